Background: an optimization exercise with open tools, aiming at small area and a short achievable clock period. Do not read the settings as production practice.
At most, simulation tests tie the RTL to the original design; equivalence was not proved.
Order is by start time. A run may have started before the one above it ended, and the first run may already hold edits.
Not every run is shown, and edits may drop behaviour that the tests do not exercise.
Only the layout flow was run in run 4; the RTL was not checked for function there.
The clock port is modelled as an ideal driver; clocking choices that lean on that would not hold on a real chip.

**design.v**
```verilog
module audio_sample_fifo #(
  parameter int DEPTH   = 64,
  parameter int PREFILL = 32,
  localparam int AW     = $clog2(DEPTH)
) (
  input  logic          i_clk36,
  input  logic          i_rst36,
  input  logic          i_flush,
  input  logic          i_wr_valid,
  input  logic [47:0]   i_wr_data,
  output logic          o_wr_ready,
  input  logic          i_rdreq,
  output logic [47:0]   o_lraudio,
  output logic          o_wait,
  output logic [AW:0]   o_level,
  output logic          o_playing
  ,
  input  logic          i_stats_clr,
  output logic [15:0]   o_overflows,
  output logic [15:0]   o_underruns
);
  localparam logic [0:0]  S_FILL    = 1'b0;
  localparam logic [0:0]  S_PLAY    = 1'b1;
  localparam logic [AW:0] FULL_LVL  = (AW+1)'(DEPTH);
  localparam logic [AW:0] PRE_LVL   = (AW+1)'(PREFILL);
  logic [47:0]   mem_q [DEPTH];
  logic [AW-1:0] wr_ptr_q, wr_ptr_d;
  logic [AW-1:0] rd_ptr_q, rd_ptr_d;
  logic [AW:0]   level_q, level_d;
  logic [0:0]    state_q, state_d;
  logic          wait_q, playing_q;
  logic          wr_acc, rd_acc;
  assign o_wr_ready = (level_q != FULL_LVL) && !i_flush;
  assign wr_acc     = i_wr_valid && o_wr_ready;
  assign rd_acc     = i_rdreq && (level_q != '0) && !i_flush;
  always_comb begin
    wr_ptr_d = wr_ptr_q;
    rd_ptr_d = rd_ptr_q;
    level_d  = level_q;
    if (i_flush) begin
      wr_ptr_d = '0;
      rd_ptr_d = '0;
      level_d  = '0;
    end else begin
      if (wr_acc) wr_ptr_d = wr_ptr_q + AW'(1);
      if (rd_acc) rd_ptr_d = rd_ptr_q + AW'(1);
      if (wr_acc && !rd_acc)      level_d = level_q + (AW+1)'(1);
      else if (rd_acc && !wr_acc) level_d = level_q - (AW+1)'(1);
    end
  end
  always_comb begin
    state_d = state_q;
    if (i_flush) begin
      state_d = S_FILL;
    end else if (state_q == S_FILL) begin
      if (level_d >= PRE_LVL) state_d = S_PLAY;
    end else if (rd_acc && !wr_acc && (level_d == '0)) begin
      state_d = S_FILL;
    end
  end
  always_ff @(posedge i_clk36 or posedge i_rst36) begin
    if (i_rst36) begin
      wr_ptr_q  <= '0;
      rd_ptr_q  <= '0;
      level_q   <= '0;
      state_q   <= S_FILL;
      wait_q    <= 1'b1;
      playing_q <= 1'b0;
    end else begin
      wr_ptr_q  <= wr_ptr_d;
      rd_ptr_q  <= rd_ptr_d;
      level_q   <= level_d;
      state_q   <= state_d;
      wait_q    <= (state_d == S_FILL);
      playing_q <= (state_d == S_PLAY);
    end
  end
  always_ff @(posedge i_clk36) begin
    if (wr_acc) mem_q[wr_ptr_q] <= i_wr_data;
  end
  assign o_lraudio = (level_q != '0) ? mem_q[rd_ptr_q] : 48'h0;
  assign o_wait    = wait_q;
  assign o_playing = playing_q;
  assign o_level   = level_q;
  logic [15:0] ovf_q, und_q;
  logic        ovf_inc, und_inc;
  assign ovf_inc = i_wr_valid && !o_wr_ready && !i_flush;
  assign und_inc = ((state_q == S_PLAY) && (state_d == S_FILL) && !i_flush)
                 || (i_rdreq && (level_q == '0));
  always_ff @(posedge i_clk36 or posedge i_rst36) begin
    if (i_rst36) begin
      ovf_q <= '0;
      und_q <= '0;
    end else if (i_stats_clr) begin
      ovf_q <= '0;
      und_q <= '0;
    end else begin
      if (ovf_inc && (ovf_q != 16'hFFFF)) ovf_q <= ovf_q + 16'd1;
      if (und_inc && (und_q != 16'hFFFF)) und_q <= und_q + 16'd1;
    end
  end
  assign o_overflows = ovf_q;
  assign o_underruns = und_q;
endmodule
```
**run.sh**
```bash
#!/bin/bash
# synth_recipe.tcl (not shown) runs the flow's synth.tcl, then flattens the netlist and writes it again
# the make line also repeats each setting of config.mk as NAME=value (left out here)
make -C /OpenROAD-flow-scripts/flow DESIGN_CONFIG=/design/flow/config.mk WORK_HOME=/design/flow/orfs CLKGATE_MAP_FILE= SYNTH_SCRIPT=/design/flow/synth_recipe.tcl finish
```
**config.mk**
```make
export PLATFORM = sky130hd
export DESIGN_NAME = audio_sample_fifo
export DESIGN_NICKNAME = audio_sample_fifo
export VERILOG_FILES = /design/flow/design.v
export SDC_FILE = /design/flow/constraint.sdc
export NUM_CORES = 4
export LEC_CHECK = 0
export CAP_MARGIN = 20
export CORE_MARGIN = 2
export CORE_UTILIZATION = 40
export SLEW_MARGIN = 20
```
**constraint.sdc**
```tcl
create_clock -name core_clock -period 6.0 [get_ports {i_clk36}]
set_input_delay 1.2000 -clock core_clock [delete_from_list [all_inputs] [get_ports {i_clk36}]]
set_output_delay 1.2000 -clock core_clock [all_outputs]
set_load 0.01 [all_outputs]
```
==> results of run 1 <==
final timing paths:
check                                     endpoint  slack [ns]  cells past startpoint
max in group asynchronous  rd_ptr_q[5]$_DFFE_PP0P_        4.43                      3
min in group asynchronous    ovf_q[11]$_DFFE_PP0P_        0.65                      2
min                           und_q[8]$_DFFE_PP0P_        0.58                      2
max reg2reg                  und_q[13]$_DFFE_PP0P_        2.01                     10
min reg2reg                   und_q[8]$_DFFE_PP0P_        0.58                      2
max                                  o_lraudio[34]        0.12                      7
synth_stat cells (2+ instances only):
master / n / area (um^2)
edfxtp_1: 3072 / 92200
a211oi_2: 3 / 37.5
or4_1: 6 / 45.0
or2_2: 3 / 18.8
nand4b_1: 2 / 17.5
nand4_1: 9 / 56.3
ha_1: 7 / 87.6
or4b_1: 2 / 20.0
o31a_1: 2 / 17.5
xor2_1: 15 / 131
buf_2: 2 / 10.0
nand2b_1: 4 / 25.0
nand3b_1: 4 / 30.0
mux4_2: 1008 / 22700
clkbuf_1: 189 / 709
nand3_1: 22 / 110
a21oi_1: 23 / 115
o21ai_1: 9 / 45.0
inv_1: 7 / 26.3
and4_1: 4 / 35.0
o31ai_1: 5 / 37.5
and2_1: 51 / 319
buf_6: 3 / 33.8
mux2i_1: 3 / 30.0
a311oi_1: 2 / 17.5
nor4_1: 2 / 12.5
or3b_2: 3 / 26.3
nand2_1: 34 / 128
o21ai_0: 8 / 40.0
xnor2_1: 8 / 70.1
buf_1: 61 / 229
nor2_1: 101 / 379
or3_1: 18 / 113
nor3_2: 2 / 20.0
and3_1: 6 / 37.5
dfrtp_1: 52 / 1300
routing by layer:
layer,global-route usage [%],vias up
met2,33.7,2906
met5,0,-
met4,5.37,12
li1,-,21700
met1,32.3,32000
met3,3.83,511
worst reg2reg max path, stage by stage, from the launching register on:
cell and delay [ns]:
dfrtp_1 0.46, inv_1 0.15, ha_1 0.17, or4b_1 0.58, or3_4 0.70, a211oi_2 0.37, a211oi_2 0.09, nor3_2 0.32
a31oi_4 0.33, or4_1 0.59, a21oi_1 0.18
timing repair:
| item | 4_1_cts | 5_1_grt |
|---|---|---|
| resized for setup | 0 | 2 |
| endpoints found under the setup margin | 0 | 1 |
| setup buffers | 0 | 0 |
| hold buffers | 0 | 0 |
cell type report:
type,count,area [um^2],share of cell area (%)
multi-input cells,1380,25300,18.4
diodes,4,10.0,0.00726
well taps,3939,4930,3.57
inverters,7,26.3,0.0191
repair buffers,381,4040,2.93
clock inverters,170,1500,1.09
flip-flops and latches,3125,93600,67.9
clock buffers,394,8450,6.13
registers in the layout (all words and copies together) (netlist names):
register and count:
wr_ptr_q 6, level_q 7, und_q 16, ovf_q 16, state_q 1, rd_ptr_q 6, mem_q 3072, wait_q 1
per-stage QoR:
stage / cells / hold slack (ns)
CTS: 9395 / 0.584
finish: 9400 / 0.584
detailed placement: 8831 / 0.576
global route: 9397 / 0.616
global placement: 8831 / 0.553
floorplan: 4767 / 0.546
logic make-up after synthesis:
logic type | Yosys count
multiplexers | 1012
flip-flops | 3125
buffers and inverters | 262
adder cells (fa/ha/maj) | 7
AO/OA/AOI/OAI | 62
XOR/XNOR | 23
AND/OR/NAND/NOR | 276
==> impl_metrics.ini, run 1 <==
[outcome]
run_status = finished clean

[route]
ant_nets = 0
dr_wl_met3_um = 30500
routed_via_density = 6.08
routedWlPerCell_um = 35.2
drc = 0
wl_met1_um = 137000
num_vias = 57100
highest_layer = met5
routed-wl-met2_um = 155000
first_pass_iters = 5
drt_iter0_drc = 8242
wl_um = 330000

[critical_path]
r2r-start = level_q[0]$_DFF_PP0_
path_max_fanout = 30
cp_data_arrival_time_ns = 4.68
worst-path-buf-inv = 3
worstSetupEndpointType = primary output
start_kind = flop
worstPathRequired_ns = 4.80
cp_slowest_stage_delay_ns = 0.73
path_common_cell = mux4_2
cp_top_family = multiplexers
cpMaxStageDelayCell = dfrtp_4
worstPathCellList = buf_12, buf_16, mux4_2, mux4_2, mux4_2, and2_1, clkdlybuf4s50_1
cp-startpoint = rd_ptr_q[0]$_DFFE_PP0P_
criticalPathCategory = flop to primary output

[timing]
post-route-period-util_pct = 98.1
setup_ws_ns = 0.117
tightest_slew_ns = 1.15
max_slew_margin_pct = 23.3
min_period_ns = 5.88
fmax_ghz = 0.170
rsz0062_at_grt = no
finalMaxSlewViolations = 0
setup_viol = 0
fin_skew_ns = 0.0486
setup-tns-final_ns = 0
hold_violations = 0

[job]
maxCapViolations = 0

[synth]
yosysUniqueCellTypes = 51
ys.flop_type = edfxtp_1
ys_seq_area_share_pct = 78.3
synth_xor_area_share_pct = 0.169
synth_area_um2 = 119000
synth_warnings = 1
synthArstFlopShare_pct = 1.70
synthMuxAreaShare_pct = 19.0
synth_compound_gate_area_share_pct = 0.348
syn_inst = 4767
yosys.area_share.simple_pct = 1.18
synth_adder_area_share_pct = 0.0733
synth_area_per_cell_um2 = 25.1
synth_edf_count = 3072
synth_comb_area_leader = multiplexers
synth-seq-cells = 3125

[final_layout]
nFillCells = 24000
postLayoutCoreUtil_pct = 46.4
final_common_cell = edfxtp_1
stdcell_area_um2 = 138000
drive_above_1_share_pct = 33.3
layout_common_cells = edfxtp_1 (3072), mux4_2 (1008), clkbuf_16 (327), buf_4 (159), clkdlybuf4s50_1 (97)
syn_to_final_growth_pct = 15.5
layout.nets = 5274

[die]
coreArea_um2 = 297000
initial_core_util_pct = 40.2
die-area_um2 = 303000
row_count = 200
die_h_um = 550
ios = 144
die_w_um = 550

[placed_design]
post-place-ws_ns = 0.978
post_dp_cell_area_um2 = 128000
port-buffer-count = 143
gp_congestion = 0.767
hpwl_um = 169000

[worst_hold_path]
hp-start = und_q[8]$_DFFE_PP0P_
hp-class = flop to flop

[clock_network]
root_buffer = clkbuf_16
cts_made_buffers = 318
htreeDepth = 5
clk_pin_slew_worst_paths_ns = 0.06
cts.sinks = 3125
cts_buffer_depth = 4
worstSkewPairLatency_ns = 0.86
cts_tree = built

[grt]
grt_pass1_vias = 56300
antenna_found_initial = 23
grt_max_degree = 73
overflow = 0
grt_usage_pct = 21.8
grt_pass1_wl_um = 457000
Power of run 1 is not shown: the default activity estimate is doubtful for this run.
==> inputs of run 2 (changes only) <==
==> design.v (replaced) <==
module audio_sample_fifo #(
  parameter int DEPTH   = 64,
  parameter int PREFILL = 32,
  localparam int AW     = $clog2(DEPTH)
) (
  input  logic          i_clk36,
  input  logic          i_rst36,
  input  logic          i_flush,
  input  logic          i_wr_valid,
  input  logic [47:0]   i_wr_data,
  output logic          o_wr_ready,
  input  logic          i_rdreq,
  output logic [47:0]   o_lraudio,
  output logic          o_wait,
  output logic [AW:0]   o_level,
  output logic          o_playing
  ,
  input  logic          i_stats_clr,
  output logic [15:0]   o_overflows,
  output logic [15:0]   o_underruns
);
  localparam int          MD       = DEPTH - 1;         
  localparam logic [AW:0] FULL_LVL = (AW+1)'(DEPTH);
  localparam logic [AW:0] PRE_LVL  = (AW+1)'(PREFILL);
  logic [47:0]   mem_q [MD];
  logic [47:0]   head_q;
  logic [AW-1:0] wp_q, rp_q;
  logic [AW:0]   level_q;
  logic          play_q;
  logic          empty, one, full;
  logic          wr_acc, rd_acc;
  logic [AW-1:0] wp_inc, rp_inc;
  logic [47:0]   rd_data;
  assign empty = (level_q == '0);
  assign one   = (level_q == (AW+1)'(1));
  assign full  = (level_q == FULL_LVL);
  assign o_wr_ready = !full && !i_flush;
  assign wr_acc     = i_wr_valid && !full && !i_flush;
  assign rd_acc     = i_rdreq && !empty && !i_flush;
  assign wp_inc  = (wp_q == AW'(MD-1)) ? '0 : wp_q + AW'(1);
  assign rp_inc  = (rp_q == AW'(MD-1)) ? '0 : rp_q + AW'(1);
  always_comb begin
    rd_data = '0;
    for (int i = 0; i < MD; i++)
      rd_data = rd_data | (mem_q[i] & {48{rp_q == AW'(i)}});
  end
  logic [AW:0] level_d;
  logic        play_d;
  always_comb begin
    level_d = level_q;
    if (i_flush)                level_d = '0;
    else if (wr_acc && !rd_acc) level_d = level_q + (AW+1)'(1);
    else if (rd_acc && !wr_acc) level_d = level_q - (AW+1)'(1);
  end
  logic drain;    
  assign drain = rd_acc && !wr_acc && one;
  always_comb begin
    play_d = play_q;
    if (i_flush)      play_d = 1'b0;
    else if (!play_q) play_d = (level_d >= PRE_LVL);
    else if (drain)   play_d = 1'b0;
  end
  always_ff @(posedge i_clk36 or posedge i_rst36) begin
    if (i_rst36) begin
      wp_q    <= '0;
      rp_q    <= '0;
      level_q <= '0;
      play_q  <= 1'b0;
      head_q  <= '0;
    end else begin
      level_q <= level_d;
      play_q  <= play_d;
      if (i_flush) begin
        wp_q   <= '0;
        rp_q   <= '0;
        head_q <= '0;
      end else begin
        if (wr_acc && !empty && !(rd_acc && one)) wp_q <= wp_inc;
        if (rd_acc) begin
          if (one) head_q <= wr_acc ? i_wr_data : '0;
          else begin
            head_q <= rd_data;
            rp_q   <= rp_inc;
          end
        end else if (wr_acc && empty) begin
          head_q <= i_wr_data;
        end
      end
    end
  end
  always_ff @(posedge i_clk36) begin
    if (!full) mem_q[wp_q] <= i_wr_data;
  end
  assign o_lraudio = head_q;
  assign o_wait    = !play_q;
  assign o_playing = play_q;
  assign o_level   = level_q;
  logic [15:0] ovf_q, und_q;
  logic        ovf_inc, und_inc;
  assign ovf_inc = i_wr_valid && full && !i_flush;
  assign und_inc = (play_q && drain) || (i_rdreq && empty);
  always_ff @(posedge i_clk36 or posedge i_rst36) begin
    if (i_rst36) begin
      ovf_q <= '0;
      und_q <= '0;
    end else if (i_stats_clr) begin
      ovf_q <= '0;
      und_q <= '0;
    end else begin
      if (ovf_inc && (ovf_q != 16'hFFFF)) ovf_q <= ovf_q + 16'd1;
      if (und_inc && (und_q != 16'hFFFF)) und_q <= und_q + 16'd1;
    end
  end
  assign o_overflows = ovf_q;
  assign o_underruns = und_q;
endmodule
==> impl_metrics.ini, run 2 <==
[route]
num_vias = 78500
wl_um = 517000
drc = 0
ant_nets = 0
drt_iter0_drc = 17800
routedWlPerCell_um = 48.0
routed_via_density = 7.30
first_pass_iters = 8

[clock_network]
root_buffer = clkbuf_16
clk_pin_slew_worst_paths_ns = 0.06
worstSkewPairLatency_ns = 0.99
cts_resized = 0
cts_buffer_depth = 4
cts_made_buffers = 330
cts_hold_buf = 0
htreeDepth = 5
post_cts_buffers = 0
cts.sinks = 3124
cts_tree = built

[synth]
synth_area_per_cell_um2 = 18.3
ys.flop_type = edfxtp_1
yosys.area_share.simple_pct = 4.54
synth_top_cells_by_area = edfxtp_1 (79%), a22oi_1 (5.0%), a221oi_1 (2.3%)
synth_compound_gate_area_share_pct = 11.4
yosysTopAreaCell = edfxtp_1
synth_top_area_share_pct = 79.0
ys_seq_area_share_pct = 81.2
synth_warnings = 1
syn_inst = 6277
yosysUniqueCellTypes = 83
synth_xor_area_share_pct = 0.206
synthArstFlopShare_pct = 3.20
synthMuxAreaShare_pct = 0.826
synth_most_common_cell = edfxtp_1
synth-seq-cells = 3124
synth_comb_area_leader = compound AO/OA/AOI/OAI gates
synth_edf_count = 3024
synth_adder_area_share_pct = 0.137
synth_area_um2 = 115000
synth_common_cells = edfxtp_1 (3024), a22oi_1 (763), a221oi_1 (297)

[grt]
grt_max_degree = 78
overflow = 0
grt_pass1_wl_um = 668000
grt_pass1_vias = 70000
antenna_found_initial = 56
grt_usage_pct = 34.6

[final_layout]
top_regs = mem_q x3024, head_q x48
drive_above_1_share_pct = 14.2
layout.nets = 6765
nFillCells = 23900
largest_reg_flops = 3024
layout_common_cells = edfxtp_1 (3024), a22oi_1 (763), clkbuf_16 (336), a221oi_1 (297), a22o_1 (290)
regMostFlops = mem_q
final_common_cell = edfxtp_1
final_cells = 10800
syn_to_final_growth_pct = 16.3

[timing]
fin_skew_ns = 0.0644
min_period_ns = 4.74
rsz0062_at_grt = no
hold_violations = 0
setup-tns-final_ns = 0
setup_viol = 0
tightest_slew_ns = 1.29
finalMaxSlewViolations = 0
max_slew_margin_pct = 13.9
post-route-period-util_pct = 79.0
fmax_ghz = 0.211
whs_ns = 0.569

[critical_path]
cp_data_arrival_time_ns = 5.53
r2r_end = head_q[10]$_DFFE_PP0P_
path_max_fanout = 40
worstSetupEndpointType = flop
r2r-start = rp_q[5]$_DFFE_PP0P_
criticalPathCategory = flop to flop
cp_top_family = simple AND/OR/NAND/NOR gates
start_kind = flop
reg2reg_setup_slack_ns = 1.26
cpMaxStageDelayCell = dfrtp_4
cp_slowest_stage_delay_ns = 0.88
r2r_cells = 9
path_common_cell = buf_4
worstPathRequired_ns = 6.79
worst-path-buf-inv = 2
worstPathCellList = buf_4, or3b_1, nor2_4, buf_4, a22o_1, a221oi_1, nand4_1, nor4_1, a211oi_1

[die]
coreArea_um2 = 285000
die-area_um2 = 291000
die_w_um = 540
row_count = 196
die_h_um = 540
ios = 144
initial_core_util_pct = 40.2

[job]
maxCapViolations = 0

[placed_design]
dp_cells = 10100
hpwl_um = 275000
port-buffer-count = 143
gp_congestion = 0.916

[worst_hold_path]
hp-start = head_q[42]$_DFFE_PP0P_
holdPathEnd = head_q[42]$_DFFE_PP0P_
worstHoldPathCells = 2
hp-class = flop to flop

[outcome]
run_status = finished clean
## run 2: worst max path at each step
stage | startpoint | endpoint | slack (ns) | depth (start not counted)
floorplan | level_q[0]$_DFF_PP0_ | mem_q[40][0]$_DFFE_PP_ | 1.19 | 7
global placement | rp_q[5]$_DFFE_PP0P_ | head_q[10]$_DFFE_PP0P_ | 1.46 | 9
detailed placement | rp_q[5]$_DFFE_PP0P_ | head_q[10]$_DFFE_PP0P_ | 1.45 | 9
CTS | rp_q[5]$_DFFE_PP0P_ | head_q[10]$_DFFE_PP0P_ | 1.45 | 9
global route | rp_q[5]$_DFFE_PP0P_ | head_q[10]$_DFFE_PP0P_ | 1.43 | 9
finish | rp_q[5]$_DFFE_PP0P_ | head_q[10]$_DFFE_PP0P_ | 1.26 | 9
## run 2: routing by layer
layer	wire length, um	vias up	GRT usage [%]
li1	-	27400	-
met1	165000	39600	43.9
met2	217000	9284	49.1
met3	93100	2164	13.1
met4	41700	30	23.2
met5	202	-	0
## run 2: logic make-up (layout without fill, tap and decap cells)
family / count (synthesis) / after routing
other: 0 / 37
AOI/OAI and AO/OA: 1676 / 1676
and+or+nand+nor: 958 / 958
muxes: 94 / 94
DFF: 3124 / 3124
buffers and inverters: 385 / 1060
xor gates and xnor gates: 27 / 27
adders and majority gates: 13 / 13
## run 2: area by class of cell
cell class / instances / area, um^2 / area share [%]
inverters: 18 / 72.6 / 0.0543
clock buffers: 419 / 8820 / 6.60
well taps: 3762 / 4710 / 3.52
repair buffers: 458 / 4610 / 3.45
clock inverters: 165 / 1380 / 1.03
flip-flops and latches: 3124 / 93300 / 69.8
diodes: 37 / 92.6 / 0.0693
multi-input cells: 2768 / 20600 / 15.4
## run 2: tightest hold or removal path, cell delays in order, from the launching register on
cell and delay (ns):
dfrtp_1 0.34, mux2i_1 0.08, o32ai_1 0.10
## run 2: stage by stage
stage / util (%) / cell area (um^2) / setup WS, ns
final: 46.8 / 134000 / 1.26
after global routing: 46.8 / 134000 / 1.43
after CTS: 46.7 / 133000 / 1.45
after detailed placement: 43.2 / 123000 / 1.45
after global placement: 43.1 / 123000 / 1.46
after floorplan: - / 115000 / 1.19
Power of run 2 is not shown: the default activity estimate is doubtful for this run.
==> inputs of run 3 (changes only) <==
--- a/design.v
+++ b/design.v
@@ -26,8 +26,10 @@
   logic [47:0]   head_q;
-  logic [AW-1:0] wp_q, rp_q;
+  logic [AW-1:0] wp_q;
+  logic [MD-1:0] rp_q;      
   logic [AW:0]   level_q;
-  logic          play_q;
+  logic          play_q, wait_q;
   logic          empty, one, full;
   logic          wr_acc, rd_acc;
-  logic [AW-1:0] wp_inc, rp_inc;
+  logic [AW-1:0] wp_inc;
+  logic [MD-1:0] rp_inc;
   logic [47:0]   rd_data;
@@ -35,3 +37,3 @@
   assign one   = (level_q == (AW+1)'(1));
-  assign full  = (level_q == FULL_LVL);
+  assign full  = level_q[AW];    
   assign o_wr_ready = !full && !i_flush;
@@ -40,3 +42,3 @@
   assign wp_inc  = (wp_q == AW'(MD-1)) ? '0 : wp_q + AW'(1);
-  assign rp_inc  = (rp_q == AW'(MD-1)) ? '0 : rp_q + AW'(1);
+  assign rp_inc  = {rp_q[MD-2:0], rp_q[MD-1]};
   always_comb begin
@@ -44,3 +46,3 @@
     for (int i = 0; i < MD; i++)
-      rd_data = rd_data | (mem_q[i] & {48{rp_q == AW'(i)}});
+      rd_data = rd_data | (mem_q[i] & {48{rp_q[i]}});
   end
@@ -65,5 +67,6 @@
       wp_q    <= '0;
-      rp_q    <= '0;
+      rp_q    <= MD'(1);
       level_q <= '0;
       play_q  <= 1'b0;
+      wait_q  <= 1'b1;
       head_q  <= '0;
@@ -72,5 +75,6 @@
       play_q  <= play_d;
+      wait_q  <= !play_d;
       if (i_flush) begin
         wp_q   <= '0;
-        rp_q   <= '0;
+        rp_q   <= MD'(1);
         head_q <= '0;
@@ -94,3 +98,3 @@
   assign o_lraudio = head_q;
-  assign o_wait    = !play_q;
+  assign o_wait    = wait_q;
   assign o_playing = play_q;
==> flow/run.sh (new file) <==
#!/bin/bash
# Standard ORFS layout, with two changes to how ports are buffered and resized:
#  - port buffers are plain buffers (buf_4) instead of the resizer's default pick
#    (a slow clkdlybuf4s50 delay cell on this platform);
#  - timing repair may swap a cell for one with another footprint, so port
#    buffers and other cells can be resized freely.
# Each tool's full output is in the ORFS logs folder (orfs/logs/); make's own
# output goes to flow_make.log here.
set -euo pipefail
bash standard.sh MATCH_CELL_FOOTPRINT=0 \
  "BUFFER_PORTS_ARGS=-buffer_cell sky130_fd_sc_hd__buf_4" finish > flow_make.log 2>&1
==> standard.sh (new file) <==
#!/bin/bash
# synth_recipe.tcl (not shown) runs the flow's synth.tcl, then flattens the netlist and writes it again
# the make line also repeats each setting of config.mk as NAME=value (left out here)
make -C /OpenROAD-flow-scripts/flow DESIGN_CONFIG=/design/flow/config.mk WORK_HOME=/design/flow/orfs CLKGATE_MAP_FILE= SYNTH_SCRIPT=/design/flow/synth_recipe.tcl "${@:-finish}"
--- a/config.mk
+++ b/config.mk
@@ -9,3 +9,7 @@
 export CORE_MARGIN = 2
-export CORE_UTILIZATION = 40
+export CORE_UTILIZATION = 55
+export CTS_BUF_LIST = sky130_fd_sc_hd__clkbuf_16
+export CTS_CLUSTER_DIAMETER = 60
+export CTS_CLUSTER_SIZE = 30
+export SETUP_SLACK_MARGIN = 3.0
 export SLEW_MARGIN = 20
removed: run.sh
==> impl_metrics.ini, run 3 <==
[final_layout]
final_common_cell = edfxtp_1
largest_reg_flops = 3024
syn_to_final_growth_pct = 12.3
regMostFlops = mem_q
layout.nets = 6558
top_regs = mem_q x3024, rp_q x63, head_q x48
final_cells = 9462
layout_common_cells = edfxtp_1 (3024), a22oi_1 (534), a22o_1 (453), a221oi_1 (453), buf_4 (430)
drive_above_1_share_pct = 14.9

[worst_hold_path]
hp-class = primary input to asynchronous set/reset pin

[timing]
setup_viol = 0
post-route-period-util_pct = 53.8
finalMaxSlewViolations = 0
max_slew_margin_pct = 22.2
fin_skew_ns = 0.0471
rsz0062_at_grt = yes
tightest_slew_ns = 1.17
hold_violations = 0
setup-tns-final_ns = 0
min_period_ns = 3.23
fmax_ghz = 0.310

[synth]
syn_inst = 6216
synth_area_per_cell_um2 = 18.5
synthArstFlopShare_pct = 4.97
synthMuxAreaShare_pct = 0.149
synth_adder_area_share_pct = 0.0870
synth_top_area_share_pct = 78.9
synth-seq-cells = 3182
synth_area_um2 = 115000
synth_top_cells_by_area = edfxtp_1 (79%), a22oi_1 (3.5%), a221oi_1 (3.4%)
synth_warnings = 1
synth_edf_count = 3024
synth_compound_gate_area_share_pct = 12.3
ys_seq_area_share_pct = 82.3
synth_common_cells = edfxtp_1 (3024), a22oi_1 (534), a221oi_1 (453), a22o_1 (453), clkbuf_1 (298)
ys.flop_type = edfxtp_1
synth_most_common_cell = edfxtp_1
synth_comb_area_leader = compound AO/OA/AOI/OAI gates
yosysTopAreaCell = edfxtp_1
yosysUniqueCellTypes = 57
synth_xor_area_share_pct = 0.160
yosys.area_share.simple_pct = 3.45

[route]
wl_um = 499000
drt_iter0_drc = 18300
ant_nets = 0
routedWlPerCell_um = 52.7
num_vias = 77100
first_pass_iters = 8
routed_via_density = 8.15
drc = 0

[clock_network]
htreeDepth = 4
clk_pin_slew_worst_paths_ns = 0.11
cts.sinks = 3182
cts_buffer_depth = 3
cts_hold_buf = 0
cts_tree = built
worstSkewPairLatency_ns = 0.92
root_buffer = clkbuf_16
cts_made_buffers = 175

[die]
die_w_um = 461
ios = 144
die_h_um = 461
die-area_um2 = 213000
initial_core_util_pct = 55.5
row_count = 167
coreArea_um2 = 207000

[critical_path]
cp-startpoint = rp_q[44]$_DFFE_PP0P_
worstPathRequired_ns = 6.75
worstPathCellList = buf_4, a221oi_1, nand4_1, nor4_2, a21oi_1
cp_slowest_stage_delay_ns = 0.83
start_kind = flop
r2r-start = rp_q[44]$_DFFE_PP0P_
path_max_fanout = 22
criticalPathCategory = flop to flop
worstSetupEndpointType = flop
reg2reg_setup_slack_ns = 2.77
cpMaxStageDelayCell = dfrtp_4
cp_data_arrival_time_ns = 3.98
r2r_cells = 5

[grt]
overflow = 0
grt_usage_pct = 46.6
grt_pass1_wl_um = 648000
grt_max_degree = 82
antenna_found_initial = 31
grt_pass1_vias = 68800

[placed_design]
gp_congestion = 0.888
port-buffer-count = 143
dp_cells = 9009
hpwl_um = 260000

[outcome]
run_status = finished clean

[job]
maxCapViolations = 0
run 3: cell count changes after synthesis, moves of 39 or more:
cell      previous run  this run
nor2_1             183       104
a21oi_1            122       161
a22o_1             290       453
nor3_1              68         7
dfrtp_1            100       156
a22oi_1            763       534
a221oi_1           297       453
buf_1               17        77
clkbuf_1            94       298
mux2i_1             88        16
buf_2              214        16
run 3: cells by family (layout without fill, tap and decap cells):
logic type,Yosys count,count (layout)
other,0,24
adder cells (fa/ha/maj),8,8
XOR/XNOR,21,21
buffers and inverters,447,880
flip-flops,3182,3182
multiplexers,17,17
AND/OR/NAND/NOR,759,760
AO/OA/AOI/OAI,1782,1782
run 3: worst max-delay path, delay by kind of cell, from the launching register on:
kind / cells / cell delay, ns
AND/OR/NAND/NOR: 2 / 1.08
AO/OA/AOI/OAI: 2 / 0.68
buffers and inverters: 1 / 0.46
flip-flops: 1 / 0.83
run 3: worst paths after layout:
path / endpoint
setup reg to reg: head_q[2]$_DFFE_PP0P_
min in group core_clock: wait_q$_DFF_PP1_
setup / recovery: head_q[2]$_DFFE_PP0P_
max in group asynchronous: level_q[6]$_DFF_PP0_
hold / removal: head_q[26]$_DFFE_PP0P_
hold reg to reg: wait_q$_DFF_PP1_
run 3: what timing repair did:
action / in CTS / in global routing
gates resized for setup: 30 / 25
endpoints found under the setup margin: 1759 / 172
pin swaps: 39 / 5
cloned: 2 / 1
setup buffers: 82 / 13
run 3: cell type report:
type	instances	area, um^2
flip-flops and latches	3182	95000
multi-input cells	2588	19300
inverters	54	206
clock buffers	179	4480
well taps	2788	3490
fillers	14600	78200
diodes	24	60.1
repair buffers	495	4500
clock inverters	152	2210
run 3: layer usage:
| metal | part of all wire [%] | track usage [%] | vias to the layer above |
|---|---|---|---|
| met5 | 0.024 | 0 | - |
| met4 | 8.4 | 28.9 | 20 |
| met3 | 17 | 15.0 | 1992 |
| met2 | 42 | 65.9 | 8875 |
| met1 | 32 | 62.9 | 39300 |
| li1 | - | - | 26900 |
run 3: stage by stage:
stage          setup WS (ns)  hold WS (ns)  utilization, %  area (um^2)
3_5_place_dp            2.17         0.537            58.5       121000
3_3_place_gp            2.13         0.531            58.4       121000
5_1_grt                 2.93         0.504            62.3       129000
2_1_floorplan           2.34         0.522               -       115000
4_1_cts                 2.88         0.512            62.2       129000
6_report                2.77         0.493            62.3       129000
Power of run 3 is not shown: the default activity estimate is doubtful for this run.
==> inputs of run 4 (changes only) <==
--- a/design.v
+++ b/design.v
@@ -30,3 +30,3 @@
   logic          play_q, wait_q;
-  logic          empty, one, full;
+  logic          empty_q, one_q, full_q;
   logic          wr_acc, rd_acc;
@@ -35,8 +35,5 @@
   logic [47:0]   rd_data;
-  assign empty = (level_q == '0);
-  assign one   = (level_q == (AW+1)'(1));
-  assign full  = level_q[AW];    
-  assign o_wr_ready = !full && !i_flush;
-  assign wr_acc     = i_wr_valid && !full && !i_flush;
-  assign rd_acc     = i_rdreq && !empty && !i_flush;
+  assign o_wr_ready = !full_q && !i_flush;
+  assign wr_acc     = i_wr_valid && !full_q && !i_flush;
+  assign rd_acc     = i_rdreq && !empty_q && !i_flush;
   assign wp_inc  = (wp_q == AW'(MD-1)) ? '0 : wp_q + AW'(1);
@@ -57,3 +54,10 @@
   logic drain;    
-  assign drain = rd_acc && !wr_acc && one;
+  assign drain = rd_acc && !wr_acc && one_q;
+  logic empty_d, one_d, full_d;
+  assign empty_d = i_flush || (!wr_acc && (empty_q || (one_q && rd_acc)));
+  assign one_d   = !i_flush && ((wr_acc && !rd_acc && empty_q)
+                             || (rd_acc && !wr_acc && (level_q == (AW+1)'(2)))
+                             || ((wr_acc == rd_acc) && one_q));
+  assign full_d  = !i_flush && ((wr_acc && !rd_acc && (level_q == FULL_LVL - (AW+1)'(1)))
+                             || (full_q && !rd_acc));
   always_comb begin
@@ -69,2 +73,5 @@
       level_q <= '0;
+      empty_q <= 1'b1;
+      one_q   <= 1'b0;
+      full_q  <= 1'b0;
       play_q  <= 1'b0;
@@ -74,2 +81,5 @@
       level_q <= level_d;
+      empty_q <= empty_d;
+      one_q   <= one_d;
+      full_q  <= full_d;
       play_q  <= play_d;
@@ -81,5 +91,5 @@
       end else begin
-        if (wr_acc && !empty && !(rd_acc && one)) wp_q <= wp_inc;
+        if (wr_acc && !empty_q && !(rd_acc && one_q)) wp_q <= wp_inc;
         if (rd_acc) begin
-          if (one) head_q <= wr_acc ? i_wr_data : '0;
+          if (one_q) head_q <= wr_acc ? i_wr_data : '0;
           else begin
@@ -88,3 +98,3 @@
           end
-        end else if (wr_acc && empty) begin
+        end else if (wr_acc && empty_q) begin
           head_q <= i_wr_data;
@@ -95,3 +105,3 @@
   always_ff @(posedge i_clk36) begin
-    if (!full) mem_q[wp_q] <= i_wr_data;
+    if (!full_q) mem_q[wp_q] <= i_wr_data;
   end
@@ -103,4 +113,4 @@
   logic        ovf_inc, und_inc;
-  assign ovf_inc = i_wr_valid && full && !i_flush;
-  assign und_inc = (play_q && drain) || (i_rdreq && empty);
+  assign ovf_inc = i_wr_valid && full_q && !i_flush;
+  assign und_inc = (play_q && drain) || (i_rdreq && empty_q);
   always_ff @(posedge i_clk36 or posedge i_rst36) begin
==> impl_metrics.ini, run 4 <==
[final_layout]
drive_above_1_share_pct = 15.3
final_common_cell = edfxtp_1
regMostFlops = mem_q
top_regs = mem_q x3024, rp_q x63, head_q x48
layout_common_cells = edfxtp_1 (3024), a22oi_1 (1104), buf_4 (437), nand4_1 (344), nand2_1 (307)
layout.nets = 6723
syn_to_final_growth_pct = 12.5
largest_reg_flops = 3024

[critical_path]
worstPathCellList = buf_4, a21oi_1, nand4_1, or4_1, nor4_4, o22ai_1
cp_top_family = simple AND/OR/NAND/NOR gates
worstSetupEndpointType = flop
cp_slowest_stage_delay_ns = 0.77
worstPathRequired_ns = 6.78
path_max_fanout = 23
cpMaxStageDelayCell = dfrtp_4
start_kind = flop
cp_data_arrival_time_ns = 3.97
worst-path-buf-inv = 1
criticalPathCategory = flop to flop

[die]
die_w_um = 461
row_count = 167
die-area_um2 = 213000
initial_core_util_pct = 55.4
coreArea_um2 = 207000
die_h_um = 461
ios = 144

[route]
num_vias = 77800
first_pass_iters = 9
wl_um = 506000
ant_nets = 0
drt_iter0_drc = 17800
routed_via_density = 8.07
drc = 0
routedWlPerCell_um = 52.5

[synth]
synth_edf_count = 3024
yosysTopAreaCell = edfxtp_1
yosysUniqueCellTypes = 56
synth_common_cells = edfxtp_1 (3024), a22oi_1 (1104), nand4_1 (344)
synth-seq-cells = 3185
synth_top_cells_by_area = edfxtp_1 (79%), a22oi_1 (7.2%), dfrtp_1 (3.4%)
synth_top_area_share_pct = 79.0
ys_seq_area_share_pct = 82.5
synth_most_common_cell = edfxtp_1
synth_area_per_cell_um2 = 18.1
synth_area_um2 = 115000
syn_inst = 6357
synth_warnings = 1
synthArstFlopShare_pct = 5.05
ys.flop_type = edfxtp_1

[clock_network]
clk_pin_slew_worst_paths_ns = 0.11
cts_hold_buf = 0
root_buffer = clkbuf_16
worstSkewPairLatency_ns = 0.90
cts.sinks = 3185
htreeDepth = 4
cts_made_buffers = 177
cts_tree = built
cts_buffer_depth = 3

[placed_design]
gp_congestion = 0.909
port-buffer-count = 143
hpwl_um = 259000

[grt]
grt_pass1_vias = 68300
grt_max_degree = 69
overflow = 0
grt_usage_pct = 46.9
antenna_found_initial = 48
grt_pass1_wl_um = 650000

[timing]
hold_violations = 0
rsz0062_at_grt = yes
max_slew_margin_pct = 17.9
min_period_ns = 3.19
fin_skew_ns = 0.0558
fmax_ghz = 0.313
finalMaxSlewViolations = 0
tightest_slew_ns = 1.23
setup_viol = 0
setup-tns-final_ns = 0
post-route-period-util_pct = 53.2

[worst_hold_path]
hp-class = primary input to asynchronous set/reset pin

[job]
maxCapViolations = 0

[outcome]
run_status = finished clean
-- run 4: layout make-up --
type                       instances  area, um^2
antenna                           34        85.1
clock buffer                     183        4580
clock inverter                   150        2000
fill                           14800       78100
inverter                          11        47.5
multi-input combinational       2764       19400
sequential                      3185       95100
tap                             2788        3490
timing repair buffer             521        4700
-- run 4: path summary, 6_finish.rpt --
kind | from | to | slack, ns | cells after the start
setup / recovery | rp_q[1]$_DFFE_PP0P_ | head_q[40]$_DFFE_PP0P_ | 2.81 | 6
hold / removal | i_rst36 | rp_q[40]$_DFFE_PP0P_ | 0.39 | 2
setup reg to reg | rp_q[1]$_DFFE_PP0P_ | head_q[40]$_DFFE_PP0P_ | 2.81 | 6
hold reg to reg | play_q$_DFF_PP0_ | wait_q$_DFF_PP1_ | 0.54 | 1
max in group asynchronous | i_rst36 | one_q$_DFF_PP0_ | 4.35 | 3
min in group core_clock | play_q$_DFF_PP0_ | wait_q$_DFF_PP1_ | 0.54 | 1
-- run 4: layer usage --
metal / part of all wire, % / global-route usage [%] / up-vias
met4: 7.7 / 27.1 / 36
li1: - / - / 27200
met5: 0.082 / 0.390 / -
met3: 19 / 18.3 / 2056
met1: 32 / 62.6 / 39700
met2: 41 / 65.7 / 8830
-- run 4: through the flow --
step                      hold WS [ns]  setup WS, ns  util (%)  std cells  area [um^2]
after floorplan                  0.523          2.33         -       6357       115000
after CTS                        0.372          2.74      61.9       9533       128000
final                            0.390          2.81      62.4       9636       129000
after global placement           0.518          2.11      58.3       9131       121000
after detailed placement         0.533          2.07      58.3       9132       121000
after global routing             0.412          2.90      62.3       9609       129000
-- run 4: logic make-up (layout without fill, tap and decap cells) --
group,after synthesis,count (layout),share of synthesized area [%]
multiplexers,5,5,0.0468
XOR/XNOR,31,31,0.236
adder cells (fa/ha/maj),9,9,0.0980
buffers and inverters,409,865,1.36
other,0,34,0
AND/OR/NAND/NOR,980,981,4.39
flip-flops,3185,3185,82.5
AO/OA/AOI/OAI,1738,1738,11.4
-- run 4: timing repair --
action,CTS,global route
endpoints found under the hold margin,0,0
pin swaps,30,6
resized for setup,61,35
cloned,1,0
setup buffers,67,68
setup endpoints to repair,1087,199
Power of run 4 is not shown: the default activity estimate is doubtful for this run.
==> inputs of run 5 (changes only) <==
==> design.v: back to that of run 3 <==
==> run.sh (new file) <==
#!/bin/bash
# synth_recipe.tcl (not shown) runs the flow's synth.tcl, then flattens the netlist and writes it again
# the make line also repeats each setting of config.mk as NAME=value (left out here)
make -C /OpenROAD-flow-scripts/flow DESIGN_CONFIG=/design/flow/config.mk WORK_HOME=/design/flow/orfs CLKGATE_MAP_FILE= SYNTH_SCRIPT=/design/flow/synth_recipe.tcl finish
removed: flow/run.sh
removed: standard.sh
==> impl_metrics.ini, run 5 <==
[critical_path]
r2r-start = rp_q[27]$_DFFE_PP0P_
start_kind = primary input
criticalPathCategory = primary input to flop
worst-path-buf-inv = 1
worstPathRequired_ns = 6.73
path_max_fanout = 48
cpMaxStageDelayCell = and3_4
r2r_end = head_q[34]$_DFFE_PP0P_
cp_slowest_stage_delay_ns = 1.03
crit_cells = 6
r2r_cells = 6
cp-endpoint = head_q[11]$_DFFE_PP0P_
worstSetupEndpointType = flop
cp_data_arrival_time_ns = 4.06
reg2reg_setup_slack_ns = 2.79
cp_top_family = simple AND/OR/NAND/NOR gates
worstPathCellList = clkdlybuf4s50_1, nor3b_4, and3_4, a211oi_1, nor4_1, a21oi_1
cp-startpoint = i_wr_valid

[clock_network]
cts_tree = built
cts.sinks = 3182
cts_buffer_depth = 3
root_buffer = clkbuf_16
clk_pin_slew_worst_paths_ns = 0.09
worstSkewPairLatency_ns = 0.91
cts_made_buffers = 178
htreeDepth = 4

[timing]
fin_skew_ns = 0.0471
max_slew_margin_pct = 15.8
setup-tns-final_ns = 0
post-route-period-util_pct = 55.5
hold_violations = 0
min_period_ns = 3.33
setup_ws_ns = 2.67
finalMaxSlewViolations = 0
rsz0062_at_grt = yes
fmax_ghz = 0.300
setup_viol = 0
tightest_slew_ns = 1.26

[synth]
ys.flop_type = edfxtp_1
yosysUniqueCellTypes = 57
synth_common_cells = edfxtp_1 (3024), a22oi_1 (534), a221oi_1 (453), a22o_1 (453), clkbuf_1 (298)
synth_top_area_share_pct = 78.9
synth_area_um2 = 115000
synth_most_common_cell = edfxtp_1
synthArstFlopShare_pct = 4.97
synth_warnings = 1
syn_inst = 6216
synth_top_cells_by_area = edfxtp_1 (79%), a22oi_1 (3.5%), a221oi_1 (3.4%)
yosysTopAreaCell = edfxtp_1
synth-seq-cells = 3182
ys_seq_area_share_pct = 82.3
synth_edf_count = 3024
synth_area_per_cell_um2 = 18.5

[route]
routed_via_density = 8.07
drc = 0
num_vias = 76700
drt_iter0_drc = 16900
ant_nets = 0
wl_um = 492000
first_pass_iters = 9
routedWlPerCell_um = 51.8

[final_layout]
postLayoutCoreUtil_pct = 62.4
multi_input_area_um2 = 19300
nFillCells = 14600
final_cells = 9504
final_common_cell = edfxtp_1
largest_reg_flops = 3024
syn_to_final_growth_pct = 12.5
top_regs = mem_q x3024, rp_q x63, head_q x48
layout_common_cells = edfxtp_1 (3024), a22oi_1 (534), a22o_1 (453), a221oi_1 (452), buf_4 (323)
drive_above_1_share_pct = 14.4
area.sequential_um2 = 95000
layout.nets = 6589
regMostFlops = mem_q

[placed_design]
dp_cells = 9020
gp_congestion = 0.883
post-place-ws_ns = 1.94
hpwl_um = 252000
port-buffer-count = 143

[grt]
grt_max_degree = 80
grt_pass1_wl_um = 638000
grt_pass1_vias = 68000
antenna_found_initial = 41
overflow = 0
grt_usage_pct = 45.8

[die]
coreArea_um2 = 207000
initial_core_util_pct = 55.5
die_h_um = 461
die_w_um = 461
row_count = 167
die-area_um2 = 213000
ios = 144

[outcome]
run_status = finished clean

[job]
maxCapViolations = 0

[worst_hold_path]
worstHoldPathCells = 1
hp-class = flop to flop
[run 5: cell types whose count changed in the layout (fill, tap and decap cells not counted), sizes merged, moves of 46 or more]
| cell | delta |
|---|---|
| nand2 | -119 |
| dlygate4sd2 | +84 |
| a22oi | -570 |
| a221oi | +261 |
| a22o | +261 |
| o21ai | -46 |
| nor2 | -52 |
| a222oi | +48 |
| nand3 | +80 |
| nand4 | -130 |
| inv | +49 |
| buf | -92 |
[run 5: cell families (layout without fill, tap and decap cells)]
logic type | count (synthesis) | in the layout | share of synthesized area [%]
flops | 3182 | 3182 | 82.3
compound gates | 1782 | 1782 | 12.3
simple gates | 759 | 759 | 3.45
buf+inv | 447 | 914 | 1.49
xor+xnor | 21 | 21 | 0.160
mux | 17 | 17 | 0.149
fa+ha+maj | 8 | 8 | 0.0870
other cells | 0 | 33 | 0
[run 5: final cells by class]
class / instances / share of cell area [%]
Antenna cell: 33 / 0.0638
Clock inverter: 153 / 1.55
Tap cell: 2788 / 2.69
Sequential cell: 3182 / 73.4
Multi-Input combinational cell: 2587 / 14.9
Clock buffer: 183 / 3.54
Inverter: 54 / 0.159
Timing Repair Buffer: 524 / 3.68
[run 5: routing by layer]
| metal | part of all wire (%) | global-route usage [%] | vias to the layer above |
|---|---|---|---|
| li1 | - | - | 27000 |
| met4 | 7.0 | 24.7 | 34 |
| met3 | 18 | 16.0 | 1811 |
| met5 | 0.055 | 0 | - |
| met1 | 33 | 62.1 | 39300 |
| met2 | 42 | 65.4 | 8485 |
[run 5: worst min path at each step]
stage                           from               endpoint  slack [ns]
5_1_grt             play_q$_DFF_PP0_       wait_q$_DFF_PP1_        0.57
3_3_place_gp   ovf_q[13]$_DFFE_PP0P_  ovf_q[13]$_DFFE_PP0P_        0.56
2_1_floorplan       play_q$_DFF_PP0_       wait_q$_DFF_PP1_        0.52
4_1_cts             play_q$_DFF_PP0_       wait_q$_DFF_PP1_        0.54
6_report            play_q$_DFF_PP0_       wait_q$_DFF_PP1_        0.54
3_5_place_dp    ovf_q[5]$_DFFE_PP0P_   ovf_q[5]$_DFFE_PP0P_        0.57
[run 5: metrics by stage]
step	hold WS [ns]	area (um^2)
after floorplan	0.522	115000
after global placement	0.558	121000
after detailed placement	0.565	122000
after CTS	0.544	129000
after global routing	0.568	129000
final	0.542	129000
[run 5: worst register-to-register path: stages (launching register included)]
cell,delay [ns]
dfrtp_4,0.88
buf_4,0.46
a22o_1,0.26
a221oi_1,0.46
nand4_1,0.32
nor4_1,0.53
a21oi_1,0.14
[run 5: repair_timing]
action | 4_1_cts | 5_1_grt
cloned | 1 | 2
hold endpoints to repair | 0 | 0
setup buffers | 93 | 15
endpoints found under the setup margin | 1333 | 324
gates resized for setup | 147 | 12
hold buffers | 0 | 0
pin swaps | 25 | 6
Power of run 5 is not shown: the default activity estimate is doubtful for this run.
==> inputs of run 6 (changes only) <==
--- a/design.v
+++ b/design.v
@@ -30,20 +30,31 @@
   logic          play_q, wait_q;
-  logic          empty, one, full;
+  logic          empty_q, one_q, full_q;
   logic          wr_acc, rd_acc;
-  logic [AW-1:0] wp_inc;
+  logic [AW-1:0] wp_inc, wp_d;
+  logic [MD-1:0] we_q;      
   logic [MD-1:0] rp_inc;
   logic [47:0]   rd_data;
-  assign empty = (level_q == '0);
-  assign one   = (level_q == (AW+1)'(1));
-  assign full  = level_q[AW];    
-  assign o_wr_ready = !full && !i_flush;
-  assign wr_acc     = i_wr_valid && !full && !i_flush;
-  assign rd_acc     = i_rdreq && !empty && !i_flush;
+  assign o_wr_ready = !full_q && !i_flush;
+  assign wr_acc     = i_wr_valid && !full_q && !i_flush;
+  assign rd_acc     = i_rdreq && !empty_q && !i_flush;
   assign wp_inc  = (wp_q == AW'(MD-1)) ? '0 : wp_q + AW'(1);
   assign rp_inc  = {rp_q[MD-2:0], rp_q[MD-1]};
-  always_comb begin
-    rd_data = '0;
-    for (int i = 0; i < MD; i++)
-      rd_data = rd_data | (mem_q[i] & {48{rp_q[i]}});
+  logic [47:0] rd_grp [8];
+  for (genvar g = 0; g < 8; g++) begin : g_rd
+    localparam int N = (8*g + 8 <= MD) ? 8 : MD - 8*g;
+    logic [8*48-1:0] ent;
+    logic [7:0]  sel;
+    for (genvar j = 0; j < 8; j++) begin : g_ent
+      if (j < N) begin : g_used
+        assign ent[48*j +: 48] = mem_q[8*g+j];
+        assign sel[j] = rp_q[8*g+j];
+      end else begin : g_unused
+        assign ent[48*j +: 48] = '0;
+        assign sel[j] = 1'b0;
+      end
+    end
+    audio_sample_fifo_sel8 u_sel (.i_ent(ent), .i_sel(sel), .o_data(rd_grp[g]));
   end
+  assign rd_data = ((rd_grp[0] | rd_grp[1]) | (rd_grp[2] | rd_grp[3]))
+                 | ((rd_grp[4] | rd_grp[5]) | (rd_grp[6] | rd_grp[7]));
   logic [AW:0] level_d;
@@ -56,4 +67,16 @@
   end
+  always_comb begin
+    wp_d = wp_q;
+    if (i_flush) wp_d = '0;
+    else if (wr_acc && !empty_q && !(rd_acc && one_q)) wp_d = wp_inc;
+  end
   logic drain;    
-  assign drain = rd_acc && !wr_acc && one;
+  assign drain = rd_acc && !wr_acc && one_q;
+  logic empty_d, one_d, full_d;
+  assign empty_d = i_flush || (!wr_acc && (empty_q || (one_q && rd_acc)));
+  assign one_d   = !i_flush && ((wr_acc && !rd_acc && empty_q)
+                             || (rd_acc && !wr_acc && (level_q == (AW+1)'(2)))
+                             || ((wr_acc == rd_acc) && one_q));
+  assign full_d  = !i_flush && ((wr_acc && !rd_acc && (level_q == FULL_LVL - (AW+1)'(1)))
+                             || (full_q && !rd_acc));
   always_comb begin
@@ -66,5 +89,8 @@
     if (i_rst36) begin
-      wp_q    <= '0;
       rp_q    <= MD'(1);
       level_q <= '0;
+      wp_q    <= '0;
+      empty_q <= 1'b1;
+      one_q   <= 1'b0;
+      full_q  <= 1'b0;
       play_q  <= 1'b0;
@@ -74,2 +100,6 @@
       level_q <= level_d;
+      wp_q    <= wp_d;
+      empty_q <= empty_d;
+      one_q   <= one_d;
+      full_q  <= full_d;
       play_q  <= play_d;
@@ -77,3 +107,2 @@
       if (i_flush) begin
-        wp_q   <= '0;
         rp_q   <= MD'(1);
@@ -81,5 +110,4 @@
       end else begin
-        if (wr_acc && !empty && !(rd_acc && one)) wp_q <= wp_inc;
         if (rd_acc) begin
-          if (one) head_q <= wr_acc ? i_wr_data : '0;
+          if (one_q) head_q <= wr_acc ? i_wr_data : '0;
           else begin
@@ -88,3 +116,3 @@
           end
-        end else if (wr_acc && empty) begin
+        end else if (wr_acc && empty_q) begin
           head_q <= i_wr_data;
@@ -95,3 +123,8 @@
   always_ff @(posedge i_clk36) begin
-    if (!full) mem_q[wp_q] <= i_wr_data;
+    for (int i = 0; i < MD; i++)
+      we_q[i] <= (wp_d == AW'(i)) && !full_d;
+  end
+  always_ff @(posedge i_clk36) begin
+    for (int i = 0; i < MD; i++)
+      if (we_q[i]) mem_q[i] <= i_wr_data;
   end
@@ -103,4 +136,4 @@
   logic        ovf_inc, und_inc;
-  assign ovf_inc = i_wr_valid && full && !i_flush;
-  assign und_inc = (play_q && drain) || (i_rdreq && empty);
+  assign ovf_inc = i_wr_valid && full_q && !i_flush;
+  assign und_inc = (play_q && drain) || (i_rdreq && empty_q);
   always_ff @(posedge i_clk36 or posedge i_rst36) begin
@@ -120 +153,12 @@
 endmodule
+module audio_sample_fifo_sel8 (
+  input  logic [8*48-1:0] i_ent,
+  input  logic [7:0]  i_sel,
+  output logic [47:0] o_data
+);
+  always_comb begin
+    o_data = '0;
+    for (int j = 0; j < 8; j++)
+      o_data = o_data | (i_ent[48*j +: 48] & {48{i_sel[j]}});
+  end
+endmodule
==> flow/run.sh (new file) <==
#!/bin/bash
# Standard ORFS layout, with two changes to how ports are buffered and resized:
#  - port buffers are plain buffers (buf_4) instead of the resizer's default pick
#    (a slow clkdlybuf4s50 delay cell on this platform);
#  - timing repair may swap a cell for one with another footprint, so port
#    buffers and other cells can be resized freely.
# Each tool's full output is in the ORFS logs folder (orfs/logs/); make's own
# output goes to flow_make.log here.
set -euo pipefail
bash standard.sh MATCH_CELL_FOOTPRINT=0 \
  "BUFFER_PORTS_ARGS=-buffer_cell sky130_fd_sc_hd__buf_4" finish > flow_make.log 2>&1
==> standard.sh (new file) <==
#!/bin/bash
# synth_recipe.tcl (not shown) runs the flow's synth.tcl, then flattens the netlist and writes it again
# the make line also repeats each setting of config.mk as NAME=value (left out here)
make -C /OpenROAD-flow-scripts/flow DESIGN_CONFIG=/design/flow/config.mk WORK_HOME=/design/flow/orfs CLKGATE_MAP_FILE= SYNTH_SCRIPT=/design/flow/synth_recipe.tcl "${@:-finish}"
--- a/config.mk
+++ b/config.mk
@@ -13,3 +13,4 @@
 export CTS_CLUSTER_SIZE = 30
-export SETUP_SLACK_MARGIN = 3.0
+export SETUP_SLACK_MARGIN = 3.1
 export SLEW_MARGIN = 20
+export SYNTH_HIERARCHICAL = 1
removed: run.sh
==> impl_metrics.ini, run 6 <==
[final_layout]
final_common_cell = edfxtp_1
nFillCells = 15400
top_regs = mem_q x3024, rp_q x63, we_q x63
layout_common_cells = edfxtp_1 (3024), a22oi_1 (1537), nand4_1 (393), buf_4 (299), nand2_1 (202)
drive_above_1_share_pct = 12.9
layout.nets = 6600
multi_input_area_um2 = 19100
regMostFlops = mem_q
syn_to_final_growth_pct = 9.29
largest_reg_flops = 3024
area.sequential_um2 = 96400

[timing]
tightest_slew_ns = 1.24
finalMaxSlewViolations = 0
fmax_ghz = 0.328
setup-tns-final_ns = 0
min_period_ns = 3.05
max_slew_margin_pct = 17.4
rsz0062_at_grt = yes
post-route-period-util_pct = 50.9
hold_violations = 0
fin_skew_ns = 0.0315
setup_viol = 0

[grt]
grt_pass1_vias = 62800
antenna_found_initial = 4
grt_pass1_wl_um = 481000
grt_usage_pct = 31.6
overflow = 0
grt_max_degree = 127

[synth]
synth_most_common_cell = edfxtp_1
synthMuxAreaShare_pct = 0.0171
yosysUniqueCellTypes = 67
yosysTopAreaCell = edfxtp_1
synth_compound_gate_area_share_pct = 11.1
syn_inst = 6387
synth_comb_area_leader = compound AO/OA/AOI/OAI gates
synth_edf_count = 3024
synth_area_per_cell_um2 = 18.3
synth_warnings = 11
yosys.area_share.simple_pct = 4.09
synth-seq-cells = 3248
synth_top_area_share_pct = 77.5
ys_seq_area_share_pct = 82.0
synth_common_cells = edfxtp_1 (3024), a22oi_1 (1537), nand4_1 (393)
synthArstFlopShare_pct = 4.96
synth_top_cells_by_area = edfxtp_1 (77%), a22oi_1 (9.8%), dfrtp_1 (3.4%)
synth_xor_area_share_pct = 0.247
ys.flop_type = edfxtp_1
synth_adder_area_share_pct = 0.0961
synth_area_um2 = 117000

[critical_path]
start_kind = primary input
cp_data_arrival_time_ns = 1.85
worstSetupEndpointType = primary output
worstPathCellList = buf_16, buf_16, nor2_4, buf_4
cp_slowest_stage_delay_ns = 0.23
path_max_fanout = 48
worstPathRequired_ns = 4.80
criticalPathCategory = primary input to primary output
cpMaxStageDelayCell = buf_16
path_common_cell = buf_16

[die]
ios = 144
coreArea_um2 = 212000
die_w_um = 466
row_count = 169
initial_core_util_pct = 55.3
die_h_um = 466
die-area_um2 = 217000

[clock_network]
cts_buffer_depth = 3
cts_tree = built
worstSkewPairLatency_ns = 0.89
cts_made_buffers = 176
cts_hold_buf = 0
htreeDepth = 4
clk_pin_slew_worst_paths_ns = 0.11
cts.sinks = 3248
root_buffer = clkbuf_16
post_cts_buffers = 0

[placed_design]
port-buffer-count = 143
gp_congestion = 0.822
hpwl_um = 182000

[route]
drc = 0
drt_iter0_drc = 9860
num_vias = 66100
ant_nets = 0
wl_um = 345000
routed_via_density = 6.95
first_pass_iters = 6
routedWlPerCell_um = 36.3

[outcome]
run_status = finished clean

[worst_hold_path]
hp-class = primary input to asynchronous set/reset pin

[job]
maxCapViolations = 0
## run 6: cell count changes after synthesis, sizes merged, moves of 45 or more
cell,change
nand3,-75
clkbuf,-235
a22oi,+1003
dfxtp,+63
a221oi,-453
a22o,-453
o21ai,+45
buf,+230
nand4,+179
a222oi,-48
## run 6: kinds of logic after synthesis
logic type      count (synthesis)
flops                        3248
compound gates               1811
simple gates                  882
buf+inv                       401
xor+xnor                       33
fa+ha+maj                       9
mux                             2
other cells                     1
## run 6: routing by layer
metal  share of wire, %  up-vias  GRT usage, %
li1                   -    26900             -
met1                 40    34800          46.2
met2                 46     3879          48.2
met3                 10      544          5.50
met4                4.1        4          11.9
met5              0.037        -         0.461
## run 6: stage by stage
step	utilization, %	setup WS, ns	instance area (um^2)	hold WS (ns)	instances
5_1_grt	60.5	2.92	128000	0.522	9511
6_report	60.5	2.95	128000	0.507	9511
3_3_place_gp	57.2	2.27	121000	0.487	9176
4_1_cts	60.4	2.91	128000	0.479	9507
3_5_place_dp	57.2	2.15	121000	0.499	9177
2_1_floorplan	-	2.76	118000	0.492	6437
## run 6: per-module statistics from Yosys (local to each module, per instance)
| module | flip-flops and latches | copies in the design | cell area (um^2) |
|---|---|---|---|
| audio_sample_fifo_sel8 | 0 | 8 | 2050 |
| audio_sample_fifo | 3248 | 1 | 101000 |
## run 6: worst paths after layout
| path | start | end | slack (ns) | cells past startpoint |
|---|---|---|---|---|
| setup / recovery | i_flush | o_wr_ready | 2.95 | 4 |
| hold / removal | i_rst36 | head_q[7]$_DFFE_PP0P_ | 0.51 | 3 |
| setup reg to reg | rp_q[44]$_DFFE_PP0P_ | head_q[25]$_DFFE_PP0P_ | 3.07 | 7 |
| hold reg to reg | head_q[41]$_DFFE_PP0P_ | head_q[41]$_DFFE_PP0P_ | 0.51 | 2 |
| max in group asynchronous | i_rst36 | rp_q[25]$_DFFE_PP0P_ | 4.83 | 3 |
| min in group core_clock | head_q[41]$_DFFE_PP0P_ | head_q[41]$_DFFE_PP0P_ | 0.51 | 2 |
## run 6: what timing repair did
action / 4_1_cts / 5_1_grt
cloned: 1 / 0
gates resized for setup: 53 / 22
endpoints found under the setup margin: 42 / 31
## run 6: layout make-up
type	count	area share, %
diodes	2	0.00391
clock buffers	184	3.59
clock inverters	145	1.48
inverters	13	0.0459
multi-input cells	2788	14.9
flip-flops and latches	3248	75.3
well taps	2821	2.76
repair buffers	310	1.93
## run 6: worst max-delay path: cells and delay by family
kind,cells,cell delay (ns)
buf+inv,3,0.60
simple gates,1,0.04
Power of run 6 is not shown: the default activity estimate is doubtful for this run.
==> inputs of run 7 (changes only) <==
--- a/config.mk
+++ b/config.mk
@@ -7,5 +7,5 @@
 export LEC_CHECK = 0
-export CAP_MARGIN = 20
+export CAP_MARGIN = 10
 export CORE_MARGIN = 2
-export CORE_UTILIZATION = 55
+export CORE_UTILIZATION = 65
 export CTS_BUF_LIST = sky130_fd_sc_hd__clkbuf_16
@@ -14,3 +14,3 @@
 export SETUP_SLACK_MARGIN = 3.1
-export SLEW_MARGIN = 20
+export SLEW_MARGIN = 10
 export SYNTH_HIERARCHICAL = 1
==> impl_metrics.ini, run 7 <==
[outcome]
run_status = finished clean

[die]
die_h_um = 429
initial_core_util_pct = 65.5
die-area_um2 = 184000
die_w_um = 429
row_count = 155
coreArea_um2 = 179000
ios = 144

[grt]
grt_usage_pct = 36.2
grt_max_degree = 97
use_met3_pct = 7.08
met1_usage_pct = 52.9
grt_pass1_wl_um = 468000
top_usage_layer = met2
antenna_found_initial = 5
use_met2_pct = 54.7
grt_pass1_vias = 63300
overflow = 0

[final_layout]
drive_above_1_share_pct = 12.4
nFillCells = 11200
largest_reg_flops = 3024
final_common_cell = edfxtp_1
regMostFlops = mem_q
syn_to_final_growth_pct = 8.44
layout_common_cells = edfxtp_1 (3024), a22oi_1 (1537), nand4_1 (393), buf_4 (284), nand2_1 (202)
top_regs = mem_q x3024, rp_q x63, we_q x63
stdcell_area_um2 = 127000
layout.nets = 6575

[synth]
synth_common_cells = edfxtp_1 (3024), a22oi_1 (1537), nand4_1 (393)
syn_inst = 6387
synthArstFlopShare_pct = 4.96
synth_warnings = 11
synth_most_common_cell = edfxtp_1
synth-seq-cells = 3248
synth_top_cells_by_area = edfxtp_1 (77%), a22oi_1 (9.8%), dfrtp_1 (3.4%)
yosysTopAreaCell = edfxtp_1
ys.flop_type = edfxtp_1
synth_area_per_cell_um2 = 18.3
yosysUniqueCellTypes = 67
synth_edf_count = 3024
ys_seq_area_share_pct = 82.0
synth_area_um2 = 117000
synth_top_area_share_pct = 77.5

[critical_path]
path_max_fanout = 24
cp_data_arrival_time_ns = 3.62
worstPathRequired_ns = 6.68
criticalPathCategory = flop to flop
worstSetupEndpointType = flop
start_kind = flop

[clock_network]
cts_buffer_depth = 3
cts_tree = built
worstSkewPairLatency_ns = 0.88
post_cts_buffers = 0
cts_hold_buf = 0
clk_pin_slew_worst_paths_ns = 0.09
htreeDepth = 4
root_buffer = clkbuf_16
cts_made_buffers = 171
cts.sinks = 3248

[timing]
tightest_slew_ns = 1.25
hold_violations = 0
min_period_ns = 2.94
setup_viol = 0
fmax_ghz = 0.341
setup-tns-final_ns = 0
post-route-period-util_pct = 48.9
max_slew_margin_pct = 16.4
rsz0062_at_grt = yes
finalMaxSlewViolations = 0
fin_skew_ns = 0.0398

[route]
routedWlPerCell_um = 37.0
num_vias = 66400
first_pass_iters = 6
routed_via_density = 7.36
drt_iter0_drc = 10300
ant_nets = 0
drc = 0
wl_um = 334000

[job]
maxCapViolations = 0

[worst_hold_path]
hp-class = flop to flop

[placed_design]
post_dp_cell_area_um2 = 120000
port-buffer-count = 143
hpwl_um = 176000
gp_congestion = 0.831
-- run 7: cell counts after synthesis --
Identical to the previous run, type by type.
-- run 7: worst max-delay path, stage by stage, from the launching register on --
cell and delay, ns:
dfrtp_4 0.73, buf_4 0.36, buf_4 0.26, a22oi_1 0.18, nand4_1 0.24, nor4_1 0.52, a21oi_1 0.15, a21oi_1 0.17
o21ai_0 0.13
-- run 7: timing repair --
action,in CTS,in global routing
setup endpoints to repair,33,74
gates cloned,0,1
resized for setup,41,16
pin swaps,0,1
-- run 7: through the flow --
| stage | setup WS, ns | std cells | hold slack (ns) | util [%] |
|---|---|---|---|---|
| finish | 3.06 | 9020 | 0.494 | 71.1 |
| global route | 3.09 | 9019 | 0.517 | 71.1 |
| CTS | 3.01 | 9016 | 0.496 | 71.0 |
| detailed placement | 2.24 | 8693 | 0.477 | 67.3 |
| global placement | 2.32 | 8693 | 0.466 | 67.3 |
| floorplan | 2.76 | 6437 | 0.492 | - |
-- run 7: final cells by class --
type,count,area (um^2),area share [%]
clock inverters,144,1860,1.46
clock buffers,179,4480,3.52
well taps,2355,2950,2.32
flip-flops and latches,3248,96400,75.9
repair buffers,289,2220,1.75
diodes,3,7.51,0.00591
inverters,13,58.8,0.0463
multi-input cells,2789,19100,15.0
-- run 7: kinds of logic (layout without fill, tap and decap cells) --
logic type | Yosys count | after routing | synth area share, %
buffers and inverters | 401 | 625 | 2.40
other | 1 | 54 | 0.00320
muxes | 2 | 2 | 0.0171
and+or+nand+nor | 882 | 883 | 4.09
adders and majority gates | 9 | 9 | 0.0961
xor gates and xnor gates | 33 | 33 | 0.247
AOI/OAI and AO/OA | 1811 | 1811 | 11.1
DFF | 3248 | 3248 | 82.0
-- run 7: path summary, 6_finish.rpt --
check | endpoint | slack (ns) | from | depth (start not counted)
max | head_q[40]$_DFFE_PP0P_ | 3.06 | rp_q[23]$_DFFE_PP0P_ | 8
min | head_q[2]$_DFFE_PP0P_ | 0.49 | head_q[2]$_DFFE_PP0P_ | 2
max reg2reg | head_q[40]$_DFFE_PP0P_ | 3.06 | rp_q[23]$_DFFE_PP0P_ | 8
min reg2reg | head_q[2]$_DFFE_PP0P_ | 0.49 | head_q[2]$_DFFE_PP0P_ | 2
max in group asynchronous | head_q[40]$_DFFE_PP0P_ | 4.21 | i_rst36 | 4
min in group asynchronous | rp_q[50]$_DFFE_PP0P_ | 0.65 | i_rst36 | 3
-- run 7: Yosys stat by module, one instance, submodules excluded --
module	flip-flops and latches	copies in the design	cell area, um^2	cells
audio_sample_fifo	3248	1	101000	4147
audio_sample_fifo_sel8	0	8	2050	280
-- run 7: layer usage --
layer	part of all wire (%)	wire (um)	up-vias
li1	-	-	26800
met1	37	124000	34200
met2	46	152000	4658
met3	13	42500	668
met4	4.6	15200	2
met5	0.0021	7	-
Power of run 7 is not shown: the default activity estimate is doubtful for this run.
==> inputs of run 8 (changes only) <==
==> flow/run.sh (replaced) <==
#!/bin/bash
# Standard ORFS layout, with three changes to how it is made:
#  - port buffers are plain buffers (buf_4) instead of the resizer's default pick
#    (a slow clkdlybuf4s50 delay cell on this platform);
#  - timing repair may swap a cell for one with another footprint;
#  - after clock tree synthesis, one more setup repair pass (flow/post_cts.tcl).
# Each tool's full output is in the ORFS logs folder (orfs/logs/); make's own
# output goes to flow_make.log here.
set -euo pipefail
bash standard.sh MATCH_CELL_FOOTPRINT=0 \
  "BUFFER_PORTS_ARGS=-buffer_cell sky130_fd_sc_hd__buf_4" \
  "POST_CTS_TCL=$(pwd)/flow/post_cts.tcl" finish > flow_make.log 2>&1
==> flow/post_cts.tcl (new file) <==
# Sourced by ORFS's cts.tcl after its own timing repair (POST_CTS hook): one
# more setup repair pass with a tighter target, then legalize again.
estimate_parasitics -placement
repair_timing -setup -setup_margin 3.25 -repair_tns 100 -verbose
detailed_placement
check_placement -verbose
estimate_parasitics -placement
report_worst_slack -max
==> impl_metrics.ini, run 8 <==
[outcome]
run_status = finished clean

[timing]
setup-tns-final_ns = 0
tightest_slew_ns = 1.25
setup_ws_ns = 3.10
setup_viol = 0
min_period_ns = 2.90
rsz0062_at_grt = no
whs_ns = 0.496
max_slew_margin_pct = 17.0
finalMaxSlewViolations = 0
hold_violations = 0
post-route-period-util_pct = 48.4
fmax_ghz = 0.344
fin_skew_ns = 0.0347

[synth]
synthArstFlopShare_pct = 4.96
ys.flop_type = edfxtp_1
synth_area_um2 = 117000
yosysTopAreaCell = edfxtp_1
synth_top_cells_by_area = edfxtp_1 (77%), a22oi_1 (9.8%), dfrtp_1 (3.4%)
synth_top_area_share_pct = 77.5
synth-seq-cells = 3248
yosysUniqueCellTypes = 67
synth_most_common_cell = edfxtp_1
synth_edf_count = 3024
synth_common_cells = edfxtp_1 (3024), a22oi_1 (1537), nand4_1 (393)
synth_warnings = 11
ys_seq_area_share_pct = 82.0
syn_inst = 6387
synth_area_per_cell_um2 = 18.3

[route]
first_pass_iters = 6
ant_nets = 0
num_vias = 66600
drc = 0
wl_um = 335000
routedWlPerCell_um = 37.1
routed_via_density = 7.38
drt_iter0_drc = 10400

[grt]
overflow = 0
grt_usage_pct = 36.3
grt_max_degree = 97
grt_pass1_vias = 63500
grt_pass1_wl_um = 469000
antenna_found_initial = 5

[critical_path]
r2r_cells = 8
cp_data_arrival_time_ns = 3.58
start_kind = flop
worstPathRequired_ns = 6.68
path_max_fanout = 24
r2r-start = rp_q[23]$_DFFE_PP0P_
criticalPathCategory = flop to flop
cp-startpoint = rp_q[23]$_DFFE_PP0P_
worstSetupEndpointType = flop

[final_layout]
regMostFlops = mem_q
largest_reg_flops = 3024
layout_common_cells = edfxtp_1 (3024), a22oi_1 (1537), nand4_1 (393), buf_4 (272), nand2_1 (202)
syn_to_final_growth_pct = 8.68
top_regs = mem_q x3024, rp_q x63, we_q x63
layout.nets = 6577
postLayoutCoreUtil_pct = 71.2
drive_above_1_share_pct = 13.1
final_common_cell = edfxtp_1

[die]
die_w_um = 429
initial_core_util_pct = 65.5
ios = 144
die_h_um = 429
coreArea_um2 = 179000
die-area_um2 = 184000
row_count = 155

[job]
maxCapViolations = 0

[placed_design]
post-place-ws_ns = 2.24
port-buffer-count = 143
gp_congestion = 0.831
hpwl_um = 176000

[worst_hold_path]
hp-start = head_q[2]$_DFFE_PP0P_
hp-class = flop to flop
worstHoldPathCells = 2

[clock_network]
cts.sinks = 3248
clk_pin_slew_worst_paths_ns = 0.09
worstSkewPairLatency_ns = 0.88
cts_tree = built
## run 8: cell counts after synthesis
No cell type changed its count.
## run 8: layer usage
layer  global-route usage (%)  wire (um)
met5                        0          7
met4                     14.7      15700
met3                     7.27      42900
met2                     54.9     152000
met1                     52.9     124000
## run 8: cell type report
type                    instances  area (um^2)
repair buffers                291         2300
multi-input cells            2789        19200
clock buffers                 179         4480
diodes                          4         10.0
inverters                      13         58.8
well taps                    2355         2950
flip-flops and latches       3248        96500
fillers                     11200        51400
clock inverters               144         1860
## run 8: final timing paths
kind | endpoint | slack (ns)
setup / recovery | head_q[40]$_DFFE_PP0P_ | 3.10
hold / removal | head_q[2]$_DFFE_PP0P_ | 0.50
setup reg to reg | head_q[40]$_DFFE_PP0P_ | 3.10
hold reg to reg | head_q[2]$_DFFE_PP0P_ | 0.50
max in group asynchronous | head_q[43]$_DFFE_PP0P_ | 4.20
min in group asynchronous | rp_q[61]$_DFFE_PP0P_ | 0.65
## run 8: cell families after synthesis
logic type	count (synthesis)	synth area share, %
fa+ha+maj	9	0.0961
buf+inv	401	2.40
mux	2	0.0171
compound gates	1811	11.1
xor+xnor	33	0.247
simple gates	882	4.09
flops	3248	82.0
other cells	1	0.00320
## run 8: per-module statistics from Yosys, one instance, submodules excluded
| module | flops+latches | cell area [um^2] | cells inside | copies in the design |
|---|---|---|---|---|
| audio_sample_fifo_sel8 | 0 | 2050 | 280 | 8 |
| audio_sample_fifo | 3248 | 101000 | 4147 | 1 |
## run 8: through the flow
step	area, um^2	instances
2_1_floorplan	118000	6437
3_3_place_gp	120000	8693
3_5_place_dp	120000	8693
5_1_grt	127000	9021
6_report	127000	9023
## run 8: critical path, stage by stage (launching register included)
cell	delay (ns)
dfrtp_4	0.73
buf_4	0.36
buf_4	0.26
a22oi_1	0.18
nand4_1	0.24
nor4_1	0.49
a21oi_1	0.14
a21oi_1	0.16
o21ai_0	0.12
Power of run 8 is not shown: the default activity estimate is doubtful for this run.
==> inputs of run 9 (changes only) <==
--- a/config.mk
+++ b/config.mk
@@ -9,5 +9,5 @@
 export CORE_MARGIN = 2
-export CORE_UTILIZATION = 65
+export CORE_UTILIZATION = 75
 export CTS_BUF_LIST = sky130_fd_sc_hd__clkbuf_16
-export CTS_CLUSTER_DIAMETER = 60
+export CTS_CLUSTER_DIAMETER = 80
 export CTS_CLUSTER_SIZE = 30
==> impl_metrics.ini, run 9 <==
[synth]
synth-seq-cells = 3248
synth_warnings = 11
synth_compound_gate_area_share_pct = 11.1
synth_adder_area_share_pct = 0.0961
synth_top_area_share_pct = 77.5
synthArstFlopShare_pct = 4.96
ys_seq_area_share_pct = 82.0
synth_area_per_cell_um2 = 18.3
synth_edf_count = 3024
synth_top_cells_by_area = edfxtp_1 (77%), a22oi_1 (9.8%), dfrtp_1 (3.4%)
synth_most_common_cell = edfxtp_1
yosysUniqueCellTypes = 67
synthMuxAreaShare_pct = 0.0171
yosys.area_share.simple_pct = 4.09
yosysTopAreaCell = edfxtp_1
synth_xor_area_share_pct = 0.247
synth_common_cells = edfxtp_1 (3024), a22oi_1 (1537), nand4_1 (393)
ys.flop_type = edfxtp_1
syn_inst = 6387
synth_comb_area_leader = compound AO/OA/AOI/OAI gates
synth_area_um2 = 117000

[route]
num_vias = 66100
drt_iter0_drc = 11300
first_pass_iters = 12
drc = 0
wl_um = 315000
ant_nets = 0
routed_via_density = 7.65
routedWlPerCell_um = 36.4

[clock_network]
cts.sinks = 3248
cts_tree = built
clk_pin_slew_worst_paths_ns = 0.10
worstSkewPairLatency_ns = 0.83

[final_layout]
regMostFlops = mem_q
top_regs = mem_q x3024, rp_q x63, we_q x63
largest_reg_flops = 3024
layout.nets = 6559
final_common_cell = edfxtp_1
drive_above_1_share_pct = 11.1
final_cells = 8640
layout_common_cells = edfxtp_1 (3024), a22oi_1 (1537), nand4_1 (393), buf_4 (302), nand2_1 (202)
syn_to_final_growth_pct = 6.34
nFillCells = 7861

[placed_design]
hpwl_um = 162000
post-place-ws_ns = 2.17
dp_cells = 8416
gp_congestion = 0.872
port-buffer-count = 143

[timing]
setup_viol = 0
whs_ns = 0.497
max_slew_margin_pct = 20.5
min_period_ns = 2.87
hold_violations = 0
setup_ws_ns = 3.13
setup-tns-final_ns = 0
finalMaxSlewViolations = 0
rsz0062_at_grt = no
tightest_slew_ns = 1.19
post-route-period-util_pct = 47.9
fin_skew_ns = 0.0279
fmax_ghz = 0.348

[grt]
grt_pass1_wl_um = 442000
grt_max_degree = 123
overflow = 0
grt_usage_pct = 39.6
antenna_found_initial = 2
grt_pass1_vias = 63400

[critical_path]
worstPathRequired_ns = 6.68
start_kind = flop
path_max_fanout = 30
worstSetupEndpointType = flop
criticalPathCategory = flop to flop
cp_data_arrival_time_ns = 3.55

[die]
coreArea_um2 = 156000
initial_core_util_pct = 75.3
ios = 144
row_count = 145
die_h_um = 399
die_w_um = 399
die-area_um2 = 159000

[job]
maxCapViolations = 0

[outcome]
run_status = finished clean

[worst_hold_path]
hp-class = flop to flop
[run 9: cell counts after synthesis]
No cell type changed its count.
[run 9: final timing paths]
path / start / endpoint / slack (ns) / cells past startpoint
worst max-delay path: rp_q[1]$_DFFE_PP0P_ / head_q[33]$_DFFE_PP0P_ / 3.13 / 7
worst min-delay path: head_q[17]$_DFFE_PP0P_ / head_q[17]$_DFFE_PP0P_ / 0.50 / 2
worst max register to register: rp_q[1]$_DFFE_PP0P_ / head_q[33]$_DFFE_PP0P_ / 3.13 / 7
worst min register to register: head_q[17]$_DFFE_PP0P_ / head_q[17]$_DFFE_PP0P_ / 0.50 / 2
max in group asynchronous: i_rst36 / rp_q[23]$_DFFE_PP0P_ / 4.09 / 3
min in group asynchronous: i_rst36 / level_q[4]$_DFF_PP0_ / 0.58 / 2
[run 9: cell type report]
class,instances,area [um^2],share of cell area [%]
Timing Repair Buffer,309,2380,1.91
Antenna cell,1,2.50,0.00201
Multi-Input combinational cell,2788,19100,15.3
Inverter,13,58.8,0.0472
Sequential cell,3248,96300,77.3
Clock buffer,141,3530,2.83
Tap cell,2058,2570,2.07
Clock inverter,82,684,0.549
[run 9: worst max-delay path, cell delays in order, from the launching register on]
cell and delay [ns]:
dfrtp_2 0.78, buf_4 0.44, a22oi_1 0.24, nand4_1 0.15
nor4_2 0.62, a21oi_1 0.15, a21oi_1 0.20, o21ai_0 0.10
[run 9: logic make-up (layout without fill, tap and decap cells)]
group,count (synthesis),count (layout)
xor gates and xnor gates,33,33
other,1,52
AOI/OAI and AO/OA,1811,1811
DFF,3248,3248
adders and majority gates,9,9
and+or+nand+nor,882,882
buffers and inverters,401,545
muxes,2,2
[run 9: Yosys stat by module (local to each module, per instance)]
module	copies in the design	cell area (um^2)
audio_sample_fifo_sel8	8	2050
audio_sample_fifo	1	101000
[run 9: per-stage QoR]
step	instance area (um^2)	utilization, %
floorplan	118000	-
global placement	120000	77.1
detailed placement	120000	77.1
global route	125000	80.1
finish	125000	80.1
[run 9: metal layers]
| metal | vias to the layer above | global-route usage (%) | wire length [um] | share of wire [%] |
|---|---|---|---|---|
| li1 | 26700 | - | - | - |
| met1 | 33100 | 54.8 | 107000 | 34 |
| met2 | 5367 | 60.8 | 145000 | 46 |
| met3 | 882 | 10.4 | 45900 | 15 |
| met4 | 2 | 17.5 | 16600 | 5.3 |
| met5 | - | 0.605 | 138 | 0.044 |
Power of run 9 is not shown: the default activity estimate is doubtful for this run.
==> inputs of run 10 (changes only) <==
--- a/config.mk
+++ b/config.mk
@@ -13,3 +13,3 @@
 export CTS_CLUSTER_SIZE = 30
-export SETUP_SLACK_MARGIN = 3.1
+export SETUP_SLACK_MARGIN = 3.3
 export SLEW_MARGIN = 10
==> impl_metrics.ini, run 10 <==
[timing]
fin_skew_ns = 0.0225
post-route-period-util_pct = 45.9
setup_viol = 0
setup_ws_ns = 3.25
rsz0062_at_grt = yes
fmax_ghz = 0.363
whs_ns = 0.501
setup-tns-final_ns = 0
finalMaxSlewViolations = 0
tightest_slew_ns = 1.18
hold_violations = 0
min_period_ns = 2.75
max_slew_margin_pct = 21.0

[critical_path]
reg2reg_setup_slack_ns = 3.25
start_kind = flop
cp_data_arrival_time_ns = 3.42
cp-startpoint = rp_q[16]$_DFFE_PP0P_
r2r-start = rp_q[16]$_DFFE_PP0P_
r2r_cells = 7
path_max_fanout = 29
criticalPathCategory = flop to flop
worstPathRequired_ns = 6.67
worstSetupEndpointType = flop

[placed_design]
port-buffer-count = 143
hpwl_um = 163000
gp_congestion = 0.869
post-place-ws_ns = 2.23

[synth]
synth_top_cells_by_area = edfxtp_1 (77%), a22oi_1 (9.8%), dfrtp_1 (3.4%)
synth_comb_area_leader = compound AO/OA/AOI/OAI gates
synth_top_area_share_pct = 77.5
yosysUniqueCellTypes = 67
synthArstFlopShare_pct = 4.96
synth_common_cells = edfxtp_1 (3024), a22oi_1 (1537), nand4_1 (393)
synth_compound_gate_area_share_pct = 11.1
yosysTopAreaCell = edfxtp_1
synth_adder_area_share_pct = 0.0961
synth_xor_area_share_pct = 0.247
yosys.area_share.simple_pct = 4.09
synth_area_um2 = 117000
synthMuxAreaShare_pct = 0.0171
synth_most_common_cell = edfxtp_1
ys_seq_area_share_pct = 82.0
synth_warnings = 11
ys.flop_type = edfxtp_1
synth-seq-cells = 3248
synth_edf_count = 3024
synth_area_per_cell_um2 = 18.3
syn_inst = 6387

[clock_network]
worstSkewPairLatency_ns = 0.81
cts_tree = built
clk_pin_slew_worst_paths_ns = 0.11
cts.sinks = 3248

[worst_hold_path]
hp-start = head_q[43]$_DFFE_PP0P_
hp-class = flop to flop
worstHoldPathCells = 2

[grt]
antenna_found_initial = 1
grt_max_degree = 162
grt_usage_pct = 39.8
grt_pass1_wl_um = 445000
overflow = 0
grt_pass1_vias = 64200

[final_layout]
syn_to_final_growth_pct = 7.17
final_common_cell = edfxtp_1
drive_above_1_share_pct = 12.2
regMostFlops = mem_q
top_regs = mem_q x3024, rp_q x63, we_q x63
layout.nets = 6589
largest_reg_flops = 3024
layout_common_cells = edfxtp_1 (3024), a22oi_1 (1537), nand4_1 (393), buf_4 (305), nand2_1 (200)

[job]
maxCapViolations = 0

[route]
drc = 0
drt_iter0_drc = 11000
wl_um = 317000
routed_via_density = 7.68
routedWlPerCell_um = 36.6
first_pass_iters = 7
ant_nets = 0
num_vias = 66600

[die]
die_h_um = 399
initial_core_util_pct = 75.3
die_w_um = 399
die-area_um2 = 159000
row_count = 145
ios = 144
coreArea_um2 = 156000

[outcome]
run_status = finished clean
==> run 10: final timing paths <==
path	end
max	head_q[12]$_DFFE_PP0P_
min	head_q[43]$_DFFE_PP0P_
max reg2reg	head_q[12]$_DFFE_PP0P_
min reg2reg	head_q[43]$_DFFE_PP0P_
max in group asynchronous	rp_q[45]$_DFFE_PP0P_
min in group asynchronous	level_q[4]$_DFF_PP0_
==> run 10: critical path, stage by stage (launching register included) <==
cell and delay (ns):
dfrtp_4 0.67, buf_4 0.40, a22oi_1 0.28, nand4_1 0.18
nor4_2 0.52, a21oi_1 0.16, a21oi_1 0.25, o21ai_0 0.12
==> run 10: kinds of logic (layout without fill, tap and decap cells) <==
| group | Yosys count | in the layout |
|---|---|---|
| compound gates | 1811 | 1811 |
| xor+xnor | 33 | 33 |
| fa+ha+maj | 9 | 9 |
| buf+inv | 401 | 582 |
| flops | 3248 | 3248 |
| mux | 2 | 2 |
| other cells | 1 | 54 |
| simple gates | 882 | 882 |
==> run 10: Yosys stat by module (local to each module, per instance) <==
module	cell area (um^2)	copies in the design
audio_sample_fifo	101000	1
audio_sample_fifo_sel8	2050	8
==> run 10: final cells by class <==
| type | instances | area (um^2) |
|---|---|---|
| Clock inverter | 87 | 857 |
| Sequential cell | 3248 | 96300 |
| Antenna cell | 3 | 7.51 |
| Fill cell | 7690 | 30100 |
| Multi-Input combinational cell | 2788 | 19400 |
| Inverter | 13 | 58.8 |
| Clock buffer | 143 | 3580 |
| Timing Repair Buffer | 339 | 2760 |
| Tap cell | 2058 | 2570 |
==> run 10: routing by layer <==
layer / part of all wire (%) / routed length (um) / track usage, %
met4: 5.7 / 18100 / 19.0
met3: 14 / 45900 / 10.3
met2: 46 / 146000 / 60.7
met1: 34 / 107000 / 54.9
met5: 0.017 / 55 / 0
==> run 10: per-stage QoR <==
stage                     instances  cell area [um^2]  util, %
final                          8679            126000     80.7
after global routing           8677            126000     80.7
after detailed placement       8424            120000     77.2
after global placement         8424            120000     77.2
after floorplan                6437            118000        -
Power of run 10 is not shown: the default activity estimate is doubtful for this run.
==> inputs of run 11 (changes only) <==
--- a/design.v
+++ b/design.v
@@ -31,2 +31,4 @@
   logic          empty_q, one_q, full_q;
+  logic          ge2_q;      
+  logic          rd_buf;     
   logic          wr_acc, rd_acc;
@@ -39,2 +41,3 @@
   assign rd_acc     = i_rdreq && !empty_q && !i_flush;
+  assign rd_buf     = i_rdreq && ge2_q && !i_flush;
   assign wp_inc  = (wp_q == AW'(MD-1)) ? '0 : wp_q + AW'(1);
@@ -94,2 +97,3 @@
       one_q   <= 1'b0;
+      ge2_q   <= 1'b0;
       full_q  <= 1'b0;
@@ -103,2 +107,3 @@
       one_q   <= one_d;
+      ge2_q   <= !empty_d && !one_d;
       full_q  <= full_d;
@@ -110,8 +115,7 @@
       end else begin
-        if (rd_acc) begin
-          if (one_q) head_q <= wr_acc ? i_wr_data : '0;
-          else begin
-            head_q <= rd_data;
-            rp_q   <= rp_inc;
-          end
+        if (rd_buf) begin
+          head_q <= rd_data;
+          rp_q   <= rp_inc;
+        end else if (rd_acc) begin
+          head_q <= wr_acc ? i_wr_data : '0;
         end else if (wr_acc && empty_q) begin
==> impl_metrics.ini, run 11 <==
[placed_design]
post-place-ws_ns = 1.99
hpwl_um = 167000
gp_congestion = 0.881
port-buffer-count = 143

[route]
routed_via_density = 7.79
drt_iter0_drc = 11700
routedWlPerCell_um = 37.1
wl_um = 317000
first_pass_iters = 11
ant_nets = 0
num_vias = 66500
drc = 0

[grt]
grt_pass1_vias = 64000
antenna_found_initial = 3
overflow = 0
grt_usage_pct = 40.0
grt_pass1_wl_um = 446000
grt_max_degree = 106

[job]
maxCapViolations = 0

[critical_path]
worst-path-buf-inv = 4
worstPathCellList = buf_16, buf_4, inv_1, nand2_1, a211oi_4, buf_4, nand2_1, o21ai_0
start_kind = primary input
criticalPathCategory = primary input to flop
worstPathRequired_ns = 6.70
cp_slowest_stage_delay_ns = 0.58
cpMaxStageDelayCell = buf_4
worstSetupEndpointType = flop
path_max_fanout = 58
cp_data_arrival_time_ns = 3.42
reg2reg_setup_slack_ns = 3.28
cp_top_family = buffers and inverters

[synth]
yosysTopAreaCell = edfxtp_1
ys_seq_area_share_pct = 82.1
synth_area_um2 = 117000
syn_inst = 6267
synth_edf_count = 3024
synth_top_area_share_pct = 77.6
synth_warnings = 11
ys.flop_type = edfxtp_1
synthArstFlopShare_pct = 4.99
synth_most_common_cell = edfxtp_1
synth-seq-cells = 3249
yosysUniqueCellTypes = 71
synth_common_cells = edfxtp_1 (3024), a22oi_1 (1536), nand4_1 (394)
synth_area_per_cell_um2 = 18.7
synth_top_cells_by_area = edfxtp_1 (78%), a22oi_1 (9.8%), dfrtp_1 (3.4%)

[final_layout]
layout_common_cells = edfxtp_1 (3024), a22oi_1 (1536), nand4_1 (394), buf_4 (300), clkbuf_16 (138)
top_regs = mem_q x3024, rp_q x63, we_q x63
syn_to_final_growth_pct = 6.60
regMostFlops = mem_q
layout.nets = 6459
final_common_cell = edfxtp_1
drive_above_1_share_pct = 11.6
largest_reg_flops = 3024
postLayoutCoreUtil_pct = 80.7

[die]
die-area_um2 = 159000
row_count = 144
ios = 144
die_h_um = 399
die_w_um = 399
coreArea_um2 = 155000
initial_core_util_pct = 75.7

[timing]
finalMaxSlewViolations = 0
min_period_ns = 2.72
tightest_slew_ns = 1.20
rsz0062_at_grt = yes
hold_violations = 0
post-route-period-util_pct = 45.4
setup-tns-final_ns = 0
fin_skew_ns = 0.0422
setup_ws_ns = 3.28
fmax_ghz = 0.367
max_slew_margin_pct = 20.0
setup_viol = 0

[clock_network]
cts.sinks = 3249
worstSkewPairLatency_ns = 0.83
clk_pin_slew_worst_paths_ns = 0.11
cts_tree = built

[worst_hold_path]
hp-class = primary input to asynchronous set/reset pin

[outcome]
run_status = finished clean
==> run 11: layer usage <==
layer,share of wire (%),GRT usage (%)
met5,0.015,0
met1,34,57.3
met4,4.9,16.9
met3,16,10.8
met2,45,59.8
==> run 11: Yosys stat by module (local to each module, per instance) <==
| module | cell area [um^2] | flops+latches | copies in the design |
|---|---|---|---|
| audio_sample_fifo | 101000 | 3249 | 1 |
| audio_sample_fifo_sel8 | 2050 | 0 | 8 |
==> run 11: metrics by stage <==
| stage | instances | cell area, um^2 | hold WS, ns |
|---|---|---|---|
| after detailed placement | 8285 | 120000 | 0.477 |
| after global placement | 8285 | 120000 | 0.467 |
| after global routing | 8532 | 125000 | 0.423 |
| final | 8534 | 125000 | 0.413 |
| after floorplan | 6317 | 118000 | 0.516 |
==> run 11: logic make-up (layout without fill, tap and decap cells) <==
logic type                 Yosys count  after routing  share of synthesized area [%]
buffers and inverters              392            563                           2.37
muxes                                2              2                         0.0171
other                                1             53                        0.00320
adders and majority gates            9              9                         0.0962
DFF                               3249           3249                           82.1
xor gates and xnor gates            26             26                          0.195
AOI/OAI and AO/OA                 1831           1831                           11.5
and+or+nand+nor                    757            757                           3.72
==> run 11: layout make-up <==
type,instances,area [um^2]
well taps,2044,2560
repair buffers,322,2600
diodes,2,5.00
flip-flops and latches,3249,96400
clock inverters,88,532
inverters,16,63.8
fillers,7678,29800
clock buffers,137,3430
multi-input cells,2676,19200
==> run 11: worst register-to-register path, stage by stage (launching register included) <==
cell	delay, ns
dfrtp_2	0.88
buf_4	0.65
a22oi_1	0.20
nand4_1	0.19
nor4_4	0.10
a21oi_1	0.16
a21oi_1	0.06
o21ai_0	0.35
==> run 11: worst paths after layout <==
kind,from,endpoint,cells past startpoint
setup / recovery,i_flush,head_q[32]$_DFFE_PP0P_,8
hold / removal,i_rst36,ovf_q[1]$_DFFE_PP0P_,2
setup reg to reg,rp_q[6]$_DFFE_PP0P_,head_q[32]$_DFFE_PP0P_,7
hold reg to reg,head_q[4]$_DFFE_PP0P_,head_q[4]$_DFFE_PP0P_,2
max in group asynchronous,i_rst36,rp_q[54]$_DFFE_PP0P_,3
min in group core_clock,head_q[4]$_DFFE_PP0P_,head_q[4]$_DFFE_PP0P_,2
Power of run 11 is not shown: the default activity estimate is doubtful for this run.
==> inputs of run 12 (changes only) <==
--- a/flow/post_cts.tcl
+++ b/flow/post_cts.tcl
@@ -3,3 +3,3 @@
 estimate_parasitics -placement
-repair_timing -setup -setup_margin 3.25 -repair_tns 100 -verbose
+repair_timing -setup -setup_margin 3.35 -repair_tns 100 -verbose
 detailed_placement
--- a/config.mk
+++ b/config.mk
@@ -13,3 +13,3 @@
 export CTS_CLUSTER_SIZE = 30
-export SETUP_SLACK_MARGIN = 3.3
+export SETUP_SLACK_MARGIN = 3.4
 export SLEW_MARGIN = 10
==> impl_metrics.ini, run 12 <==
[placed_design]
post-place-ws_ns = 1.85
gp_congestion = 0.866
port-buffer-count = 143
hpwl_um = 171000

[synth]
synth_top_area_share_pct = 77.6
synth_warnings = 11
synth_top_cells_by_area = edfxtp_1 (78%), a22oi_1 (9.8%), dfrtp_1 (3.4%)
ys_seq_area_share_pct = 82.1
synthArstFlopShare_pct = 4.99
synth_area_per_cell_um2 = 18.7
synth_area_um2 = 117000
synth-seq-cells = 3249
ys.flop_type = edfxtp_1
synth_edf_count = 3024
synth_most_common_cell = edfxtp_1
synth_common_cells = edfxtp_1 (3024), a22oi_1 (1536), nand4_1 (394)
syn_inst = 6267
yosysUniqueCellTypes = 71
yosysTopAreaCell = edfxtp_1

[timing]
min_period_ns = 2.71
setup-tns-final_ns = 0
setup_viol = 0
tightest_slew_ns = 1.14
hold_violations = 0
max_slew_margin_pct = 24.1
setup_ws_ns = 3.29
fin_skew_ns = 0.0268
rsz0062_at_grt = yes
finalMaxSlewViolations = 0
whs_ns = 0.523
fmax_ghz = 0.369
post-route-period-util_pct = 45.2

[route]
drt_iter0_drc = 11600
wl_um = 325000
first_pass_iters = 8
num_vias = 67300
routedWlPerCell_um = 37.6
drc = 0
ant_nets = 0
routed_via_density = 7.78

[job]
maxCapViolations = 0

[final_layout]
postLayoutCoreUtil_pct = 81.8
layout_common_cells = edfxtp_1 (3024), a22oi_1 (1536), nand4_1 (394), buf_4 (293), clkbuf_16 (142)
layout.nets = 6574
top_regs = mem_q x3024, rp_q x63, we_q x63
syn_to_final_growth_pct = 8.02
final_common_cell = edfxtp_1
drive_above_1_share_pct = 13.7
largest_reg_flops = 3024
regMostFlops = mem_q

[grt]
grt_usage_pct = 40.5
overflow = 0
grt_pass1_wl_um = 451000
grt_max_degree = 101
antenna_found_initial = 4
grt_pass1_vias = 64400

[die]
row_count = 144
initial_core_util_pct = 75.7
die_w_um = 399
die-area_um2 = 159000
ios = 144
die_h_um = 399
coreArea_um2 = 155000

[critical_path]
r2r-start = rp_q[37]$_DFFE_PP0P_
start_kind = primary input
cp-startpoint = i_flush
worstSetupEndpointType = primary output
reg2reg_setup_slack_ns = 3.35
worstPathRequired_ns = 4.80
criticalPathCategory = primary input to primary output
path_max_fanout = 3
cp_data_arrival_time_ns = 1.51

[worst_hold_path]
hp-start = head_q[4]$_DFFE_PP0P_
hp-class = flop to flop

[clock_network]
worstSkewPairLatency_ns = 0.81
cts_tree = built
clk_pin_slew_worst_paths_ns = 0.10
cts.sinks = 3249

[outcome]
run_status = finished clean
[run 12: cell counts after synthesis]
No cell type changed its count.
[run 12: area by class of cell]
type | instances | area, um^2
clock buffer | 141 | 3530
fill | 7404 | 28100
antenna | 8 | 20.0
multi-input combinational | 2678 | 19300
inverter | 16 | 67.6
timing repair buffer | 432 | 3990
sequential | 3249 | 96400
tap | 2044 | 2560
clock inverter | 85 | 512
[run 12: metrics by stage]
| step | area [um^2] | std cells |
|---|---|---|
| 2_1_floorplan | 118000 | 6317 |
| 3_3_place_gp | 120000 | 8305 |
| 3_5_place_dp | 120000 | 8305 |
| 6_report | 126000 | 8653 |
| 5_1_grt | 126000 | 8646 |
[run 12: cell families after synthesis]
family | share of synthesized area (%)
AOI/OAI and AO/OA | 11.5
xor gates and xnor gates | 0.195
adders and majority gates | 0.0962
buffers and inverters | 2.37
DFF | 82.1
muxes | 0.0171
other | 0.00320
and+or+nand+nor | 3.72
[run 12: final timing paths]
kind,end,cells past startpoint
max in group asynchronous,rp_q[62]$_DFFE_PP0P_,3
worst max-delay path,o_wr_ready,3
min in group asynchronous,ovf_q[4]$_DFFE_PP0P_,2
worst min-delay path,head_q[4]$_DFFE_PP0P_,2
worst max register to register,head_q[31]$_DFFE_PP0P_,7
worst min register to register,head_q[4]$_DFFE_PP0P_,2
[run 12: modules after synthesis, one instance, submodules excluded]
module	times used	flops+latches	cells inside	area (um^2)
audio_sample_fifo	1	3249	4027	101000
audio_sample_fifo_sel8	8	0	280	2050
[run 12: worst max-delay path: stages]
cell	delay [ns]
buf_16	0.11
nor2_4	0.10
buf_6	0.10
[run 12: metal layers]
layer	GRT usage, %	vias up	part of all wire (%)
met3	10.9	822	16
li1	-	26700	-
met5	0	-	0.0022
met1	57.4	33600	33
met4	16.5	2	4.8
met2	61.5	6112	46
Power of run 12 is not shown: the default activity estimate is doubtful for this run.
==> inputs of run 13 (changes only) <==
--- a/design.v
+++ b/design.v
@@ -44,20 +44,12 @@
   assign rp_inc  = {rp_q[MD-2:0], rp_q[MD-1]};
-  logic [47:0] rd_grp [8];
-  for (genvar g = 0; g < 8; g++) begin : g_rd
-    localparam int N = (8*g + 8 <= MD) ? 8 : MD - 8*g;
-    logic [8*48-1:0] ent;
-    logic [7:0]  sel;
-    for (genvar j = 0; j < 8; j++) begin : g_ent
-      if (j < N) begin : g_used
-        assign ent[48*j +: 48] = mem_q[8*g+j];
-        assign sel[j] = rp_q[8*g+j];
-      end else begin : g_unused
-        assign ent[48*j +: 48] = '0;
-        assign sel[j] = 1'b0;
-      end
+  logic [47:0] rd_grp [7];
+  for (genvar g = 0; g < 7; g++) begin : g_rd
+    logic [9*48-1:0] ent;
+    for (genvar j = 0; j < 9; j++) begin : g_ent
+      assign ent[48*j +: 48] = mem_q[9*g+j];
     end
-    audio_sample_fifo_sel8 u_sel (.i_ent(ent), .i_sel(sel), .o_data(rd_grp[g]));
+    audio_sample_fifo_sel9 u_sel (.i_ent(ent), .i_sel(rp_q[9*g +: 9]), .o_data(rd_grp[g]));
   end
-  assign rd_data = ((rd_grp[0] | rd_grp[1]) | (rd_grp[2] | rd_grp[3]))
-                 | ((rd_grp[4] | rd_grp[5]) | (rd_grp[6] | rd_grp[7]));
+  assign rd_data = (rd_grp[0] | rd_grp[1] | rd_grp[2] | rd_grp[3])
+                 | (rd_grp[4] | rd_grp[5] | rd_grp[6]);
   logic [AW:0] level_d;
@@ -157,12 +149,22 @@
 endmodule
-module audio_sample_fifo_sel8 (
-  input  logic [8*48-1:0] i_ent,
-  input  logic [7:0]  i_sel,
-  output logic [47:0] o_data
+module audio_sample_fifo_sel9 (
+  input  logic [9*48-1:0] i_ent,
+  input  logic [8:0]      i_sel,
+  output logic [47:0]     o_data
 );
-  always_comb begin
-    o_data = '0;
-    for (int j = 0; j < 8; j++)
-      o_data = o_data | (i_ent[48*j +: 48] & {48{i_sel[j]}});
+  logic [47:0] part_n [3];
+  for (genvar k = 0; k < 3; k++) begin : g_part
+    audio_sample_fifo_sel3n u_part (
+      .i_ent(i_ent[3*48*k +: 3*48]), .i_sel(i_sel[3*k +: 3]), .o_data_n(part_n[k]));
   end
+  assign o_data = ~(part_n[0] & part_n[1] & part_n[2]);
 endmodule
+module audio_sample_fifo_sel3n (
+  input  logic [3*48-1:0] i_ent,
+  input  logic [2:0]      i_sel,
+  output logic [47:0]     o_data_n
+);
+  assign o_data_n = ~((i_ent[0 +: 48] & {48{i_sel[0]}})
+                    | (i_ent[48 +: 48] & {48{i_sel[1]}})
+                    | (i_ent[96 +: 48] & {48{i_sel[2]}}));
+endmodule
==> impl_metrics.ini, run 13 <==
[outcome]
run_status = finished clean

[synth]
yosysTopAreaCell = edfxtp_1
synth_common_cells = edfxtp_1 (3024), a222oi_1 (1009), nand3_1 (354)
synth_top_area_share_pct = 79.3
syn_inst = 5674
synthArstFlopShare_pct = 4.99
yosysUniqueCellTypes = 67
synth_area_per_cell_um2 = 20.2
ys_seq_area_share_pct = 84.0
synth_area_um2 = 114000
synth_most_common_cell = edfxtp_1
synth-seq-cells = 3249
synth_edf_count = 3024
synth_warnings = 12
synth_top_cells_by_area = edfxtp_1 (79%), a222oi_1 (8.8%), dfrtp_1 (3.5%)
ys.flop_type = edfxtp_1

[job]
maxCapViolations = 0

[timing]
hold_violations = 0
setup_viol = 0
post-route-period-util_pct = 45.3
finalMaxSlewViolations = 0
rsz0062_at_grt = yes
tightest_slew_ns = 1.29
max_slew_margin_pct = 14.0
fmax_ghz = 0.368
min_period_ns = 2.72
fin_skew_ns = 0.0346
setup-tns-final_ns = 0

[clock_network]
cts_tree = built
clk_pin_slew_worst_paths_ns = 0.11
worstSkewPairLatency_ns = 0.83
cts.sinks = 3249

[route]
routed_via_density = 8.07
wl_um = 315000
num_vias = 64600
routedWlPerCell_um = 39.3
drc = 0
drt_iter0_drc = 14300
ant_nets = 0
first_pass_iters = 14

[final_layout]
top_regs = mem_q x3024, rp_q x63, we_q x63
layout_common_cells = edfxtp_1 (3024), a222oi_1 (1009), nand3_1 (303), buf_4 (260), clkbuf_16 (150)
stdcell_area_um2 = 125000
drive_above_1_share_pct = 16.6
largest_reg_flops = 3024
layout.nets = 5943
syn_to_final_growth_pct = 9.12
regMostFlops = mem_q
final_common_cell = edfxtp_1

[die]
die-area_um2 = 156000
ios = 144
die_w_um = 395
initial_core_util_pct = 75.5
coreArea_um2 = 152000
die_h_um = 395
row_count = 143

[grt]
grt_pass1_vias = 60700
grt_pass1_wl_um = 434000
top_usage_layer = met2
antenna_found_initial = 5
use_met2_pct = 59.2
overflow = 0
met1_usage_pct = 56.9
grt_max_degree = 119
use_met3_pct = 9.50
grt_usage_pct = 39.5

[placed_design]
gp_congestion = 0.894
post_dp_cell_area_um2 = 117000
port-buffer-count = 143
hpwl_um = 159000

[critical_path]
criticalPathCategory = primary input to primary output
cpMaxStageDelayCell = buf_16
worstSetupEndpointType = primary output
cp_data_arrival_time_ns = 1.52
cp_slowest_stage_delay_ns = 0.11
path_max_fanout = 2
worstPathCellList = buf_16, nor2_4, buf_6
worstPathRequired_ns = 4.80
reg2reg_setup_slack_ns = 3.29
start_kind = primary input

[worst_hold_path]
hp-class = primary input to asynchronous set/reset pin
## run 13: cell types whose count changed after synthesis, moves of 26 or more
cell | previous run | this run
nand3_1 | 22 | 354
nor3_1 | 39 | 87
nand4_1 | 394 | 13
clkbuf_1 | 43 | 171
nor2_1 | 60 | 86
a222oi_1 | 0 | 1009
buf_4 | 56 | 0
a22oi_1 | 1536 | 0
nor4_1 | 106 | 58
buf_2 | 154 | 66
## run 13: layer usage
layer / wire (um) / part of all wire [%]
met4: 16100 / 5.1
met5: 35 / 0.011
met1: 102000 / 32
met2: 143000 / 45
met3: 53700 / 17
## run 13: metrics by stage
stage / setup WS [ns] / cells / util, % / hold WS, ns
global route: 3.17 / 7998 / 82.3 / 0.391
global placement: 2.14 / 7613 / 77.3 / 0.470
finish: 3.28 / 8000 / 82.3 / 0.404
floorplan: 2.75 / 5674 / - / 0.516
detailed placement: 2.11 / 7613 / 77.3 / 0.489
## run 13: kinds of logic after synthesis
| kind of cell | synth area share [%] |
|---|---|
| AOI/OAI and AO/OA | 10.3 |
| muxes | 0.0525 |
| DFF | 84.0 |
| buffers and inverters | 2.17 |
| adders and majority gates | 0.0984 |
| and+or+nand+nor | 3.17 |
| xor gates and xnor gates | 0.207 |
## run 13: final cells by class
class / instances / area, um^2
Sequential cell: 3249 / 96500
Fill cell: 7261 / 26800
Multi-Input combinational cell: 2043 / 17600
Timing Repair Buffer: 433 / 4120
Clock buffer: 145 / 3630
Tap cell: 2030 / 2540
Clock inverter: 79 / 541
Inverter: 19 / 88.8
Antenna cell: 2 / 5.00
## run 13: worst paths after layout
| check | from | endpoint | cells after the start |
|---|---|---|---|
| min in group core_clock | head_q[20]$_DFFE_PP0P_ | head_q[20]$_DFFE_PP0P_ | 2 |
| setup / recovery | i_flush | o_wr_ready | 3 |
| setup reg to reg | rp_q[47]$_DFFE_PP0P_ | head_q[10]$_DFFE_PP0P_ | 7 |
| hold / removal | i_rst36 | head_q[27]$_DFFE_PP0P_ | 2 |
| hold reg to reg | head_q[20]$_DFFE_PP0P_ | head_q[20]$_DFFE_PP0P_ | 2 |
| max in group asynchronous | i_rst36 | rp_q[1]$_DFFE_PP0P_ | 3 |
## run 13: worst max-delay path, delay by kind of cell
kind	cells	cell delay [ns]
buffers and inverters	2	0.22
and+or+nand+nor	1	0.10
## run 13: modules after synthesis, one instance, submodules excluded
module | area [um^2] | flip-flops and latches | cells inside
audio_sample_fifo | 101000 | 3249 | 4015
audio_sample_fifo_sel9 | 240 | 0 | 48
audio_sample_fifo_sel3n | 586 | 0 | 63
Power of run 13 is not shown: the default activity estimate is doubtful for this run.
==> inputs of run 14 (changes only) <==
--- a/config.mk
+++ b/config.mk
@@ -9,6 +9,6 @@
 export CORE_MARGIN = 2
-export CORE_UTILIZATION = 75
+export CORE_UTILIZATION = 80
 export CTS_BUF_LIST = sky130_fd_sc_hd__clkbuf_16
 export CTS_CLUSTER_DIAMETER = 80
-export CTS_CLUSTER_SIZE = 30
+export CTS_CLUSTER_SIZE = 26
 export SETUP_SLACK_MARGIN = 3.4
==> impl_metrics.ini, run 14 <==
[timing]
setup-tns-final_ns = 0
hold_violations = 0
max_slew_margin_pct = 25.5
post-route-period-util_pct = 47.3
fin_skew_ns = 0.0265
fmax_ghz = 0.353
rsz0062_at_grt = yes
setup_viol = 0
finalMaxSlewViolations = 0
tightest_slew_ns = 1.12
min_period_ns = 2.84

[route]
routed_via_density = 8.48
routedWlPerCell_um = 41.5
drt_iter0_drc = 17400
num_vias = 66700
drc = 0
first_pass_iters = 13
wl_um = 326000
ant_nets = 0

[synth]
synth_most_common_cell = edfxtp_1
synth_top_area_share_pct = 79.3
yosysTopAreaCell = edfxtp_1
syn_inst = 5674
synth_edf_count = 3024
synth_common_cells = edfxtp_1 (3024), a222oi_1 (1009), nand3_1 (354)
synth_area_per_cell_um2 = 20.2
synthArstFlopShare_pct = 4.99
ys.flop_type = edfxtp_1
synth_top_cells_by_area = edfxtp_1 (79%), a222oi_1 (8.8%), dfrtp_1 (3.5%)
synth-seq-cells = 3249
synth_warnings = 12
ys_seq_area_share_pct = 84.0
synth_area_um2 = 114000
yosysUniqueCellTypes = 67

[final_layout]
regMostFlops = mem_q
area.sequential_um2 = 96500
syn_to_final_growth_pct = 8.65
largest_reg_flops = 3024
multi_input_area_um2 = 17300
final_common_cell = edfxtp_1
antenna_cells = 0
drive_above_1_share_pct = 15.4
top_regs = mem_q x3024, rp_q x63, we_q x63
layout_common_cells = edfxtp_1 (3024), a222oi_1 (1009), nand3_1 (321), buf_4 (251), clkbuf_16 (155)
layout.nets = 5939
nFillCells = 5429

[die]
row_count = 138
initial_core_util_pct = 80.8
die_h_um = 382
coreArea_um2 = 142000
die-area_um2 = 146000
ios = 144
die_w_um = 382

[critical_path]
worstPathRequired_ns = 6.65
worstSetupEndpointType = flop
crit_cells = 7
path_common_cell = a21oi_1
path_max_fanout = 24
criticalPathCategory = flop to flop
cp_top_family = compound AO/OA/AOI/OAI gates
worst-path-buf-inv = 1
start_kind = flop
r2r_cells = 7
cp_slowest_stage_delay_ns = 0.63
cp_data_arrival_time_ns = 3.49
worstPathCellList = buf_6, a222oi_1, nand3_1, nor4_4, a21oi_1, a21oi_1, o21ai_1
cpMaxStageDelayCell = dfrtp_4

[job]
maxCapViolations = 0

[clock_network]
worstSkewPairLatency_ns = 0.84
cts.sinks = 3249
cts_tree = built
clk_pin_slew_worst_paths_ns = 0.10

[grt]
antenna_found_initial = 0
overflow = 0
grt_usage_pct = 44.4
grt_pass1_wl_um = 453000
grt_pass1_vias = 64900
grt_max_degree = 103

[outcome]
run_status = finished clean

[placed_design]
port-buffer-count = 143
hpwl_um = 161000
gp_congestion = 0.907

[worst_hold_path]
hp-class = primary input to asynchronous set/reset pin
## run 14: cell counts after synthesis
No cell type changed its count.
## run 14: area by class of cell
| type | count | area share, % |
|---|---|---|
| Inverter | 19 | 0.0694 |
| Timing Repair Buffer | 419 | 3.21 |
| Clock buffer | 153 | 3.08 |
| Sequential cell | 3249 | 77.6 |
| Tap cell | 1890 | 1.90 |
| Multi-Input combinational cell | 2043 | 13.9 |
| Clock inverter | 87 | 0.311 |
## run 14: path summary, 6_finish.rpt
check	from	end	slack (ns)
max reg2reg	rp_q[48]$_DFFE_PP0P_	head_q[3]$_DFFE_PP0P_	3.16
max	rp_q[48]$_DFFE_PP0P_	head_q[3]$_DFFE_PP0P_	3.16
max in group asynchronous	i_rst36	rp_q[62]$_DFFE_PP0P_	4.15
min reg2reg	rp_q[19]$_DFFE_PP0P_	rp_q[19]$_DFFE_PP0P_	0.54
min in group core_clock	rp_q[19]$_DFFE_PP0P_	rp_q[19]$_DFFE_PP0P_	0.54
min	i_rst36	ovf_q[15]$_DFFE_PP0P_	0.54
## run 14: cell families (layout without fill, tap and decap cells)
group                      count (synthesis)  count (layout)  share of synthesized area [%]
AOI/OAI and AO/OA                       1279            1280                           10.3
and+or+nand+nor                          719             721                           3.17
adders and majority gates                  9               9                         0.0984
muxes                                      6               6                         0.0525
buffers and inverters                    385             678                           2.17
DFF                                     3249            3249                           84.0
xor gates and xnor gates                  27              27                          0.207
## run 14: Yosys stat by module, one instance, submodules excluded
| module | copies in the design | cell area, um^2 |
|---|---|---|
| audio_sample_fifo_sel9 | 7 | 240 |
| audio_sample_fifo_sel3n | 21 | 586 |
| audio_sample_fifo | 1 | 101000 |
## run 14: layer usage
layer	global-route usage, %	vias up	part of all wire, %	routed length (um)
met3	13.8	1144	19	63100
met4	24.1	0	6.2	20100
met5	0	-	0	0
met1	60.2	32400	29	95100
li1	-	25300	-	-
met2	66.2	7777	45	148000
## run 14: metrics by stage
step	setup WS, ns	instances	util, %	hold slack [ns]	instance area [um^2]
detailed placement	2.10	7472	82.6	0.487	117000
global placement	2.20	7472	82.6	0.468	117000
finish	3.16	7860	87.7	0.541	124000
global route	3.21	7860	87.7	0.551	124000
floorplan	2.75	5674	-	0.516	115000
Power of run 14 is not shown: the default activity estimate is doubtful for this run.
==> inputs of run 15 (changes only) <==
--- a/flow/post_cts.tcl
+++ b/flow/post_cts.tcl
@@ -3,3 +3,3 @@
 estimate_parasitics -placement
-repair_timing -setup -setup_margin 3.35 -repair_tns 100 -verbose
+repair_timing -setup -setup_margin 3.4 -repair_tns 100 -verbose
 detailed_placement
--- a/config.mk
+++ b/config.mk
@@ -13,3 +13,3 @@
 export CTS_CLUSTER_SIZE = 26
-export SETUP_SLACK_MARGIN = 3.4
+export SETUP_SLACK_MARGIN = 3.45
 export SLEW_MARGIN = 10
==> impl_metrics.ini, run 15 <==
[route]
dr_wl_met3_um = 74100
routed-wl-met2_um = 157000
drc = 0
highest_layer = met5
ant_nets = 0
first_pass_iters = 14
drt_iter0_drc = 20200
routed_via_density = 8.76
routedWlPerCell_um = 44.9
wl_um = 359000
num_vias = 70000
wl_met1_um = 100000

[synth]
synth_top_cells_by_area = edfxtp_1 (79%), a222oi_1 (8.8%), dfrtp_1 (3.5%)
synth_top_area_share_pct = 79.3
ys_seq_area_share_pct = 84.0
synth_area_um2 = 114000
synth_most_common_cell = edfxtp_1
synthArstFlopShare_pct = 4.99
yosysTopAreaCell = edfxtp_1
synth-seq-cells = 3249
yosysUniqueCellTypes = 67
ys.flop_type = edfxtp_1
syn_inst = 5674
synth_common_cells = edfxtp_1 (3024), a222oi_1 (1009), nand3_1 (354)
synth_edf_count = 3024
synth_area_per_cell_um2 = 20.2
synth_warnings = 12

[final_layout]
largest_reg_flops = 3024
syn_to_final_growth_pct = 10.3
nFillCells = 5039
regMostFlops = mem_q
drive_above_1_share_pct = 17.4
final_cells = 7988
final_common_cell = edfxtp_1
layout_common_cells = edfxtp_1 (3024), a222oi_1 (1009), nand3_1 (336), buf_4 (325), clkbuf_16 (166)
stdcell_area_um2 = 126000
layout.nets = 6071
top_regs = mem_q x3024, rp_q x63, we_q x63
multi_input_area_um2 = 17300
area.sequential_um2 = 96500

[critical_path]
criticalPathCategory = flop to flop
start_kind = flop
worstSetupEndpointType = flop
worstPathRequired_ns = 6.73
cp_data_arrival_time_ns = 3.87
cp-startpoint = rp_q[46]$_DFFE_PP0P_
path_max_fanout = 8
r2r-start = rp_q[46]$_DFFE_PP0P_
r2r_cells = 8

[grt]
overflow = 0
grt_usage_pct = 46.1
grt_max_degree = 130
antenna_found_initial = 10
grt_pass1_wl_um = 468000
grt_pass1_vias = 66100

[die]
initial_core_util_pct = 80.8
ios = 144
die_h_um = 382
row_count = 138
coreArea_um2 = 142000
die_w_um = 382
die-area_um2 = 146000

[timing]
setup_ws_ns = 2.86
post-route-period-util_pct = 52.3
min_period_ns = 3.14
rsz0062_at_grt = yes
setup-tns-final_ns = 0
fmax_ghz = 0.318
finalMaxSlewViolations = 0
hold_violations = 0
max_slew_margin_pct = 19.8
tightest_slew_ns = 1.20
fin_skew_ns = 0.0574
setup_viol = 0

[job]
maxCapViolations = 0

[placed_design]
gp_congestion = 0.880
port-buffer-count = 143
hpwl_um = 160000
dp_cells = 7486
post-place-ws_ns = 2.14
post_dp_cell_area_um2 = 117000

[outcome]
run_status = finished clean

[clock_network]
cts.sinks = 3249
clk_pin_slew_worst_paths_ns = 0.10
worstSkewPairLatency_ns = 0.88
cts_tree = built

[worst_hold_path]
hp-class = primary input to asynchronous set/reset pin
-- run 15: cell counts after synthesis --
No cell type changed its count.
-- run 15: through the flow --
step / utilization [%] / hold WS (ns)
floorplan: - / 0.515
global placement: 82.6 / 0.469
detailed placement: 82.6 / 0.479
global route: 89.0 / 0.553
finish: 89.0 / 0.534
-- run 15: modules after synthesis, one instance, submodules excluded --
module,copies in the design,cell area [um^2],cells inside,flip-flops and latches
audio_sample_fifo,1,101000,4015,3249
audio_sample_fifo_sel3n,21,586,63,0
audio_sample_fifo_sel9,7,240,48,0
-- run 15: layout make-up --
type                    count  area share, %
repair buffers            552           4.60
multi-input cells        2042           13.7
well taps                1890           1.87
clock buffers             153           3.03
inverters                  19         0.0684
flip-flops and latches   3249           76.4
clock inverters            74          0.310
diodes                      9         0.0178
-- run 15: final timing paths --
kind / slack, ns / end
max in group asynchronous: 3.96 / rp_q[10]$_DFFE_PP0P_
worst min-delay path: 0.53 / ovf_q[9]$_DFFE_PP0P_
min in group core_clock: 0.54 / mem_q[37][23]$_DFFE_PP_
worst max register to register: 2.86 / head_q[25]$_DFFE_PP0P_
worst max-delay path: 2.86 / head_q[25]$_DFFE_PP0P_
worst min register to register: 0.54 / mem_q[37][23]$_DFFE_PP_
-- run 15: logic make-up (layout without fill, tap and decap cells) --
logic type	after synthesis	count (layout)	synth area share (%)
adder cells (fa/ha/maj)	9	9	0.0984
XOR/XNOR	27	27	0.207
AO/OA/AOI/OAI	1279	1279	10.3
buffers and inverters	385	798	2.17
AND/OR/NAND/NOR	719	721	3.17
other	0	9	0
flip-flops	3249	3249	84.0
multiplexers	6	6	0.0525
-- run 15: routing by layer --
| metal | vias up | GRT usage, % |
|---|---|---|
| li1 | 25600 | - |
| met1 | 33500 | 63.1 |
| met2 | 9108 | 67.7 |
| met3 | 1803 | 15.2 |
| met4 | 8 | 24.8 |
| met5 | - | 0 |
-- run 15: critical path: stages, from the launching register on --
cell and delay, ns:
dfrtp_4 0.60, buf_4 0.18, buf_6 0.17, a222oi_1 0.40, nand3_2 0.45, nor4_4 0.70
a21oi_1 0.20, a21oi_1 0.21, o21ai_1 0.08
Power of run 15 is not shown: the default activity estimate is doubtful for this run.

==> re-timing with driven ports <==
The results above use ideal ports. As a check the final layouts listed here were re-extracted and re-timed, cells and wires unchanged.
Step 1 assumes that a clkbuf_16 drives the clock port and a buf_2 every other input.
Step 2 times the ports against the registers' clock, not the clock port: input delays grow and output delays shrink by t, the midpoint of the rising clock arrivals with the driver on.
a / b / c = no drivers / after step 1 / after step 2; a / b = the first two.
run | shift t [ns] | setup slack, ns | worst setup path at the end | slew at the worst register clock pin (ns)
run 1 | 0.945 | 0.117 / 0.014 / 0.959 | register to output | 0.07 / 0.07
run 2 | 1.059 | 1.263 / 1.263 / 1.263 | register to register | 0.07 / 0.07
run 3 | 0.996 | 2.773 / 2.773 / 2.391 | input to register | 0.11 / 0.11
run 4 | 0.986 | 2.806 / 2.806 / 2.153 | input to register | 0.11 / 0.11
run 5 | 0.983 | 2.672 / 2.732 / 1.748 | input to register | 0.12 / 0.12
run 6 | 0.966 | 2.949 / 2.854 / 2.254 | input to register | 0.11 / 0.11
run 7 | 0.964 | 3.064 / 3.047 / 2.448 | input to register | 0.12 / 0.12
run 8 | 0.963 | 3.097 / 3.097 / 2.470 | input to register | 0.12 / 0.12
run 9 | 0.905 | 3.127 / 3.127 / 2.416 | input to register | 0.11 / 0.11
run 10 | 0.887 | 3.246 / 3.234 / 2.453 | input to register | 0.12 / 0.12
run 11 | 0.897 | 3.275 / 3.196 / 2.370 | input to register | 0.12 / 0.12
run 12 | 0.895 | 3.290 / 3.191 / 2.502 | input to register | 0.12 / 0.12
run 13 | 0.909 | 3.284 / 3.181 / 2.455 | input to register | 0.12 / 0.12
run 14 | 0.914 | 3.163 / 3.163 / 2.309 | input to register | 0.12 / 0.12
run 15 | 0.944 | 2.860 / 2.860 / 2.460 | input to register | 0.12 / 0.12
After both steps every run listed still meets setup and hold. The setup slack of run 5, which loses most, moves by +0.060 ns with the drivers and by -0.924 ns with both steps.
